This design comes from an exercise in tuning for a short achievable clock period and few clock cycles on the open sky130 flow, not from production work. At most, simulation tests tie the RTL to the original design; equivalence was not proved. Order is by start time. A run may have started before the one above it ended, and the first run may already hold edits. Some runs may be left out. An edit can pass the tests and still lose a function that they never use. No functional check of the RTL was part of run 2.

### flow/config.mk
export PLATFORM = sky130hd
export DESIGN_NAME = muldiv_sequencer
export DESIGN_NICKNAME = muldiv_sequencer
export VERILOG_FILES = /design/flow/design.v
export SDC_FILE = /design/flow/constraint.sdc
export NUM_CORES = 4
export LEC_CHECK = 0
export CAP_MARGIN = 20
export CORE_MARGIN = 2
export CORE_UTILIZATION = 40
export SLEW_MARGIN = 20
### flow/design.v
package muldiv_pkg;
  typedef enum logic [2:0] {
    OP_MUL    = 3'b000,
    OP_MULH   = 3'b001,
    OP_MULHSU = 3'b010,
    OP_MULHU  = 3'b011,
    OP_DIV    = 3'b100,
    OP_DIVU   = 3'b101,
    OP_REM    = 3'b110,
    OP_REMU   = 3'b111
  } op_e;
  typedef logic [1:0] state_t;
  localparam logic [1:0] ST_IDLE     = 2'd0;
  localparam logic [1:0] ST_MUL_WAIT = 2'd1;
  localparam logic [1:0] ST_DIV_ITER = 2'd2;
  localparam logic [1:0] ST_DONE     = 2'd3;
  localparam int unsigned DIV_ITERATIONS = 32;
  localparam int unsigned CNT_W          = 5;
  localparam int unsigned REM_W          = 33;
  localparam logic [31:0] DIV0_QUOTIENT = 32'hFFFF_FFFF;
  localparam logic [31:0] INT_MIN       = 32'h8000_0000;
endpackage
import muldiv_pkg::*;
module muldiv_div_step (
  input  logic [muldiv_pkg::REM_W-1:0] rem_i,
  input  logic             in_bit_i,
  input  logic [31:0]      divisor_i,
  output logic [muldiv_pkg::REM_W-1:0] rem_o,
  output logic             q_bit_o
);
  logic [REM_W:0] trial;
  logic [REM_W:0] diff;
  always_comb begin
    trial   = {rem_i, in_bit_i};
    diff    = trial - {2'b00, divisor_i};
    q_bit_o = ~diff[REM_W];
    rem_o   = q_bit_o ? diff[REM_W-1:0] : trial[REM_W-1:0];
  end
endmodule
import muldiv_pkg::*;
module muldiv_sequencer #(
  parameter int unsigned MUL_LATENCY = 3,
  parameter int unsigned XLEN        = 32
) (
  input  logic            clk,
  input  logic            rst_n,
  input  logic            start,
  input  logic [2:0]      funct3,
  input  logic [XLEN-1:0] rs1_val,
  input  logic [XLEN-1:0] rs2_val,
  input  logic            kill,
  output logic            stall,
  output logic            busy,
  output logic            done,
  output logic [XLEN-1:0] result
);
  logic [1:0]       state_q, state_d;
  logic [CNT_W-1:0] cnt_q, cnt_d;
  logic [63:0]      prod_q, prod_d;
  logic [31:0]      quo_q, quo_d;
  logic [REM_W-1:0] rem_q, rem_d;
  logic [31:0]      dvs_q, dvs_d;
  logic [1:0]       op_q, op_d;
  logic             qneg_q, qneg_d;
  logic             rneg_q, rneg_d;
  logic [31:0]      result_q, result_d;
  logic             done_q, done_d;
  logic             busy_q, busy_d;
  logic             accept;
  logic             a_sext, b_sext, div_signed;
  logic [63:0]      a_ext, b_ext, mul_full;
  logic             a_neg, b_neg, div_zero, div_ovf;
  logic [31:0]      abs_a, abs_b;
  logic [REM_W-1:0] rem_step;
  logic             q_bit;
  logic [31:0]      quo_step, quo_fin, rem_fin;
  muldiv_div_step u_div_step (
    .rem_i     (rem_q),
    .in_bit_i  (quo_q[31]),
    .divisor_i (dvs_q),
    .rem_o     (rem_step),
    .q_bit_o   (q_bit)
  );
  always_comb begin
    a_sext     = (funct3 != OP_MULHU);
    b_sext     = (funct3 == OP_MUL) || (funct3 == OP_MULH);
    a_ext      = {{32{a_sext & rs1_val[31]}}, rs1_val};
    b_ext      = {{32{b_sext & rs2_val[31]}}, rs2_val};
    mul_full   = a_ext * b_ext;
    div_signed = (funct3 == OP_DIV) || (funct3 == OP_REM);
    a_neg      = div_signed & rs1_val[31];
    b_neg      = div_signed & rs2_val[31];
    abs_a      = a_neg ? (~rs1_val + 32'd1) : rs1_val;
    abs_b      = b_neg ? (~rs2_val + 32'd1) : rs2_val;
    div_zero   = (rs2_val == 32'd0);
    div_ovf    = div_signed && (rs1_val == INT_MIN) && (rs2_val == 32'hFFFF_FFFF);
    quo_step   = {quo_q[30:0], q_bit};
    quo_fin    = qneg_q ? (~quo_step + 32'd1) : quo_step;
    rem_fin    = rneg_q ? (~rem_step[31:0] + 32'd1) : rem_step[31:0];
  end
  always_comb begin
    accept = (state_q == ST_IDLE) && start && !kill;
    stall  = accept ||
             (((state_q == ST_MUL_WAIT) || (state_q == ST_DIV_ITER)) && !kill);
  end
  always_comb begin
    state_d  = state_q;
    cnt_d    = cnt_q;
    prod_d   = prod_q;
    quo_d    = quo_q;
    rem_d    = rem_q;
    dvs_d    = dvs_q;
    op_d     = op_q;
    qneg_d   = qneg_q;
    rneg_d   = rneg_q;
    result_d = result_q;
    case (state_q)
      ST_IDLE: begin
        if (accept) begin
          op_d = funct3[1:0];
          if (!funct3[2]) begin
            prod_d  = mul_full;
            cnt_d   = MUL_LATENCY[CNT_W-1:0] - 1'b1;
            state_d = ST_MUL_WAIT;
          end else if (div_zero) begin
            result_d = funct3[1] ? rs1_val : DIV0_QUOTIENT;
            state_d  = ST_DONE;
          end else if (div_ovf) begin
            result_d = funct3[1] ? 32'd0 : INT_MIN;
            state_d  = ST_DONE;
          end else begin
            quo_d   = abs_a;
            rem_d   = '0;
            dvs_d   = abs_b;
            qneg_d  = a_neg ^ b_neg;
            rneg_d  = a_neg;
            cnt_d   = DIV_ITERATIONS[CNT_W-1:0] - 1'b1;
            state_d = ST_DIV_ITER;
          end
        end
      end
      ST_MUL_WAIT: begin
        if (kill) begin
          state_d = ST_IDLE;
        end else if (cnt_q == '0) begin
          result_d = (op_q == 2'b00) ? prod_q[31:0] : prod_q[63:32];
          state_d  = ST_DONE;
        end else begin
          cnt_d = cnt_q - 1'b1;
        end
      end
      ST_DIV_ITER: begin
        if (kill) begin
          state_d = ST_IDLE;
        end else begin
          quo_d = quo_step;
          rem_d = rem_step;
          if (cnt_q == '0) begin
            result_d = op_q[1] ? rem_fin : quo_fin;
            state_d  = ST_DONE;
          end else begin
            cnt_d = cnt_q - 1'b1;
          end
        end
      end
      default: begin
        state_d = ST_IDLE;
      end
    endcase
    done_d = (state_d == ST_DONE);
    busy_d = (state_d != ST_IDLE);
  end
  always_ff @(posedge clk or negedge rst_n) begin
    if (!rst_n) begin
      state_q  <= ST_IDLE;
      cnt_q    <= '0;
      prod_q   <= '0;
      quo_q    <= '0;
      rem_q    <= '0;
      dvs_q    <= '0;
      op_q     <= '0;
      qneg_q   <= 1'b0;
      rneg_q   <= 1'b0;
      result_q <= '0;
      done_q   <= 1'b0;
      busy_q   <= 1'b0;
    end else begin
      state_q  <= state_d;
      cnt_q    <= cnt_d;
      prod_q   <= prod_d;
      quo_q    <= quo_d;
      rem_q    <= rem_d;
      dvs_q    <= dvs_d;
      op_q     <= op_d;
      qneg_q   <= qneg_d;
      rneg_q   <= rneg_d;
      result_q <= result_d;
      done_q   <= done_d;
      busy_q   <= busy_d;
    end
  end
  assign done   = done_q;
  assign busy   = busy_q;
  assign result = result_q;
endmodule
### flow/run.sh
#!/bin/bash
# synth_recipe.tcl (not shown) runs the flow's synth.tcl, then flattens the netlist and writes it again
# the make line also repeats each setting of config.mk as NAME=value (left out here)
make -C /OpenROAD-flow-scripts/flow DESIGN_CONFIG=/design/flow/config.mk WORK_HOME=/design/flow/orfs CLKGATE_MAP_FILE= SYNTH_SCRIPT=/design/flow/synth_recipe.tcl finish
### flow/constraint.sdc
create_clock -name core_clock -period 12.0 [get_ports {clk}]
set_input_delay 2.4000 -clock core_clock [delete_from_list [all_inputs] [get_ports {clk}]]
set_output_delay 2.4000 -clock core_clock [all_outputs]
set_load 0.01 [all_outputs]
==> impl_results.rst, run 1 <==
.. list-table::
   :header-rows: 1

   * - Metric
     - Value
   * - Clock Tree Buf Depth
     - 3
   * - Required time at the endpoint of the critical path
     - 12.43 ns
   * - Signal arrival time at the worst endpoint
     - 11.45 ns
   * - Commonest register cell after synthesis
     - dfrtp_1
   * - Fin Clk Skew
     - 0.00990 ns
   * - Final routed wirelength across all metal layers
     - 169000 um
   * - EDFF count, synth
     - 0
   * - Area fraction in and, or, nand and nor cells after synthesis
     - 16.0%
   * - Maximum number of pins on one net before global-route repair
     - 111
   * - Proportion of layout cells with a drive suffix above 1
     - 4.89%
   * - Complex-gate fraction of the synthesized area
     - 9.02%
   * - Fmax
     - 90.7 MHz
   * - Maximum fanout count along the critical path
     - 8
   * - Dominant combinational cell family by area after synthesis
     - adder cells
   * - Share of flip-flops with an asynchronous set or reset after synthesis
     - 100%
   * - Synthesis-to-finish area growth
     - 6.29%
   * - Vias in the first global route
     - 43400
   * - Count of input and output buffers
     - 105
   * - Wire length of the first global-routing pass
     - 263000 um
   * - DP Wirelength
     - 133000 um
   * - Number of stages on the worst hold path
     - 2
   * - Top cell type's share of synthesized area
     - 42.7%
   * - Antenna violations before repair
     - 11
   * - Detailed-route DRC error count
     - 0
   * - Total global-route track usage
     - 25.3%
   * - Number of cells on the worst reg-to-reg path
     - 18
   * - Register-to-register setup slack
     - 5.53 ns
   * - Count of mapped cells out of synthesis
     - 6154
   * - Outcome
     - no timing/DRC/antenna violations
   * - Sequential fraction of the synthesis area
     - 9.76%
   * - Flip-flop and latch count after synthesis
     - 206
   * - Final count of hold timing violations
     - 0
   * - Worst hold endpoint
     - prod_q[38]
   * - Cell type with the largest total area after synthesis
     - fa_1
   * - Worst reg2reg endpoint
     - result_q[26]
   * - Startpoint kind of the worst setup timing path
     - input pin
   * - TritonRoute pass-1 iters
     - 6
   * - Clock-pin slew on the worst setup and hold paths
     - 0.06 ns
   * - Post-CTS Hold Buffers
     - 0
   * - Post-synthesis adder-cell area fraction
     - 48.7%
   * - Worst Max-Slew Pin Slew
     - 1.18 ns
   * - Share of synthesized area spent on multiplexers
     - 1.50%
   * - Hold_sp
     - prod_q[38]
   * - Largest cells by area after synthesis
     - fa_1, dfrtp_1, inv_1
   * - Reg-to-Reg Start
     - rem_q[13]
   * - Clock Latency Late Sink
     - 0.55 ns
   * - Die height
     - 367 um
   * - Number of buffers added for setup after CTS
     - 0
   * - Number of DRC markers in iteration 0
     - 3395
   * - Synth Cell Area
     - 52800 um^2
   * - Most frequent cell on the critical path
     - fa_1
   * - Post-detailed-route count of antenna-violating nets
     - 0
   * - Cts bufs inserted
     - 25
   * - Min Tclk post-route
     - 11.02 ns
   * - Number of rows created at floorplan
     - 133
   * - Top library cells by usage in the layout, fill and taps aside
     - inv_1, fa_1, nand2_1
   * - Crit path kind
     - in2reg
   * - Yosys synthesis warning count
     - 2
   * - Routability cong.
     - 0.950
   * - Critical Path Slowest Stage Cell
     - fa_1
   * - Starting utilization of the core area
     - 40.2%
   * - Unrepaired setup endpoints after global routing
     - no
   * - Mean routed wirelength per cell
     - 21.7 um
   * - Largest incremental delay on the critical path
     - 0.73 ns
   * - Setup tns final
     - 0 ns
   * - Nature of the critical path endpoint
     - register
   * - Endpoints failing setup
     - 0
   * - Quantity of gates resized following cts
     - 0
   * - Overall via count from detail_route
     - 41700
   * - Number of distinct library cells after synthesis
     - 80
   * - Clock tree root driver cell
     - clkbuf_16
   * - Total clock sinks
     - 206
   * - Final Net Count
     - 7472
   * - Max-slew violation total from the final report
     - 0
   * - Fill cell total of the finished layout
     - 13100
   * - Vias per std cell
     - 5.35
   * - Area of the die
     - 135000 um^2
   * - Synth Area per Inst
     - 8.59 um^2
   * - Clock tree from TritonCTS
     - done
   * - Horizontal extent of the die
     - 367 um
   * - Leading cell type in the layout, fill and taps excluded
     - inv_1
   * - Boundary Pins
     - 106
   * - Xor/xnor share of the synthesized area
     - 3.22%
   * - Core area
     - 131000 um^2
   * - Number of levels the H-tree was split into
     - 1
   * - HP Class
     - reg2reg
   * - Final cycle utilization of the critical path
     - 91.9%
   * - Max_cap viols
     - 0
   * - Headroom to the max-slew limit
     - 21.3%
   * - Total overflow reported by the global router
     - 0
==> synth_stat cells (all sizes together), types with 6 or more instances <==
master   count
o311ai       8
xor2        90
and4         9
o41ai       18
o21a        15
dfrtp      206
or2         21
fa        1126
a21boi       7
mux2i       34
nand4       22
a21o        51
inv       1274
a31oi       29
ha         254
a311oi       6
nor2       208
a211oi      21
o211ai      12
a21oi      180
nand2     1116
or3         26
buf        100
nand2b      17
nor3        51
a221o        6
mux2        40
nor3b       11
a31o         8
nand3       46
clkbuf     279
and3        19
xnor2      104
nor2b       16
or4         15
o21bai      12
and2       263
o31ai       58
nand3b       8
a211o       11
a22oi        7
nor4        17
o2111ai      7
o21ai      265
==> per-layer routing <==
layer | track usage [%] | part of all wire [%]
met5 | 0 | 0.052
met4 | 8.08 | 3.7
met3 | 3.49 | 6.8
met2 | 41.2 | 47
met1 | 34.8 | 43
==> flip-flops by register name, summed over array words and instances (netlist names) <==
name and flops:
cnt_q 5, state_q 2, qneg_q 1, rem_q 33, busy_q 1, op_q 2, rneg_q 1, prod_q 64
dvs_q 32, result_q 32, quo_q 32, done_q 1
==> cells by family after synthesis <==
| logic type | after synthesis |
|---|---|
| AOI/OAI and AO/OA | 762 |
| xor gates and xnor gates | 194 |
| adders and majority gates | 1380 |
| buffers and inverters | 1654 |
| DFF | 206 |
| muxes | 74 |
| and+or+nand+nor | 1884 |
==> stage by stage <==
stage | utilization (%) | setup WS, ns | instances | cell area [um^2] | hold slack [ns]
after CTS | 42.8 | 0.887 | 7791 | 56100 | 0.466
after floorplan | - | 1.26 | 6154 | 52800 | 0.435
after global placement | 42.1 | 0.310 | 7749 | 55300 | 0.449
after detailed placement | 42.1 | 0.322 | 7749 | 55300 | 0.453
after global routing | 42.8 | 0.498 | 7791 | 56100 | 0.486
final | 42.8 | 0.978 | 7798 | 56200 | 0.462
==> worst max-delay path, delay by kind of cell <==
family                   cells  cell delay [ns]
AND/OR/NAND/NOR              4             1.20
AO/OA/AOI/OAI                7             1.57
adder cells (fa/ha/maj)      9             4.64
buffers and inverters        9             1.46
XOR/XNOR                     1             0.16
==> layout make-up <==
cell class | count | area [um^2] | share of cell area (%)
clock buffer | 30 | 684 | 1.22
inverter | 1275 | 4790 | 8.52
clock inverter | 12 | 148 | 0.263
tap | 1755 | 2200 | 3.91
sequential | 206 | 5150 | 9.18
antenna | 7 | 17.5 | 0.0312
multi-input combinational | 4294 | 41500 | 73.9
timing repair buffer | 219 | 1660 | 2.96
==> worst max-delay path by stage <==
stage / startpoint / to / slack [ns] / cells past startpoint
finish: funct3[1] / prod_q[61] / 0.98 / 30
global route: funct3[1] / prod_q[61] / 0.50 / 30
CTS: funct3[1] / prod_q[61] / 0.89 / 30
detailed placement: funct3[1] / prod_q[61] / 0.32 / 30
global placement: funct3[2] / prod_q[61] / 0.31 / 30
floorplan: funct3[2] / prod_q[61] / 1.26 / 29
Testbench counts, summed over its fixed seeds: cycles 46,886.
Power of run 1 is not shown: default switching activity piles up to over one toggle a cycle in this logic, so the estimate is an artifact.
==> run 2: changes to the inputs <==
==> flow/design.v (replaced) <==
package muldiv_pkg;
  typedef enum logic [2:0] {
    OP_MUL    = 3'b000,
    OP_MULH   = 3'b001,
    OP_MULHSU = 3'b010,
    OP_MULHU  = 3'b011,
    OP_DIV    = 3'b100,
    OP_DIVU   = 3'b101,
    OP_REM    = 3'b110,
    OP_REMU   = 3'b111
  } op_e;
  typedef logic [1:0] state_t;
  localparam logic [1:0] ST_IDLE     = 2'd0;
  localparam logic [1:0] ST_MUL_WAIT = 2'd1;
  localparam logic [1:0] ST_DIV_ITER = 2'd2;
  localparam logic [1:0] ST_DONE     = 2'd3;
  localparam int unsigned DIV_ITERATIONS = 32;
  localparam int unsigned CNT_W          = 5;
  localparam int unsigned REM_W          = 33;
  localparam logic [31:0] DIV0_QUOTIENT = 32'hFFFF_FFFF;
  localparam logic [31:0] INT_MIN       = 32'h8000_0000;
endpackage
module muldiv_div_step (
  input  logic [31:0] rem_i,
  input  logic [2:0]  bits_i,
  input  logic [34:0] m1_i,
  input  logic [34:0] m2_i,
  input  logic [34:0] m3_i,
  input  logic [34:0] m4_i,
  input  logic [34:0] m5_i,
  input  logic [34:0] m6_i,
  input  logic [34:0] m7_i,
  output logic [31:0] rem_o,
  output logic [31:0] nrem_o,
  output logic [2:0]  q_o
);
  logic [34:0] w;
  logic [35:0] d1, d2, d3, d4, d5, d6, d7;
  logic [31:0] n0, n1, n2, n3, n4, n5, n6, n7;
  logic        g1, g2, g3, g4, g5, g6, g7;
  logic        s0, s1, s2, s3, s4, s5, s6, s7;
  assign w  = {rem_i, bits_i};
  assign d1 = {1'b0, w} - {1'b0, m1_i};
  assign d2 = {1'b0, w} - {1'b0, m2_i};
  assign d3 = {1'b0, w} - {1'b0, m3_i};
  assign d4 = {1'b0, w} - {1'b0, m4_i};
  assign d5 = {1'b0, w} - {1'b0, m5_i};
  assign d6 = {1'b0, w} - {1'b0, m6_i};
  assign d7 = {1'b0, w} - {1'b0, m7_i};
  assign n0 = 32'd0 - w[31:0];
  assign n1 = m1_i[31:0] - w[31:0];
  assign n2 = m2_i[31:0] - w[31:0];
  assign n3 = m3_i[31:0] - w[31:0];
  assign n4 = m4_i[31:0] - w[31:0];
  assign n5 = m5_i[31:0] - w[31:0];
  assign n6 = m6_i[31:0] - w[31:0];
  assign n7 = m7_i[31:0] - w[31:0];
  assign g1 = ~d1[35];
  assign g2 = ~d2[35];
  assign g3 = ~d3[35];
  assign g4 = ~d4[35];
  assign g5 = ~d5[35];
  assign g6 = ~d6[35];
  assign g7 = ~d7[35];
  assign s0 = ~g1;
  assign s1 = g1 & ~g2;
  assign s2 = g2 & ~g3;
  assign s3 = g3 & ~g4;
  assign s4 = g4 & ~g5;
  assign s5 = g5 & ~g6;
  assign s6 = g6 & ~g7;
  assign s7 = g7;
  assign q_o = {g4, g6 | s2 | s3, s7 | s5 | s3 | s1};
  assign rem_o  = ({32{s0}} & w[31:0])  | ({32{s1}} & d1[31:0]) |
                  ({32{s2}} & d2[31:0]) | ({32{s3}} & d3[31:0]) |
                  ({32{s4}} & d4[31:0]) | ({32{s5}} & d5[31:0]) |
                  ({32{s6}} & d6[31:0]) | ({32{s7}} & d7[31:0]);
  assign nrem_o = ({32{s0}} & n0) | ({32{s1}} & n1) | ({32{s2}} & n2) | ({32{s3}} & n3) |
                  ({32{s4}} & n4) | ({32{s5}} & n5) | ({32{s6}} & n6) | ({32{s7}} & n7);
endmodule
module muldiv_mul_pp (
  input  logic [32:0]       a_i,
  input  logic [32:0]       b_i,
  output logic [18*64-1:0]  rows_o
);
  localparam logic [63:0] SIGN_K = 64'hAAAA_AAAC_0000_0000;
  logic [34:0] bx;
  logic [16:0] neg;
  assign bx = {b_i[32], b_i, 1'b0};
  genvar i;
  generate
    for (i = 0; i < 17; i = i + 1) begin : g_pp
      logic        one, two;
      logic [33:0] mag, pp;
      logic [63:0] row;
      assign one    = bx[2*i+1] ^ bx[2*i];
      assign two    = (bx[2*i+2] & ~bx[2*i+1] & ~bx[2*i]) | (~bx[2*i+2] & bx[2*i+1] & bx[2*i]);
      assign neg[i] = bx[2*i+2] & ~(bx[2*i+1] & bx[2*i]);
      assign mag    = ({34{one}} & {a_i[32], a_i}) | ({34{two}} & {a_i, 1'b0});
      assign pp     = mag ^ {34{neg[i]}};
      if (i == 0) begin : g_first
        assign row = {29'd0, ~pp[33], pp};
      end else begin : g_rest
        wire [127:0] wide = ({93'd0, ~pp[33], pp} << (2*i)) | ({127'd0, neg[i-1]} << (2*i-2));
        assign row = wide[63:0];
      end
      assign rows_o[i*64 +: 64] = row;
    end
  endgenerate
  assign rows_o[17*64 +: 64] = SIGN_K | {31'd0, neg[16], 32'd0};
endmodule
module muldiv_csa #(
  parameter int N = 3
) (
  input  logic [N*64-1:0]                   rows_i,
  output logic [(2*(N/3) + N%3)*64-1:0]     rows_o
);
  genvar g;
  generate
    for (g = 0; g < N/3; g = g + 1) begin : g_fa
      logic [63:0] x, y, z;
      assign x = rows_i[(3*g)*64 +: 64];
      assign y = rows_i[(3*g+1)*64 +: 64];
      assign z = rows_i[(3*g+2)*64 +: 64];
      assign rows_o[(2*g)*64 +: 64]   = x ^ y ^ z;
      assign rows_o[(2*g+1)*64 +: 64] = {((x[62:0] & y[62:0]) | (x[62:0] & z[62:0]) | (y[62:0] & z[62:0])), 1'b0};
    end
    for (g = 0; g < N%3; g = g + 1) begin : g_pass
      assign rows_o[(2*(N/3)+g)*64 +: 64] = rows_i[(3*(N/3)+g)*64 +: 64];
    end
  endgenerate
endmodule
import muldiv_pkg::*;
module muldiv_sequencer #(
  parameter int unsigned MUL_LATENCY = 3,
  parameter int unsigned XLEN        = 32
) (
  input  logic            clk,
  input  logic            rst_n,
  input  logic            start,
  input  logic [2:0]      funct3,
  input  logic [XLEN-1:0] rs1_val,
  input  logic [XLEN-1:0] rs2_val,
  input  logic            kill,
  output logic            stall,
  output logic            busy,
  output logic            done,
  output logic [XLEN-1:0] result
);
  function logic [5:0] clz32(input logic [31:0] x);
    integer k;
    begin
      clz32 = 6'd32;
      for (k = 0; k < 32; k = k + 1)
        if (x[k]) clz32 = 31 - k;
    end
  endfunction
  function logic lowmask32(input logic [31:0] x);
    logic [31:0] sm;
    integer k;
    begin
      sm[31] = x[31];
      for (k = 30; k >= 0; k = k - 1)
        sm[k] = sm[k+1] | x[k];
      lowmask32 = (sm == x);
    end
  endfunction
  logic        busy_q;
  logic [31:0] held_q;
  logic        mul_q;
  logic [1:0]  op_q;
  logic        dz_q;
  logic        qneg_q, rneg_q;
  logic [31:0] a_q;
  logic [2:0]  cnt_q;
  logic [31:0] rem_q, quo_q, quom_q;
  logic [32:0] win_q;
  logic [31:0] m1_q;
  logic [33:0] m3_q;
  logic [34:0] m5_q, m7_q;
  logic [4*64-1:0] mrow_q;
  logic        accept;
  logic        a_sext, b_sext;
  logic [18*64-1:0] pp_rows;
  logic [12*64-1:0] r12;
  logic [8*64-1:0]  r8;
  logic [6*64-1:0]  r6;
  logic [4*64-1:0]  r4;
  logic        sgn, an, bn, dz;
  logic [31:0] abs_a, abs_b;
  logic [5:0]  za, zb;
  logic signed [7:0] nq;
  logic [2:0]  cnt0;
  logic [31:0] rem0;
  logic [32:0] win0;
  logic [33:0] m3_0;
  logic [34:0] m5_0, m7_0;
  assign accept = start & ~kill & ~busy_q;
  assign a_sext = (funct3[1:0] != 2'b11);
  assign b_sext = ~funct3[1];
  muldiv_mul_pp u_pp (
    .a_i    ({a_sext & rs1_val[31], rs1_val}),
    .b_i    ({b_sext & rs2_val[31], rs2_val}),
    .rows_o (pp_rows)
  );
  muldiv_csa #(.N(18)) u_csa1 (.rows_i(pp_rows), .rows_o(r12));
  muldiv_csa #(.N(12)) u_csa2 (.rows_i(r12),     .rows_o(r8));
  muldiv_csa #(.N(8))  u_csa3 (.rows_i(r8),      .rows_o(r6));
  muldiv_csa #(.N(6))  u_csa4 (.rows_i(r6),      .rows_o(r4));
  assign sgn   = ~funct3[0];
  assign an    = sgn & rs1_val[31];
  assign bn    = sgn & rs2_val[31];
  assign dz    = (rs2_val == 32'd0);
  assign abs_a = an ? (~rs1_val + 32'd1) : rs1_val;
  assign abs_b = bn ? (~rs2_val + 32'd1) : rs2_val;
  assign za    = an ? (clz32(~rs1_val) - {5'd0, lowmask32(~rs1_val)}) : clz32(rs1_val);
  assign zb    = bn ? (clz32(~rs2_val) - {5'd0, lowmask32(~rs2_val)}) : clz32(rs2_val);
  assign nq    = $signed({2'b00, zb}) - $signed({2'b00, za}) + 8'sd1;
  always_comb begin
    if      (nq <= 8'sd3)  cnt0 = 3'd0;
    else if (nq <= 8'sd9)  cnt0 = 3'd1;
    else if (nq <= 8'sd15) cnt0 = 3'd2;
    else if (nq <= 8'sd21) cnt0 = 3'd3;
    else if (nq <= 8'sd27) cnt0 = 3'd4;
    else                   cnt0 = 3'd5;
  end
  always_comb begin
    case (cnt0)
      3'd0:    begin rem0 = {3'd0,  abs_a[31:3]};  win0 = {abs_a[2:0],  30'd0}; end
      3'd1:    begin rem0 = {9'd0,  abs_a[31:9]};  win0 = {abs_a[8:0],  24'd0}; end
      3'd2:    begin rem0 = {15'd0, abs_a[31:15]}; win0 = {abs_a[14:0], 18'd0}; end
      3'd3:    begin rem0 = {21'd0, abs_a[31:21]}; win0 = {abs_a[20:0], 12'd0}; end
      3'd4:    begin rem0 = {27'd0, abs_a[31:27]}; win0 = {abs_a[26:0], 6'd0};  end
      default: begin rem0 = 32'd0;                 win0 = {1'b0, abs_a};        end
    endcase
  end
  assign m3_0 = {2'b00, abs_b} + {1'b0, abs_b, 1'b0};
  assign m5_0 = {3'b000, abs_b} + {1'b0, abs_b, 2'b00};
  assign m7_0 = {abs_b, 3'b000} - {3'b000, abs_b};
  logic        done_c;
  logic [34:0] m1, m2, m3, m4, m5, m6, m7;
  logic [3*64-1:0] r3;
  logic [2*64-1:0] r2;
  logic [63:0] prod;
  logic [31:0] res_mul, res_div, res_c;
  assign done_c = busy_q & (mul_q | dz_q | (cnt_q == 3'd0));
  muldiv_csa #(.N(4)) u_csa5 (.rows_i(mrow_q), .rows_o(r3));
  muldiv_csa #(.N(3)) u_csa6 (.rows_i(r3),     .rows_o(r2));
  assign prod    = r2[63:0] + r2[127:64];
  assign res_mul = (op_q == 2'b00) ? prod[31:0] : prod[63:32];
  assign m1 = {3'd0, m1_q};
  assign m2 = {2'd0, m1_q, 1'b0};
  assign m3 = {1'b0, m3_q};
  assign m4 = {1'b0, m1_q, 2'b00};
  assign m5 = m5_q;
  assign m6 = {m3_q, 1'b0};
  assign m7 = m7_q;
  logic [31:0] it_r1, it_r2, it_n1, it_n2;
  logic [2:0]  it_d1, it_d2;
  logic [31:0] it_q1, it_qm1, it_q2, it_qm2;
  muldiv_div_step u_it1 (
    .rem_i (rem_q), .bits_i (win_q[32:30]),
    .m1_i (m1), .m2_i (m2), .m3_i (m3), .m4_i (m4), .m5_i (m5), .m6_i (m6), .m7_i (m7),
    .rem_o (it_r1), .nrem_o (it_n1), .q_o (it_d1)
  );
  muldiv_div_step u_it2 (
    .rem_i (it_r1), .bits_i (win_q[29:27]),
    .m1_i (m1), .m2_i (m2), .m3_i (m3), .m4_i (m4), .m5_i (m5), .m6_i (m6), .m7_i (m7),
    .rem_o (it_r2), .nrem_o (it_n2), .q_o (it_d2)
  );
  assign it_q1  = {quo_q[28:0], it_d1};
  assign it_qm1 = (it_d1 != 3'd0) ? {quo_q[28:0], it_d1 - 3'd1} : {quom_q[28:0], 3'b111};
  assign it_q2  = {it_q1[28:0], it_d2};
  assign it_qm2 = (it_d2 != 3'd0) ? {it_q1[28:0], it_d2 - 3'd1} : {it_qm1[28:0], 3'b111};
  logic [31:0] fin_r, fin_n, fin_q, fin_qm;
  logic [2:0]  fin_d;
  muldiv_div_step u_fin (
    .rem_i (rem_q), .bits_i (win_q[32:30]),
    .m1_i (m1), .m2_i (m2), .m3_i (m3), .m4_i (m4), .m5_i (m5), .m6_i (m6), .m7_i (m7),
    .rem_o (fin_r), .nrem_o (fin_n), .q_o (fin_d)
  );
  assign fin_q  = {quo_q[28:0], fin_d};
  assign fin_qm = (fin_d != 3'd0) ? {quo_q[28:0], fin_d - 3'd1} : {quom_q[28:0], 3'b111};
  always_comb begin
    if (dz_q)
      res_div = op_q[1] ? a_q : DIV0_QUOTIENT;
    else if (op_q[1])
      res_div = rneg_q ? fin_n : fin_r;
    else
      res_div = qneg_q ? ~fin_qm : fin_q;
  end
  assign res_c = mul_q ? res_mul : res_div;
  always_ff @(posedge clk or negedge rst_n) begin
    if (!rst_n) begin
      busy_q <= 1'b0;
      held_q <= '0;
    end else if (!busy_q) begin
      busy_q <= accept;
    end else if (done_c) begin
      busy_q <= 1'b0;
      held_q <= res_c;
    end else if (kill) begin
      busy_q <= 1'b0;
    end
  end
  always_ff @(posedge clk) begin
    if (!busy_q) begin
      mul_q  <= ~funct3[2];
      op_q   <= funct3[1:0];
      dz_q   <= dz;
      qneg_q <= an ^ bn;
      rneg_q <= an;
      a_q    <= rs1_val;
      cnt_q  <= cnt0;
      rem_q  <= rem0;
      win_q  <= win0;
      quo_q  <= 32'd0;
      quom_q <= 32'hFFFF_FFFF;
      m1_q   <= abs_b;
      m3_q   <= m3_0;
      m5_q   <= m5_0;
      m7_q   <= m7_0;
      mrow_q <= r4;
    end else begin
      rem_q  <= it_r2;
      win_q  <= {win_q[26:0], 6'd0};
      quo_q  <= it_q2;
      quom_q <= it_qm2;
      cnt_q  <= cnt_q - 3'd1;
    end
  end
  assign stall  = busy_q ? (~done_c & ~kill) : (start & ~kill);
  assign busy   = busy_q;
  assign done   = done_c;
  assign result = done_c ? res_c : held_q;
endmodule
--- a/flow/config.mk
+++ b/flow/config.mk
@@ -8,4 +8,6 @@
 export CAP_MARGIN = 20
 export CORE_MARGIN = 2
 export CORE_UTILIZATION = 40
+export SETUP_SLACK_MARGIN = 5
 export SLEW_MARGIN = 20
+export TNS_END_PERCENT = 100
==> run 2 against run 1 <==
  * Design area is 99% higher
  * Clock skew is 0.063 ns higher
  * Count of clock-buffer cells in the layout is 61 higher
==> impl_results.rst, run 2 <==
.. list-table::
   :header-rows: 1

   * - Metric
     - Value
   * - Fill cell total of the finished layout
     - 21100 (+62%)
   * - Number of levels the H-tree was split into
     - 3 (+2)
   * - Critical Path Slowest Stage Cell
     - o211ai_1
   * - Flip-flop and latch count after synthesis
     - 521 (+150%)
   * - Clock tree from TritonCTS
     - done
   * - Yosys synthesis warning count
     - 1 (-1)
   * - Endpoints failing setup
     - 0 (unchanged)
   * - Largest register by flop count
     - mrow_q
   * - Synth Cell Area
     - 90400 um^2 (+71%)
   * - Clock Latency Late Sink
     - 0.76 ns (+0.21 ns)
   * - DP Wirelength
     - 372000 um (+180%)
   * - Vias in the first global route
     - 93100 (+110%)
   * - Nature of the critical path endpoint
     - output port
   * - Most used standard cells in the synthesized netlist
     - ha_1, inv_1, a21oi_1, xor2_1, nand2_1
   * - Mean routed wirelength per cell
     - 34.4 um (+59%)
   * - TritonRoute pass-1 iters
     - 9 (+3)
   * - Leading cell type in the layout, fill and taps excluded
     - ha_1
   * - Largest cells by area after synthesis
     - ha_1, edfxtp_1, fa_1
   * - Met2 routed wirelength
     - 214000 um (+170%)
   * - Cts bufs inserted
     - 70 (+180%)
   * - Area of combinational cells with multiple inputs
     - 77800 um^2 (+87%)
   * - Cell with the most instances after synthesis
     - ha_1
   * - Antenna violations before repair
     - 37 (+26)
   * - Clock Tree Buf Depth
     - 3 (unchanged)
   * - Post-detailed-route count of antenna-violating nets
     - 0 (unchanged)
   * - Signal arrival time at the worst endpoint
     - 6.03 ns (-5.42 ns)
   * - Wire length of the first global-routing pass
     - 687000 um (+160%)
   * - Synth Area per Inst
     - 8.31 um^2 (-3.2%)
   * - Share of flip-flops with an asynchronous set or reset after synthesis
     - 6.33% (-94 points)
   * - Final Net Count
     - 12900 (+73%)
   * - EDFF count, synth
     - 362 (+362)
   * - Vias per std cell
     - 6.56 (+23%)
   * - Count of input and output buffers
     - 105 (unchanged)
   * - Sequential fraction of the synthesis area
     - 15.7% (+6.0 points)
   * - Max_cap viols
     - 0 (unchanged)
   * - Worst Max-Slew Pin Slew
     - 1.24 ns (+0.0630 ns)
   * - Buf+Inv Stages, Crit Path
     - 9 (unchanged)
   * - Total clock sinks
     - 521 (+150%)
   * - Fmax
     - 119 MHz (+31%)
   * - Cell type with the largest total area after synthesis
     - ha_1
   * - Clock-pin slew on the worst setup and hold paths
     - 0.07 ns (about the same)
   * - Number of DRC markers in iteration 0
     - 11300 (+230%)
   * - Core area
     - 225000 um^2 (+71%)
   * - Final cycle utilization of the critical path
     - 70.3% (-22 points)
   * - Required time at the endpoint of the critical path
     - 9.60 ns (-2.83 ns)
   * - Startpoint kind of the worst setup timing path
     - register
   * - Number of rows created at floorplan
     - 174 (+31%)
   * - Setup tns final
     - 0 ns (unchanged)
   * - Routability cong.
     - 1.10 (+16%)
   * - Starting utilization of the core area
     - 40.2% (about the same)
   * - Die height
     - 479 um (+30%)
   * - Horizontal extent of the die
     - 479 um (+30%)
   * - Fin Clk Skew
     - 0.0725 ns (+0.0626 ns)
   * - Overall via count from detail_route
     - 94500 (+130%)
   * - Maximum number of pins on one net before global-route repair
     - 143 (+29%)
   * - Final Util
     - 49.9% (+7.1 points)
   * - Largest register FFs
     - 193 (+200%)
   * - Final routed wirelength across all metal layers
     - 496000 um (+190%)
   * - Max-slew violation total from the final report
     - 0 (unchanged)
   * - Number of distinct library cells after synthesis
     - 99 (+24%)
   * - Proportion of layout cells with a drive suffix above 1
     - 20.5% (+16 points)
   * - Headroom to the max-slew limit
     - 16.8% (-4.5 points)
   * - Largest delay share family, worst path
     - compound AO/OA/AOI/OAI gates
   * - HP Class
     - reg2reg
   * - Area of the die
     - 230000 um^2 (+70%)
   * - Post-CTS Hold Buffers
     - 0 (unchanged)
   * - Top cell type's share of synthesized area
     - 14.2% (-28 points)
   * - Post-route non-filler standard cell count
     - 14400 (+85%)
   * - Total placed cells including tap cells
     - 13600 (+75%)
   * - Commonest register cell after synthesis
     - edfxtp_1
   * - Met3 wire length
     - 51300 um (+350%)
   * - Count of mapped cells out of synthesis
     - 10900 (+77%)
   * - Final count of hold timing violations
     - 0 (unchanged)
   * - Boundary Pins
     - 106 (unchanged)
   * - Synthesis-to-finish area growth
     - 24.0%
   * - Clock tree root driver cell
     - clkbuf_16
   * - Worst hold slack across all endpoints
     - 0.432 ns (-0.0295 ns)
   * - Top library cells by usage in the layout, fill and taps aside
     - ha_1, inv_1, a21oi_1
   * - DR top layer
     - met5
   * - Largest incremental delay on the critical path
     - 0.44 ns (-0.29 ns)
   * - Unrepaired setup endpoints after global routing
     - yes
   * - Metal1 wirelength
     - 181000 um (+150%)
   * - Seq. cell area
     - 14300 um^2 (+180%)
   * - Maximum fanout count along the critical path
     - 7 (-1)
   * - Outcome
     - no timing/DRC/antenna violations
   * - Crit path kind
     - reg2out
   * - Total overflow reported by the global router
     - 0 (unchanged)
   * - Detailed-route DRC error count
     - 0 (unchanged)
   * - Min Tclk post-route
     - 8.43 ns (-2.59 ns)
   * - Cell Chain, Critical Path
     - inv_1 > buf_6 > ha_4 > nand2_4 > nor4_4 > buf_4 > a221oi_4 > nand2_2 > o211ai_1 > and2_4 > nor3_4 > buf_12 > buf_12 > buf_12 > a222oi_1 > o2111ai_1 > a21o_1 > buf_6 > o211ai_1 > buf_6 > a311o_1 > a31oi_2 > buf_4
   * - Total global-route track usage
     - 41.5% (+16 points)
run 2: cell types whose count changed after synthesis, sizes merged, moves of 471 or more:
cell	delta
a21oi	+607
a22oi	+550
fa	-634
ha	+772
nand2	-471
xnor2	+527
xor2	+589
run 2: worst paths after layout:
| kind | start | endpoint | slack, ns | depth (start not counted) |
|---|---|---|---|---|
| max in group asynchronous | rst_n | busy_q | 9.47 | 1 |
| min in group asynchronous | rst_n | held_q[18] | 1.82 | 1 |
| setup reg to reg | rem_q[20] | rem_q[0] | 3.81 | 39 |
| hold reg to reg | win_q[4] | win_q[10] | 0.43 | 2 |
| setup / recovery | rem_q[20] | result[6] | 3.57 | 23 |
| hold / removal | win_q[4] | win_q[10] | 0.43 | 2 |
run 2: kinds of logic (layout without fill, tap and decap cells):
| logic type | count (synthesis) | in the layout | share of synthesized area [%] |
|---|---|---|---|
| XOR/XNOR | 1310 | 1310 | 12.7 |
| multiplexers | 84 | 84 | 0.953 |
| AO/OA/AOI/OAI | 3619 | 3621 | 27.0 |
| other | 0 | 15 | 0 |
| flip-flops | 521 | 521 | 15.7 |
| adder cells (fa/ha/maj) | 1518 | 1518 | 25.1 |
| AND/OR/NAND/NOR | 2253 | 2257 | 11.9 |
| buffers and inverters | 1568 | 2085 | 6.60 |
run 2: what timing repair did:
| item | CTS | global route |
|---|---|---|
| pin swaps | 359 | 270 |
| gates cloned | 18 | 5 |
| setup buffers | 506 | 178 |
| setup endpoints to repair | 214 | 211 |
| resized for setup | 1404 | 419 |
run 2: area by class of cell:
| type | count | area share [%] |
|---|---|---|
| Clock buffer | 91 | 1.73 |
| Antenna cell | 15 | 0.0335 |
| Timing Repair Buffer | 1073 | 9.07 |
| Multi-Input combinational cell | 8790 | 69.5 |
| Tap cell | 2992 | 3.34 |
| Clock inverter | 39 | 0.357 |
| Inverter | 882 | 3.19 |
| Sequential cell | 521 | 12.8 |
run 2: metal layers:
metal | track usage (%) | up-vias
met5 | 0 | -
met1 | 49.1 | 46400
li1 | - | 40200
met4 | 33.2 | 18
met2 | 64.2 | 6082
met3 | 9.95 | 1839
run 2: through the flow:
stage	instance area (um^2)	worst slack, ns
after global routing	112000	3.59
after floorplan	91600	4.53
after CTS	108000	3.60
final	112000	3.57
after detailed placement	95800	0.904
after global placement	95600	0.754
run 2: worst reg2reg max path, delay by kind of cell (launching register included):
kind                       cells  cell delay (ns)
adders and majority gates      2             0.54
DFF                            1             0.39
AOI/OAI and AO/OA             11             2.76
buffers and inverters         16             2.33
and+or+nand+nor               10             1.98
Power of run 2 is left out for the same reason.
==> run 3: changes to the inputs <==
--- a/flow/design.v
+++ b/flow/design.v
@@ -189,7 +189,7 @@
   logic        sgn, an, bn, dz;
   logic [31:0] abs_a, abs_b;
   logic [5:0]  za, zb;
-  logic signed [7:0] nq;
+  logic [6:0]  zb7, za7;
   logic [2:0]  cnt0;
   logic [31:0] rem0;
   logic [32:0] win0;
@@ -215,14 +215,15 @@
   assign abs_b = bn ? (~rs2_val + 32'd1) : rs2_val;
   assign za    = an ? (clz32(~rs1_val) - {5'd0, lowmask32(~rs1_val)}) : clz32(rs1_val);
   assign zb    = bn ? (clz32(~rs2_val) - {5'd0, lowmask32(~rs2_val)}) : clz32(rs2_val);
-  assign nq    = $signed({2'b00, zb}) - $signed({2'b00, za}) + 8'sd1;
+  assign zb7   = {1'b0, zb};
+  assign za7   = {1'b0, za};
   always_comb begin
-    if      (nq <= 8'sd3)  cnt0 = 3'd0;
-    else if (nq <= 8'sd9)  cnt0 = 3'd1;
-    else if (nq <= 8'sd15) cnt0 = 3'd2;
-    else if (nq <= 8'sd21) cnt0 = 3'd3;
-    else if (nq <= 8'sd27) cnt0 = 3'd4;
-    else                   cnt0 = 3'd5;
+    if      (zb7 <= za7 + 7'd2)  cnt0 = 3'd0;
+    else if (zb7 <= za7 + 7'd8)  cnt0 = 3'd1;
+    else if (zb7 <= za7 + 7'd14) cnt0 = 3'd2;
+    else if (zb7 <= za7 + 7'd20) cnt0 = 3'd3;
+    else if (zb7 <= za7 + 7'd26) cnt0 = 3'd4;
+    else                         cnt0 = 3'd5;
   end
   always_comb begin
     case (cnt0)
==> run 3 against run 2 <==
  * Via count grew 0.65%
  * Worst hold slack lost 0.0036 ns
  * Area after synthesis grew 0.30%
  * Critical path type is now reg2reg
  * Critical endpoint is now quom_q[24]
  * Worst setup slack lost 0.14 ns
  * Clock skew shrank 0.025 ns
  * Register-to-register slack lost 0.38 ns
  * Still clean
  * Design area grew 2.2%
  * Core utilization grew 1.0 points
  * Die area grew 0.30%
  * Synthesized cell count grew 0.63%
  * Cell count grew 1.3%
  * Flip-flop and latch count is the same
==> impl_results.rst, run 3 <==
.. list-table::
   :header-rows: 1

   * - Metric
     - Value
   * - Final Net Count
     - 13100 (+1.6%)
   * - Boundary Pins
     - 106 (unchanged)
   * - Max-slew violation total from the final report
     - 0 (unchanged)
   * - Number of distinct library cells after synthesis
     - 102 (+3.0%)
   * - Count of input and output buffers
     - 105 (unchanged)
   * - Startpoint kind of the worst setup timing path
     - register
   * - Clock-pin slew on the worst setup and hold paths
     - 0.07 ns (about the same)
   * - Xor/xnor share of the synthesized area
     - 12.9% (+0.16 points)
   * - DP Area
     - 96600 um^2 (+0.84%)
   * - Number of rows created at floorplan
     - 174 (unchanged)
   * - Dominant combinational cell family by area after synthesis
     - compound AO/OA/AOI/OAI gates
   * - Sequential fraction of the synthesis area
     - 15.7% (-0.048 points)
   * - Clock Tree Buf Depth
     - 3 (unchanged)
   * - Signal arrival time at the worst endpoint
     - 9.17 ns (+3.14 ns)
   * - Fmax
     - 117 MHz (-1.6%)
   * - Most used standard cells in the synthesized netlist
     - ha_1, inv_1, a21oi_1, xnor2_1, nand2_1
   * - Die height
     - 480 um (+0.15%)
   * - Starting utilization of the core area
     - 40.3% (+0.044 points)
   * - Total global-route track usage
     - 43.2% (+1.7 points)
   * - Proportion of layout cells with a drive suffix above 1
     - 21.9% (+1.4 points)
   * - Synth Area per Inst
     - 8.28 um^2 (-0.32%)
   * - Clock tree root driver cell
     - clkbuf_16
   * - Largest register by flop count
     - mrow_q
   * - Nature of the critical path endpoint
     - register
   * - Worst setup endpoint
     - quom_q[24]
   * - Final count of hold timing violations
     - 0 (unchanged)
   * - Synthesis-to-finish area growth
     - 26.3%
   * - Headroom to the max-slew limit
     - 8.83% (-8.0 points)
   * - Horizontal extent of the die
     - 480 um (+0.15%)
   * - Largest incremental delay on the critical path
     - 0.52 ns (+0.08 ns)
   * - Flip-flop and latch count after synthesis
     - 521 (unchanged)
   * - Cts bufs inserted
     - 72 (+2.9%)
   * - Wire length of the first global-routing pass
     - 713000 um (+3.8%)
   * - Number of DRC markers in iteration 0
     - 10800 (-4.7%)
   * - HP Class
     - reg2reg
   * - Complex-gate fraction of the synthesized area
     - 26.8% (-0.16 points)
   * - Fin Clk Skew
     - 0.0476 ns (-0.0248 ns)
   * - Detailed-route DRC error count
     - 0 (unchanged)
   * - Overall via count from detail_route
     - 95200 (+0.65%)
   * - Vias per std cell
     - 6.52 (-0.68%)
   * - Top cell type's share of synthesized area
     - 14.6% (+0.34 points)
   * - Final Util
     - 50.9% (+1.0 points)
   * - TritonRoute pass-1 iters
     - 9 (unchanged)
   * - Largest cells by area after synthesis
     - ha_1, edfxtp_1, fa_1
   * - Post-synthesis adder-cell area fraction
     - 25.4% (+0.29 points)
   * - Antenna violations before repair
     - 24 (-35%)
   * - Vias in the first global route
     - 93800 (+0.77%)
   * - Worst setup path start
     - m3_q[12]
   * - Dpl ws
     - 1.27 ns (+0.369 ns)
   * - Required time at the endpoint of the critical path
     - 12.60 ns (+3.00 ns)
   * - Total clock sinks
     - 521 (unchanged)
   * - Worst Max-Slew Pin Slew
     - 1.36 ns (+0.119 ns)
   * - Routability cong.
     - 1.09 (-0.90%)
   * - Fill cell total of the finished layout
     - 21200 (+0.11%)
   * - Crit path kind
     - reg2reg
   * - Final cycle utilization of the critical path
     - 71.4% (+1.1 points)
   * - Commonest register cell after synthesis
     - edfxtp_1
   * - Largest register FFs
     - 193 (unchanged)
   * - Total placed cells including tap cells
     - 13700 (+1.2%)
   * - Max_cap viols
     - 0 (unchanged)
   * - Min Tclk post-route
     - 8.57 ns (+0.135 ns)
   * - Share of flip-flops with an asynchronous set or reset after synthesis
     - 6.33% (unchanged)
   * - Share of synthesized area spent on multiplexers
     - 0.791% (-0.16 points)
   * - Mean routed wirelength per cell
     - 35.3 um (+2.6%)
   * - Post-detailed-route count of antenna-violating nets
     - 0 (unchanged)
   * - Unrepaired setup endpoints after global routing
     - yes
   * - Area of the die
     - 230000 um^2 (+0.30%)
   * - Maximum number of pins on one net before global-route repair
     - 151 (+5.6%)
   * - Final design area excluding fillers
     - 114000 um^2 (+2.2%)
   * - Clock Latency Late Sink
     - 0.77 ns (about the same)
   * - Leading cell type in the layout, fill and taps excluded
     - ha_1
   * - Number of cells on the worst reg-to-reg path
     - 39 (unchanged)
   * - Worst reg2reg endpoint
     - quom_q[24]
   * - Cell with the most instances after synthesis
     - ha_1
   * - Maximum fanout count along the critical path
     - 6 (-1)
   * - DP Wirelength
     - 387000 um (+4.0%)
   * - Area fraction in and, or, nand and nor cells after synthesis
     - 11.8% (-0.093 points)
   * - Outcome
     - no timing/DRC/antenna violations
   * - Count of mapped cells out of synthesis
     - 10900 (+0.63%)
   * - Register-to-register setup slack
     - 3.43 ns (-0.38 ns)
   * - Setup slack after layout
     - 3.43 ns (-0.135 ns)
   * - Endpoints failing setup
     - 0 (unchanged)
   * - EDFF count, synth
     - 362 (unchanged)
   * - Reg-to-Reg Start
     - m3_q[12]
   * - Final routed wirelength across all metal layers
     - 516000 um (+4.0%)
   * - Critical Path Slowest Stage Cell
     - edfxtp_1
   * - Post-CTS Hold Buffers
     - 0 (unchanged)
   * - Total overflow reported by the global router
     - 0 (unchanged)
   * - Synth Cell Area
     - 90600 um^2 (+0.30%)
   * - Clock tree from TritonCTS
     - done
   * - Cell type with the largest total area after synthesis
     - ha_1
   * - Top library cells by usage in the layout, fill and taps aside
     - ha_1, inv_1, buf_4
   * - Core area
     - 225000 um^2 (+0.19%)
   * - Number of levels the H-tree was split into
     - 3 (unchanged)
   * - Yosys synthesis warning count
     - 1 (unchanged)
   * - Post-route non-filler standard cell count
     - 14600 (+1.3%)
[run 3: cell count changes in the layout (fill, tap and decap cells not counted), sizes merged, moves of 26 or more]
cell    delta
a21o      -38
a21oi     +76
a221oi    -42
a31oi     -26
buf      +111
ha        +28
nand2b    +29
xnor2     +52
xor2      -31
[run 3: worst max-delay path, delay by kind of cell (launching register included)]
kind	cells	cell delay (ns)
AOI/OAI and AO/OA	18	3.99
adders and majority gates	3	0.80
DFF	1	0.52
and+or+nand+nor	5	0.67
muxes	1	0.16
buffers and inverters	12	2.24
[run 3: kinds of logic after synthesis]
logic type,count (synthesis)
AO/OA/AOI/OAI,3636
XOR/XNOR,1331
adder cells (fa/ha/maj),1545
buffers and inverters,1576
flip-flops,521
multiplexers,71
AND/OR/NAND/NOR,2261
[run 3: worst min path at each step]
stage | startpoint | endpoint | slack [ns] | depth (start not counted)
floorplan | win_q[3] | win_q[9] | 0.40 | 2
global placement | win_q[3] | win_q[9] | 0.41 | 2
detailed placement | win_q[3] | win_q[9] | 0.41 | 2
CTS | win_q[3] | win_q[9] | 0.42 | 2
global route | win_q[12] | win_q[18] | 0.45 | 2
finish | win_q[3] | win_q[9] | 0.43 | 2
[run 3: repair_timing]
| item | CTS | global route |
|---|---|---|
| setup buffers | 534 | 167 |
| setup endpoints to repair | 210 | 186 |
| cloned | 18 | 2 |
| hold endpoints to repair | 0 | 0 |
| pin swaps | 403 | 293 |
| gates resized for setup | 1570 | 441 |
[run 3: layer usage]
layer	global-route usage [%]	share of wire [%]	routed length, um	vias up
met2	67.2	43	224000	5905
li1	-	-	-	40500
met1	51.5	37	189000	47100
met3	9.46	9.8	50400	1632
met5	0	0.057	293	-
met4	34.3	10	52000	14
[run 3: cell type report]
| class | count | area [um^2] | share of cell area (%) |
|---|---|---|---|
| clock buffer | 104 | 2170 | 1.89 |
| sequential | 521 | 14300 | 12.5 |
| multi-input combinational | 8845 | 78800 | 68.8 |
| antenna | 30 | 75.1 | 0.0656 |
| inverter | 891 | 3610 | 3.16 |
| tap | 2992 | 3740 | 3.27 |
| timing repair buffer | 1183 | 11400 | 9.95 |
| clock inverter | 30 | 388 | 0.339 |
[run 3: through the flow]
stage | hold WS, ns | TNS (ns)
floorplan | 0.396 | 0
global placement | 0.406 | -24.38
detailed placement | 0.409 | 0
CTS | 0.423 | 0
global route | 0.449 | 0
finish | 0.429 | 0
Testbench counts for the RTL of run 3, summed over its fixed seeds: cycles 5,663.
Power of run 3 is left out for the same reason.
==> run 4: changes to the inputs <==
--- a/flow/design.v
+++ b/flow/design.v
@@ -40,13 +40,13 @@
   logic        g1, g2, g3, g4, g5, g6, g7;
   logic        s0, s1, s2, s3, s4, s5, s6, s7;
   assign w  = {rem_i, bits_i};
-  assign d1 = {1'b0, w} - {1'b0, m1_i};
-  assign d2 = {1'b0, w} - {1'b0, m2_i};
-  assign d3 = {1'b0, w} - {1'b0, m3_i};
-  assign d4 = {1'b0, w} - {1'b0, m4_i};
-  assign d5 = {1'b0, w} - {1'b0, m5_i};
-  assign d6 = {1'b0, w} - {1'b0, m6_i};
-  assign d7 = {1'b0, w} - {1'b0, m7_i};
+  muldiv_add #(.W(35)) u_d1 (.a_i(w), .b_i(~m1_i), .cin_i(1'b1), .s_o(d1[34:0]), .cout_o(d1[35]));
+  muldiv_add #(.W(35)) u_d2 (.a_i(w), .b_i(~m2_i), .cin_i(1'b1), .s_o(d2[34:0]), .cout_o(d2[35]));
+  muldiv_add #(.W(35)) u_d3 (.a_i(w), .b_i(~m3_i), .cin_i(1'b1), .s_o(d3[34:0]), .cout_o(d3[35]));
+  muldiv_add #(.W(35)) u_d4 (.a_i(w), .b_i(~m4_i), .cin_i(1'b1), .s_o(d4[34:0]), .cout_o(d4[35]));
+  muldiv_add #(.W(35)) u_d5 (.a_i(w), .b_i(~m5_i), .cin_i(1'b1), .s_o(d5[34:0]), .cout_o(d5[35]));
+  muldiv_add #(.W(35)) u_d6 (.a_i(w), .b_i(~m6_i), .cin_i(1'b1), .s_o(d6[34:0]), .cout_o(d6[35]));
+  muldiv_add #(.W(35)) u_d7 (.a_i(w), .b_i(~m7_i), .cin_i(1'b1), .s_o(d7[34:0]), .cout_o(d7[35]));
   assign n0 = 32'd0 - w[31:0];
   assign n1 = m1_i[31:0] - w[31:0];
   assign n2 = m2_i[31:0] - w[31:0];
@@ -55,13 +55,13 @@
   assign n5 = m5_i[31:0] - w[31:0];
   assign n6 = m6_i[31:0] - w[31:0];
   assign n7 = m7_i[31:0] - w[31:0];
-  assign g1 = ~d1[35];
-  assign g2 = ~d2[35];
-  assign g3 = ~d3[35];
-  assign g4 = ~d4[35];
-  assign g5 = ~d5[35];
-  assign g6 = ~d6[35];
-  assign g7 = ~d7[35];
+  assign g1 = d1[35];
+  assign g2 = d2[35];
+  assign g3 = d3[35];
+  assign g4 = d4[35];
+  assign g5 = d5[35];
+  assign g6 = d6[35];
+  assign g7 = d7[35];
   assign s0 = ~g1;
   assign s1 = g1 & ~g2;
   assign s2 = g2 & ~g3;
@@ -130,6 +130,119 @@
     end
   endgenerate
 endmodule
+module muldiv_div_last (
+  input  logic [31:0]     rem_i,
+  input  logic [2:0]      bits_i,
+  input  logic [34:0]     m1_i,
+  input  logic [34:0]     m2_i,
+  input  logic [34:0]     m3_i,
+  input  logic [34:0]     m4_i,
+  input  logic [34:0]     m5_i,
+  input  logic [34:0]     m6_i,
+  input  logic [34:0]     m7_i,
+  input  logic [31:0]     quo_i,
+  input  logic            rem_sel_i,
+  input  logic            rneg_i,
+  input  logic            qneg_i,
+  output logic [7:0]      sel_o,
+  output logic [32*8-1:0] cand_o
+);
+  logic [34:0] w;
+  logic [35:0] d1, d2, d3, d4, d5, d6, d7;
+  logic        g1, g2, g3, g4, g5, g6, g7;
+  logic [32*8-1:0] mn;
+  logic [28:0] quom;
+  assign w  = {rem_i, bits_i};
+  muldiv_add #(.W(35)) u_d1 (.a_i(w), .b_i(~m1_i), .cin_i(1'b1), .s_o(d1[34:0]), .cout_o(d1[35]));
+  muldiv_add #(.W(35)) u_d2 (.a_i(w), .b_i(~m2_i), .cin_i(1'b1), .s_o(d2[34:0]), .cout_o(d2[35]));
+  muldiv_add #(.W(35)) u_d3 (.a_i(w), .b_i(~m3_i), .cin_i(1'b1), .s_o(d3[34:0]), .cout_o(d3[35]));
+  muldiv_add #(.W(35)) u_d4 (.a_i(w), .b_i(~m4_i), .cin_i(1'b1), .s_o(d4[34:0]), .cout_o(d4[35]));
+  muldiv_add #(.W(35)) u_d5 (.a_i(w), .b_i(~m5_i), .cin_i(1'b1), .s_o(d5[34:0]), .cout_o(d5[35]));
+  muldiv_add #(.W(35)) u_d6 (.a_i(w), .b_i(~m6_i), .cin_i(1'b1), .s_o(d6[34:0]), .cout_o(d6[35]));
+  muldiv_add #(.W(35)) u_d7 (.a_i(w), .b_i(~m7_i), .cin_i(1'b1), .s_o(d7[34:0]), .cout_o(d7[35]));
+  assign g1 = d1[35];
+  assign g2 = d2[35];
+  assign g3 = d3[35];
+  assign g4 = d4[35];
+  assign g5 = d5[35];
+  assign g6 = d6[35];
+  assign g7 = d7[35];
+  assign sel_o = {g7, g6 & ~g7, g5 & ~g6, g4 & ~g5, g3 & ~g4, g2 & ~g3, g1 & ~g2, ~g1};
+  assign mn = ~{m7_i[31:0], m6_i[31:0], m5_i[31:0], m4_i[31:0],
+                m3_i[31:0], m2_i[31:0], m1_i[31:0], 32'd0};
+  assign quom = quo_i[28:0] - 29'd1;
+  genvar j;
+  generate
+    for (j = 0; j < 8; j = j + 1) begin : g_cand
+      logic [31:0] q, qm, qv, sum, rv;
+      muldiv_add #(.W(32)) u_rv (.a_i(w[31:0]), .b_i(mn[j*32 +: 32]), .cin_i(~rneg_i),
+                                 .s_o(sum), .cout_o());
+      assign rv = sum ^ {32{rneg_i}};
+      assign q  = {quo_i[28:0], j[2:0]};
+      if (j == 0) begin : g_z
+        assign qm = {quom, 3'b111};
+      end else begin : g_nz
+        assign qm = {quo_i[28:0], j[2:0] - 3'd1};
+      end
+      assign qv = qneg_i ? ~qm : q;
+      assign cand_o[j*32 +: 32] = rem_sel_i ? rv : qv;
+    end
+  endgenerate
+endmodule
+module muldiv_out (
+  input  logic            held_en_i,
+  input  logic [31:0]     held_i,
+  input  logic            mlo_i,
+  input  logic            mhi_i,
+  input  logic [63:0]     prod_i,
+  input  logic            dz_i,
+  input  logic [31:0]     dzv_i,
+  input  logic            div_i,
+  input  logic [7:0]      dsel_i,
+  input  logic [32*8-1:0] dcand_i,
+  output logic [31:0]     result_o
+);
+  always_comb begin
+    result_o = ({32{held_en_i}} & held_i) | ({32{mlo_i}} & prod_i[31:0]) |
+               ({32{mhi_i}} & prod_i[63:32]) | ({32{dz_i}} & dzv_i);
+    for (int k = 0; k < 8; k = k + 1)
+      result_o = result_o | ({32{div_i & dsel_i[k]}} & dcand_i[k*32 +: 32]);
+  end
+endmodule
+module muldiv_add #(
+  parameter int W = 32
+) (
+  input  logic [W-1:0] a_i,
+  input  logic [W-1:0] b_i,
+  input  logic         cin_i,
+  output logic [W-1:0] s_o,
+  output logic         cout_o
+);
+  localparam int N = W + 1;
+  localparam int L = (N <= 2) ? 1 : (N <= 4) ? 2 : (N <= 8) ? 3 : (N <= 16) ? 4 :
+                     (N <= 32) ? 5 : (N <= 64) ? 6 : (N <= 128) ? 7 : 8;
+  logic [N-1:0]       p0;
+  logic [(L+1)*N-1:0] gg, pp;
+  assign p0 = {a_i ^ b_i, 1'b0};
+  assign gg[N-1:0] = {a_i & b_i, cin_i};
+  assign pp[N-1:0] = p0;
+  genvar k, i;
+  generate
+    for (k = 0; k < L; k = k + 1) begin : g_lvl
+      for (i = 0; i < N; i = i + 1) begin : g_bit
+        if (i >= (1 << k)) begin : g_op
+          assign gg[(k+1)*N + i] = gg[k*N + i] | (pp[k*N + i] & gg[k*N + i - (1 << k)]);
+          assign pp[(k+1)*N + i] = pp[k*N + i] & pp[k*N + i - (1 << k)];
+        end else begin : g_pass
+          assign gg[(k+1)*N + i] = gg[k*N + i];
+          assign pp[(k+1)*N + i] = pp[k*N + i];
+        end
+      end
+    end
+  endgenerate
+  assign s_o    = p0[N-1:1] ^ gg[L*N +: W];
+  assign cout_o = gg[L*N + N - 1];
+endmodule
 import muldiv_pkg::*;
 module muldiv_sequencer #(
   parameter int unsigned MUL_LATENCY = 3,
@@ -148,54 +261,72 @@
   output logic [XLEN-1:0] result
 );
   function logic [5:0] clz32(input logic [31:0] x);
+    logic [3:0]  nib;
+    logic [7:0]  v1;
+    logic [15:0] z1;
+    logic [3:0]  v2;
+    logic [11:0] z2;
+    logic [1:0]  v3;
+    logic [7:0]  z3;
+    logic [4:0]  z4;
     integer k;
     begin
-      clz32 = 6'd32;
-      for (k = 0; k < 32; k = k + 1)
-        if (x[k]) clz32 = 31 - k;
+      for (k = 0; k < 8; k = k + 1) begin
+        nib          = x[4*k +: 4];
+        v1[k]        = |nib;
+        z1[2*k +: 2] = nib[3] ? 2'd0 : nib[2] ? 2'd1 : nib[1] ? 2'd2 : 2'd3;
+      end
+      for (k = 0; k < 4; k = k + 1) begin
+        v2[k]        = v1[2*k+1] | v1[2*k];
+        z2[3*k +: 3] = v1[2*k+1] ? {1'b0, z1[4*k+2 +: 2]} : {1'b1, z1[4*k +: 2]};
+      end
+      for (k = 0; k < 2; k = k + 1) begin
+        v3[k]        = v2[2*k+1] | v2[2*k];
+        z3[4*k +: 4] = v2[2*k+1] ? {1'b0, z2[6*k+3 +: 3]} : {1'b1, z2[6*k +: 3]};
+      end
+      z4    = v3[1] ? {1'b0, z3[7:4]} : {1'b1, z3[3:0]};
+      clz32 = (v3[1] | v3[0]) ? {1'b0, z4} : 6'd32;
     end
   endfunction
   function logic lowmask32(input logic [31:0] x);
-    logic [31:0] sm;
-    integer k;
     begin
-      sm[31] = x[31];
-      for (k = 30; k >= 0; k = k - 1)
-        sm[k] = sm[k+1] | x[k];
-      lowmask32 = (sm == x);
+      lowmask32 = ((x[31:1] & ~x[30:0]) == 31'd0);
     end
   endfunction
   logic        busy_q;
   logic [31:0] held_q;
-  logic        mul_q;
-  logic [1:0]  op_q;
-  logic        dz_q;
-  logic        qneg_q, rneg_q;
-  logic [31:0] a_q;
+  logic        done_q;                       
+  logic        sel_mlo_q, sel_mhi_q;         
+  logic        sel_dz_q, sel_div_q;          
+  logic [31:0] dzv_q;                        
+  logic        rsel_q, qneg_q, rneg_q;
   logic [2:0]  cnt_q;
-  logic [31:0] rem_q, quo_q, quom_q;
+  logic [31:0] rem_q, quo_q;
   logic [32:0] win_q;
   logic [31:0] m1_q;
   logic [33:0] m3_q;
   logic [34:0] m5_q, m7_q;
-  logic [4*64-1:0] mrow_q;
-  logic        accept;
+  logic [2*64-1:0] mrow_q;
+  logic        accept, is_mul, fin0;
   logic        a_sext, b_sext;
   logic [18*64-1:0] pp_rows;
   logic [12*64-1:0] r12;
   logic [8*64-1:0]  r8;
   logic [6*64-1:0]  r6;
   logic [4*64-1:0]  r4;
+  logic [3*64-1:0]  r3;
+  logic [2*64-1:0]  r2;
   logic        sgn, an, bn, dz;
   logic [31:0] abs_a, abs_b;
   logic [5:0]  za, zb;
-  logic [6:0]  zb7, za7;
+  logic [6:0]  zd;
   logic [2:0]  cnt0;
   logic [31:0] rem0;
   logic [32:0] win0;
   logic [33:0] m3_0;
   logic [34:0] m5_0, m7_0;
   assign accept = start & ~kill & ~busy_q;
+  assign is_mul = ~funct3[2];
   assign a_sext = (funct3[1:0] != 2'b11);
   assign b_sext = ~funct3[1];
   muldiv_mul_pp u_pp (
@@ -207,6 +338,8 @@
   muldiv_csa #(.N(12)) u_csa2 (.rows_i(r12),     .rows_o(r8));
   muldiv_csa #(.N(8))  u_csa3 (.rows_i(r8),      .rows_o(r6));
   muldiv_csa #(.N(6))  u_csa4 (.rows_i(r6),      .rows_o(r4));
+  muldiv_csa #(.N(4))  u_csa5 (.rows_i(r4),      .rows_o(r3));
+  muldiv_csa #(.N(3))  u_csa6 (.rows_i(r3),      .rows_o(r2));
   assign sgn   = ~funct3[0];
   assign an    = sgn & rs1_val[31];
   assign bn    = sgn & rs2_val[31];
@@ -215,15 +348,14 @@
   assign abs_b = bn ? (~rs2_val + 32'd1) : rs2_val;
   assign za    = an ? (clz32(~rs1_val) - {5'd0, lowmask32(~rs1_val)}) : clz32(rs1_val);
   assign zb    = bn ? (clz32(~rs2_val) - {5'd0, lowmask32(~rs2_val)}) : clz32(rs2_val);
-  assign zb7   = {1'b0, zb};
-  assign za7   = {1'b0, za};
+  assign zd = {1'b0, zb} - {1'b0, za};
   always_comb begin
-    if      (zb7 <= za7 + 7'd2)  cnt0 = 3'd0;
-    else if (zb7 <= za7 + 7'd8)  cnt0 = 3'd1;
-    else if (zb7 <= za7 + 7'd14) cnt0 = 3'd2;
-    else if (zb7 <= za7 + 7'd20) cnt0 = 3'd3;
-    else if (zb7 <= za7 + 7'd26) cnt0 = 3'd4;
-    else                         cnt0 = 3'd5;
+    if      (zd[6] || zd <= 7'd2) cnt0 = 3'd0;
+    else if (zd <= 7'd8)          cnt0 = 3'd1;
+    else if (zd <= 7'd14)         cnt0 = 3'd2;
+    else if (zd <= 7'd20)         cnt0 = 3'd3;
+    else if (zd <= 7'd26)         cnt0 = 3'd4;
+    else                          cnt0 = 3'd5;
   end
   always_comb begin
     case (cnt0)
@@ -238,17 +370,11 @@
   assign m3_0 = {2'b00, abs_b} + {1'b0, abs_b, 1'b0};
   assign m5_0 = {3'b000, abs_b} + {1'b0, abs_b, 2'b00};
   assign m7_0 = {abs_b, 3'b000} - {3'b000, abs_b};
-  logic        done_c;
+  assign fin0 = is_mul | dz | (cnt0 == 3'd0);
   logic [34:0] m1, m2, m3, m4, m5, m6, m7;
-  logic [3*64-1:0] r3;
-  logic [2*64-1:0] r2;
   logic [63:0] prod;
-  logic [31:0] res_mul, res_div, res_c;
-  assign done_c = busy_q & (mul_q | dz_q | (cnt_q == 3'd0));
-  muldiv_csa #(.N(4)) u_csa5 (.rows_i(mrow_q), .rows_o(r3));
-  muldiv_csa #(.N(3)) u_csa6 (.rows_i(r3),     .rows_o(r2));
-  assign prod    = r2[63:0] + r2[127:64];
-  assign res_mul = (op_q == 2'b00) ? prod[31:0] : prod[63:32];
+  muldiv_add #(.W(64)) u_prod (.a_i(mrow_q[63:0]), .b_i(mrow_q[127:64]), .cin_i(1'b0),
+                               .s_o(prod), .cout_o());
   assign m1 = {3'd0, m1_q};
   assign m2 = {2'd0, m1_q, 1'b0};
   assign m3 = {1'b0, m3_q};
@@ -256,82 +382,84 @@
   assign m5 = m5_q;
   assign m6 = {m3_q, 1'b0};
   assign m7 = m7_q;
-  logic [31:0] it_r1, it_r2, it_n1, it_n2;
+  logic [31:0] it_r1, it_r2;
   logic [2:0]  it_d1, it_d2;
-  logic [31:0] it_q1, it_qm1, it_q2, it_qm2;
   muldiv_div_step u_it1 (
     .rem_i (rem_q), .bits_i (win_q[32:30]),
     .m1_i (m1), .m2_i (m2), .m3_i (m3), .m4_i (m4), .m5_i (m5), .m6_i (m6), .m7_i (m7),
-    .rem_o (it_r1), .nrem_o (it_n1), .q_o (it_d1)
+    .rem_o (it_r1), .nrem_o (), .q_o (it_d1)
   );
   muldiv_div_step u_it2 (
     .rem_i (it_r1), .bits_i (win_q[29:27]),
     .m1_i (m1), .m2_i (m2), .m3_i (m3), .m4_i (m4), .m5_i (m5), .m6_i (m6), .m7_i (m7),
-    .rem_o (it_r2), .nrem_o (it_n2), .q_o (it_d2)
+    .rem_o (it_r2), .nrem_o (), .q_o (it_d2)
   );
-  assign it_q1  = {quo_q[28:0], it_d1};
-  assign it_qm1 = (it_d1 != 3'd0) ? {quo_q[28:0], it_d1 - 3'd1} : {quom_q[28:0], 3'b111};
-  assign it_q2  = {it_q1[28:0], it_d2};
-  assign it_qm2 = (it_d2 != 3'd0) ? {it_q1[28:0], it_d2 - 3'd1} : {it_qm1[28:0], 3'b111};
-  logic [31:0] fin_r, fin_n, fin_q, fin_qm;
-  logic [2:0]  fin_d;
-  muldiv_div_step u_fin (
+  logic [7:0]      fin_sel;
+  logic [32*8-1:0] fin_cand;
+  muldiv_div_last u_fin (
     .rem_i (rem_q), .bits_i (win_q[32:30]),
     .m1_i (m1), .m2_i (m2), .m3_i (m3), .m4_i (m4), .m5_i (m5), .m6_i (m6), .m7_i (m7),
-    .rem_o (fin_r), .nrem_o (fin_n), .q_o (fin_d)
+    .quo_i (quo_q), .rem_sel_i (rsel_q), .rneg_i (rneg_q), .qneg_i (qneg_q),
+    .sel_o (fin_sel), .cand_o (fin_cand)
+  );
+  muldiv_out u_out (
+    .held_en_i (~done_q), .held_i (held_q),
+    .mlo_i (sel_mlo_q), .mhi_i (sel_mhi_q), .prod_i (prod),
+    .dz_i (sel_dz_q), .dzv_i (dzv_q),
+    .div_i (sel_div_q), .dsel_i (fin_sel), .dcand_i (fin_cand),
+    .result_o (result)
   );
-  assign fin_q  = {quo_q[28:0], fin_d};
-  assign fin_qm = (fin_d != 3'd0) ? {quo_q[28:0], fin_d - 3'd1} : {quom_q[28:0], 3'b111};
-  always_comb begin
-    if (dz_q)
-      res_div = op_q[1] ? a_q : DIV0_QUOTIENT;
-    else if (op_q[1])
-      res_div = rneg_q ? fin_n : fin_r;
-    else
-      res_div = qneg_q ? ~fin_qm : fin_q;
-  end
-  assign res_c = mul_q ? res_mul : res_div;
   always_ff @(posedge clk or negedge rst_n) begin
     if (!rst_n) begin
-      busy_q <= 1'b0;
-      held_q <= '0;
-    end else if (!busy_q) begin
-      busy_q <= accept;
-    end else if (done_c) begin
-      busy_q <= 1'b0;
-      held_q <= res_c;
-    end else if (kill) begin
-      busy_q <= 1'b0;
+      busy_q    <= 1'b0;
+      held_q    <= '0;
+      done_q    <= 1'b0;
+      sel_mlo_q <= 1'b0;
+      sel_mhi_q <= 1'b0;
+      sel_dz_q  <= 1'b0;
+      sel_div_q <= 1'b0;
+    end else begin
+      held_q <= result;
+      if (!busy_q) begin
+        busy_q    <= accept;
+        done_q    <= accept & fin0;
+        sel_mlo_q <= accept & is_mul & (funct3[1:0] == 2'b00);
+        sel_mhi_q <= accept & is_mul & (funct3[1:0] != 2'b00);
+        sel_dz_q  <= accept & ~is_mul & dz;
+        sel_div_q <= accept & ~is_mul & ~dz & (cnt0 == 3'd0);
+      end else begin
+        busy_q    <= ~done_q & ~kill;
+        done_q    <= ~done_q & ~kill & (cnt_q == 3'd1);
+        sel_mlo_q <= 1'b0;
+        sel_mhi_q <= 1'b0;
+        sel_dz_q  <= 1'b0;
+        sel_div_q <= ~done_q & ~kill & (cnt_q == 3'd1);
+      end
     end
   end
   always_ff @(posedge clk) begin
     if (!busy_q) begin
-      mul_q  <= ~funct3[2];
-      op_q   <= funct3[1:0];
-      dz_q   <= dz;
+      dzv_q  <= funct3[1] ? rs1_val : DIV0_QUOTIENT;
+      rsel_q <= funct3[1];
       qneg_q <= an ^ bn;
       rneg_q <= an;
-      a_q    <= rs1_val;
       cnt_q  <= cnt0;
       rem_q  <= rem0;
       win_q  <= win0;
       quo_q  <= 32'd0;
-      quom_q <= 32'hFFFF_FFFF;
       m1_q   <= abs_b;
       m3_q   <= m3_0;
       m5_q   <= m5_0;
       m7_q   <= m7_0;
-      mrow_q <= r4;
+      mrow_q <= r2;
     end else begin
       rem_q  <= it_r2;
       win_q  <= {win_q[26:0], 6'd0};
-      quo_q  <= it_q2;
-      quom_q <= it_qm2;
+      quo_q  <= {quo_q[25:0], it_d1, it_d2};
       cnt_q  <= cnt_q - 3'd1;
     end
   end
-  assign stall  = busy_q ? (~done_c & ~kill) : (start & ~kill);
-  assign busy   = busy_q;
-  assign done   = done_c;
-  assign result = done_c ? res_c : held_q;
+  assign stall = busy_q ? (~done_q & ~kill) : (start & ~kill);
+  assign busy  = busy_q;
+  assign done  = done_q;
 endmodule
--- a/flow/config.mk
+++ b/flow/config.mk
@@ -7,7 +7,10 @@
 export LEC_CHECK = 0
 export CAP_MARGIN = 20
 export CORE_MARGIN = 2
-export CORE_UTILIZATION = 40
+export CORE_UTILIZATION = 65
+export PLACE_DENSITY = 0.75
 export SETUP_SLACK_MARGIN = 5
 export SLEW_MARGIN = 20
+export SYNTH_HIERARCHICAL = 1
+export SYNTH_MINIMUM_KEEP_SIZE = 0
 export TNS_END_PERCENT = 100
==> run 4 against run 3 <==
  * The flow now stops in global routing (5_1_grt)
  * Synthesized cell count grew 42%
  * Area after synthesis grew 40%
==> impl_results.rst, run 4 <==
.. list-table::
   :header-rows: 1

   * - Metric
     - Value
   * - Die height
     - 446 um (-7.2%)
   * - Cts bufs inserted
     - 58 (-19%)
   * - Post-CTS Hold Buffers
     - 0 (unchanged)
   * - Outcome
     - aborted with a tool error
   * - Dpl ws
     - 2.45 ns (+1.18 ns)
   * - Routability cong.
     - 1.15 (+5.5%)
   * - Total overflow reported by the global router
     - 731
   * - Synth Cell Area
     - 127000 um^2 (+40%)
   * - Total global-route track usage
     - 76.4%
   * - Boundary Pins
     - 106 (unchanged)
   * - Synth Area per Inst
     - 8.18 um^2 (-1.3%)
   * - Yosys synthesis warning count
     - 8 (+7)
   * - Number of rows created at floorplan
     - 162 (-6.9%)
   * - Clock tree root driver cell
     - clkbuf_16
   * - Horizontal extent of the die
     - 446 um (-7.2%)
   * - Maximum number of pins on one net before global-route repair
     - 200
   * - Number of levels the H-tree was split into
     - 2 (-1)
   * - Wire length of the first global-routing pass
     - 1110000 um
   * - First reported error
     - [ERROR GRT-0116] Global routing finished with congestion. Check the congestion regions in the DRC Viewer.
   * - Count of input and output buffers
     - 105 (unchanged)
   * - Count of mapped cells out of synthesis
     - 15500 (+42%)
   * - Clock Tree Buf Depth
     - 3 (unchanged)
   * - DP Wirelength
     - 446000 um (+15%)
   * - Vias in the first global route
     - 149000
   * - DP Area
     - 125000 um^2 (+29%)
   * - Failing step
     - global routing (5_1_grt)
   * - Starting utilization of the core area
     - 65.2% (+25 points)
==> run 4: layer usage <==
metal  GRT usage (%)  GRT overflow
met2            89.6           331
met3            62.1           106
met4            69.6           185
met5            36.0            19
met1            80.7            90
==> run 4: how the worst max path moves through the flow <==
stage	cells after the start	end	start	slack, ns
after global placement	19	rem_q[9]	rs2_val[26]	1.46
after CTS	15	result[2]	rem_q[7]	4.81
after detailed placement	19	rem_q[5]	rs2_val[26]	2.45
after floorplan	18	cnt_q[0]	rs1_val[19]	5.01
==> run 4: metrics by stage <==
stage	cells	utilization [%]
2_1_floorplan	16200	-
3_3_place_gp	17100	64.2
3_5_place_dp	17100	64.2
4_1_cts	17700	70.8
==> run 4: repair_timing <==
item / 4_1_cts
gates cloned: 49
setup buffers: 432
pin swaps: 461
setup endpoints to repair: 254
gates resized for setup: 1452
Testbench counts for the RTL of run 4, summed over its fixed seeds: cycles 5,663.
==> run 5: changes to the inputs <==
--- a/flow/config.mk
+++ b/flow/config.mk
@@ -7,8 +7,8 @@
 export LEC_CHECK = 0
 export CAP_MARGIN = 20
 export CORE_MARGIN = 2
-export CORE_UTILIZATION = 65
-export PLACE_DENSITY = 0.75
+export CORE_UTILIZATION = 50
+export PLACE_DENSITY = 0.65
 export SETUP_SLACK_MARGIN = 5
 export SLEW_MARGIN = 20
 export SYNTH_HIERARCHICAL = 1
==> run 5 against run 4 <==
  * The run now finishes clean
  * Area after synthesis stayed put
  * Synthesized cell count stayed put
==> impl_results.rst, run 5 <==
.. list-table::
   :header-rows: 1

   * - Metric
     - Value
   * - Routability cong.
     - 1.04 (-10%)
   * - Cell Chain, Critical Path
     - buf_12 > buf_4 > clkinvlp_4 > ha_4 > a21oi_2 > o21ai_1 > a221oi_2 > nor3_2 > buf_4 > o21ai_2 > o311ai_1 > xnor2_1 > a21oi_1 > a22oi_2 > nand4_1 > a21o_4 > buf_2
   * - Clock tree from TritonCTS
     - done
   * - Cts bufs inserted
     - 66 (+14%)
   * - Proportion of layout cells with a drive suffix above 1
     - 15.9%
   * - Die height
     - 507 um (+14%)
   * - Final cycle utilization of the critical path
     - 63.9%
   * - Core area
     - 252000 um^2
   * - Clock-pin slew on the worst setup and hold paths
     - 0.06 ns
   * - Fin Clk Skew
     - 0.0588 ns
   * - Count of input and output buffers
     - 105 (unchanged)
   * - Nature of the critical path endpoint
     - output port
   * - Unrepaired setup endpoints after global routing
     - yes
   * - Fmax
     - 130 MHz
   * - Starting utilization of the core area
     - 50.4% (-15 points)
   * - Final routed wirelength across all metal layers
     - 539000 um
   * - Largest incremental delay on the critical path
     - 0.63 ns
   * - Most frequent cell on the critical path
     - buf_4
   * - Vias in the first global route
     - 115000
   * - Worst Max-Slew Pin Slew
     - 1.38 ns
   * - Setup slack after layout
     - 4.34 ns
   * - Number of rows created at floorplan
     - 184 (+14%)
   * - Min Tclk post-route
     - 7.66 ns
   * - Outcome
     - no timing/DRC/antenna violations
   * - Startpoint kind of the worst setup timing path
     - register
   * - Critical Path Slowest Stage Cell
     - nand4_1
   * - Maximum fanout count along the critical path
     - 4
   * - Clock Tree Buf Depth
     - 3 (unchanged)
   * - Signal arrival time at the worst endpoint
     - 5.26 ns
   * - Detailed-route DRC error count
     - 0
   * - Setup tns final
     - 0 ns
   * - Headroom to the max-slew limit
     - 7.50%
   * - Antenna violations before repair
     - 15
   * - Horizontal extent of the die
     - 507 um (+14%)
   * - Mean routed wirelength per cell
     - 28.9 um
   * - Final count of hold timing violations
     - 0
   * - HP Class
     - reg2reg
   * - Clock tree root driver cell
     - clkbuf_16
   * - Overall via count from detail_route
     - 125000
   * - Largest register by flop count
     - mrow_q
   * - Top library cells by usage in the layout, fill and taps aside
     - a21oi_1, inv_1, fa_1
   * - TritonRoute pass-1 iters
     - 17
   * - Leading cell type in the layout, fill and taps excluded
     - a21oi_1
   * - Yosys synthesis warning count
     - 8 (unchanged)
   * - Total overflow reported by the global router
     - 0
   * - Required time at the endpoint of the critical path
     - 9.60 ns
   * - Area of the die
     - 257000 um^2
   * - Count of mapped cells out of synthesis
     - 15500 (unchanged)
   * - Synthesis-to-finish area growth
     - 11.7%
   * - Post-detailed-route count of antenna-violating nets
     - 0
   * - Largest register FFs
     - 128
   * - Crit path kind
     - reg2out
   * - DP Wirelength
     - 391000 um (-12%)
   * - Worst hold slack across all endpoints
     - 0.425 ns
   * - Max_cap viols
     - 0
   * - Maximum number of pins on one net before global-route repair
     - 154
   * - Total clock sinks
     - 429
   * - Wire length of the first global-routing pass
     - 769000 um
   * - Number of levels the H-tree was split into
     - 3 (+1)
   * - Synth Area per Inst
     - 8.18 um^2 (unchanged)
   * - Clock Latency Late Sink
     - 0.74 ns
   * - Number of DRC markers in iteration 0
     - 20700
   * - Dpl ws
     - 2.70 ns (+0.249 ns)
   * - Total global-route track usage
     - 39.7%
   * - Endpoints failing setup
     - 0
   * - Final Net Count
     - 17500
   * - Max-slew violation total from the final report
     - 0
   * - Vias per std cell
     - 6.70
   * - Synth Cell Area
     - 127000 um^2 (unchanged)
   * - Boundary Pins
     - 106 (unchanged)
run 5: per-layer routing:
| layer | GRT usage, % | up-vias | part of all wire [%] |
|---|---|---|---|
| met5 | 0.167 | - | 0.035 |
| met4 | 31.5 | 10 | 10 |
| met3 | 11.0 | 2102 | 12 |
| met2 | 57.4 | 8535 | 41 |
| met1 | 49.5 | 59500 | 37 |
| li1 | - | 54700 | - |
run 5: cell type report:
cell class                      instances  area [um^2]
Timing Repair inverter                  4         40.0
Inverter                             1136         4540
Multi-Input combinational cell      12600       108000
Clock buffer                           86         1790
Antenna cell                           11         27.5
Sequential cell                       429        11800
Clock inverter                         33          373
Timing Repair Buffer                  978        10700
Tap cell                             3348         4190
Fill cell                           23000       110000
run 5: path summary, 6_finish.rpt:
| check | startpoint | to | slack, ns | depth (start not counted) |
|---|---|---|---|---|
| min reg2reg | win_q[25] | win_q[31] | 0.43 | 1 |
| max reg2reg | m1_q[8] | rem_q[1] | 5.06 | 32 |
| max in group asynchronous | rst_n | busy_q | 9.47 | 1 |
| max | m1_q[12] | result[29] | 4.34 | 17 |
| min | win_q[25] | win_q[31] | 0.43 | 1 |
| min in group asynchronous | rst_n | busy_q | 1.82 | 1 |
run 5: timing repair:
action / in CTS / in global routing
resized for setup: 1163 / 722
pin swaps: 368 / 456
setup endpoints to repair: 265 / 242
hold buffers: 0 / 0
setup buffers: 383 / 161
cloned: 35 / 27
run 5: critical path: cells and delay by family (launching register included):
family,cells,cell delay [ns]
AND/OR/NAND/NOR,2,0.98
XOR/XNOR,1,0.19
flip-flops,1,0.40
AO/OA/AOI/OAI,8,1.75
adder cells (fa/ha/maj),1,0.39
buffers and inverters,5,0.82
run 5: metrics by stage:
step	cells	util, %	cell area [um^2]
global placement	17900	50.0	126000
detailed placement	17900	50.0	126000
finish	18600	56.3	142000
CTS	18400	54.5	137000
global route	18600	56.2	142000
floorplan	16200	-	129000
Power of run 5 is left out for the same reason.
==> run 6: changes to the inputs <==
==> flow/flow/run.sh (new file) <==
#!/bin/bash
# The standard layout (standard.sh: ORFS from the standard synthesis to the final
# layout, at the design's clock period and constraints), with two settings of the
# gate-level optimisation changed:
#  - MATCH_CELL_FOOTPRINT=0: timing repair may resize a gate to a cell of another
#    footprint (the platform default limits it to the same footprint);
#  - the buffer on every input and output port is a buf_4 instead of the cell that
#    buffer_ports picks by default.
# The make output goes to flow_make.log; ORFS keeps each step's log under orfs/logs.
set -euo pipefail
std=$(cat standard.sh)
own=${std//'"${@:-finish}"'/'MATCH_CELL_FOOTPRINT=0 "BUFFER_PORTS_ARGS=-buffer_cell sky130_fd_sc_hd__buf_4" "${@:-finish}"'}
if [[ "$own" == "$std" ]]; then
  echo "standard.sh has an unexpected form" >&2
  exit 1
fi
printf '%s\n' "$own" > standard_own.sh
bash standard_own.sh > flow_make.log 2>&1
==> flow/standard.sh (new file) <==
#!/bin/bash
# synth_recipe.tcl (not shown) runs the flow's synth.tcl, then flattens the netlist and writes it again
# the make line also repeats each setting of config.mk as NAME=value (left out here)
make -C /OpenROAD-flow-scripts/flow DESIGN_CONFIG=/design/flow/config.mk WORK_HOME=/design/flow/orfs CLKGATE_MAP_FILE= SYNTH_SCRIPT=/design/flow/synth_recipe.tcl "${@:-finish}"
removed: flow/run.sh
==> run 6 against run 5 <==
  * Still clean
  * Worst hold slack better by 0.0054 ns
  * Design area fell by 3.9%
  * Register-to-register slack lost 0.31 ns
  * First-iteration DRC count decreased by 8.8%
  * Worst setup slack better by 0.014 ns
  * Maximum frequency rose by 0.19%
  * Critical path type unchanged
  * Critical endpoint is now result[30]
==> impl_results.rst, run 6 <==
.. list-table::
   :header-rows: 1

   * - Metric
     - Value
   * - Worst Max-Slew Pin Slew
     - 1.24 ns (-0.136 ns)
   * - Max-slew violation total from the final report
     - 0 (unchanged)
   * - Die height
     - 507 um (unchanged)
   * - Signal arrival time at the worst endpoint
     - 5.25 ns (about the same)
   * - Hold_sp
     - win_q[0]
   * - Post-CTS Hold Buffers
     - 0 (unchanged)
   * - Cts bufs inserted
     - 57 (-14%)
   * - Final Net Count
     - 17200 (-1.6%)
   * - Antenna violations before repair
     - 29 (+14)
   * - Number of stages on the worst hold path
     - 1 (unchanged)
   * - Overall via count from detail_route
     - 122000 (-1.9%)
   * - Fmax
     - 131 MHz (+0.19%)
   * - Worst hold endpoint
     - win_q[6]
   * - Leading cell type in the layout, fill and taps excluded
     - a21oi_1
   * - Starting utilization of the core area
     - 50.4% (unchanged)
   * - Horizontal extent of the die
     - 507 um (unchanged)
   * - Reg-to-Reg Start
     - m1_q[0]
   * - Proportion of layout cells with a drive suffix above 1
     - 12.9% (-3.0 points)
   * - Vias per std cell
     - 6.67 (-0.37%)
   * - Required time at the endpoint of the critical path
     - 9.60 ns (about the same)
   * - Maximum fanout count along the critical path
     - 6 (+2)
   * - Clock-pin slew on the worst setup and hold paths
     - 0.07 ns (about the same)
   * - Synth Cell Area
     - 127000 um^2 (unchanged)
   * - Routability cong.
     - 1.05 (+0.75%)
   * - Crit path kind
     - reg2out
   * - Post-detailed-route count of antenna-violating nets
     - 0 (unchanged)
   * - DP Wirelength
     - 392000 um (+0.16%)
   * - Unrepaired setup endpoints after global routing
     - yes
   * - Total global-route track usage
     - 38.3% (-1.3 points)
   * - Boundary Pins
     - 106 (unchanged)
   * - Synthesis-to-finish area growth
     - 7.31%
   * - Count of input and output buffers
     - 105 (unchanged)
   * - Number of cells on the worst reg-to-reg path
     - 31 (-3.1%)
   * - Largest register by flop count
     - mrow_q
   * - Final routed wirelength across all metal layers
     - 520000 um (-3.5%)
   * - Number of rows created at floorplan
     - 184 (unchanged)
   * - Register-to-register setup slack
     - 4.75 ns (-0.31 ns)
   * - Wire length of the first global-routing pass
     - 749000 um (-2.5%)
   * - Clock tree root driver cell
     - clkbuf_16
   * - Fin Clk Skew
     - 0.0431 ns (-0.0157 ns)
   * - Largest register FFs
     - 128 (unchanged)
   * - Top library cells by usage in the layout, fill and taps aside
     - a21oi_1, inv_1, ha_1
   * - Nature of the critical path endpoint
     - output port
   * - Setup tns final
     - 0 ns (unchanged)
   * - Detailed-route DRC error count
     - 0 (unchanged)
   * - Core area
     - 252000 um^2 (unchanged)
   * - Max_cap viols
     - 0 (unchanged)
   * - Worst reg2reg endpoint
     - rem_q[1]
   * - Yosys synthesis warning count
     - 8 (unchanged)
   * - Number of levels the H-tree was split into
     - 2 (-1)
   * - Area of the die
     - 257000 um^2 (unchanged)
   * - Mean routed wirelength per cell
     - 28.3 um (-2.0%)
   * - HP Class
     - reg2reg
   * - Total clock sinks
     - 429 (unchanged)
   * - Number of DRC markers in iteration 0
     - 18900 (-8.8%)
   * - Vias in the first global route
     - 113000 (-1.8%)
   * - Final count of hold timing violations
     - 0 (unchanged)
   * - Clock Latency Late Sink
     - 0.70 ns (-0.04 ns)
   * - Maximum number of pins on one net before global-route repair
     - 169 (+9.7%)
   * - Outcome
     - no timing/DRC/antenna violations
   * - Synth Area per Inst
     - 8.18 um^2 (unchanged)
   * - Min Tclk post-route
     - 7.65 ns (-0.0143 ns)
   * - Total overflow reported by the global router
     - 0 (unchanged)
   * - Count of mapped cells out of synthesis
     - 15500 (unchanged)
   * - TritonRoute pass-1 iters
     - 22 (+5)
   * - Endpoints failing setup
     - 0 (unchanged)
   * - Clock tree from TritonCTS
     - done
   * - Final cycle utilization of the critical path
     - 63.7% (-0.12 points)
   * - Clock Tree Buf Depth
     - 3 (unchanged)
   * - Headroom to the max-slew limit
     - 16.8% (+9.3 points)
   * - Startpoint kind of the worst setup timing path
     - register
[run 6: cell count changes in the layout (fill, tap and decap cells not counted), sizes merged, moves of 5 or more]
cell	delta
clkdlybuf4s50	-13
bufbuf	-8
and2	-5
buf	-199
dlymetal6s2s	-5
clkbuf	-39
inv	+24
clkinvlp	-31
[run 6: worst max-delay path: stages, from the launching register on]
cell and delay, ns:
edfxtp_1 0.50, inv_1 0.18, ha_1 0.43, nand3_1 0.17, o211ai_4 0.31, a21oi_4 0.10
buf_12 0.15, a311oi_4 0.31, nor4b_2 0.11, o31ai_2 0.22, xor2_1 0.27, xnor2_2 0.19
a21oi_1 0.11, a22oi_1 0.20, nand4_1 0.63, a21o_4 0.51, buf_6 0.14
[run 6: layer usage]
metal | part of all wire [%] | track usage, % | routed length (um)
met4 | 8.1 | 24.7 | 42000
met5 | 0.025 | 0 | 129
met3 | 11 | 8.61 | 58400
met1 | 39 | 50.1 | 201000
met2 | 42 | 56.9 | 218000
[run 6: how the worst max path moves through the flow]
stage,from,to,slack [ns]
finish,m5_q[2],result[30],4.35
global route,rneg_q,result[27],4.30
CTS,m1_q[1],result[30],4.62
detailed placement,win_q[30],rem_q[2],3.26
global placement,win_q[30],rem_q[2],3.36
floorplan,rs1_val[19],cnt_q[0],5.01
[run 6: layout make-up]
cell class / instances / area [um^2]
clock inverter: 32 / 395
inverter: 1136 / 4380
sequential: 429 / 11800
clock buffer: 76 / 1580
multi-input combinational: 12600 / 106000
tap: 3348 / 4190
timing repair buffer: 721 / 7370
fill: 23600 / 116000
antenna: 12 / 30.0
[run 6: per-stage QoR]
stage	utilization [%]	hold WS [ns]	worst slack, ns	cells	area [um^2]
floorplan	-	0.405	5.01	16200	129000
global placement	49.7	0.413	3.36	17800	125000
detailed placement	49.7	0.414	3.26	17800	125000
CTS	52.6	0.431	4.62	18200	132000
global route	54.0	0.453	4.30	18300	136000
finish	54.0	0.431	4.35	18400	136000
[run 6: repair_timing]
| item | 4_1_cts | 5_1_grt |
|---|---|---|
| setup buffers | 237 | 126 |
| resized for setup | 576 | 528 |
| pin swaps | 166 | 221 |
| setup endpoints to repair | 233 | 214 |
| gates cloned | 18 | 9 |
Power of run 6 is left out for the same reason.
==> run 7: changes to the inputs <==
--- a/flow/design.v
+++ b/flow/design.v
@@ -133,17 +133,18 @@
 module muldiv_div_last (
   input  logic [31:0]     rem_i,
   input  logic [2:0]      bits_i,
-  input  logic [34:0]     m1_i,
-  input  logic [34:0]     m2_i,
-  input  logic [34:0]     m3_i,
-  input  logic [34:0]     m4_i,
-  input  logic [34:0]     m5_i,
-  input  logic [34:0]     m6_i,
-  input  logic [34:0]     m7_i,
+  input  logic [34:0]     mn1_i,
+  input  logic [34:0]     mn2_i,
+  input  logic [34:0]     mn3_i,
+  input  logic [34:0]     mn4_i,
+  input  logic [34:0]     mn5_i,
+  input  logic [34:0]     mn6_i,
+  input  logic [34:0]     mn7_i,
   input  logic [31:0]     quo_i,
-  input  logic            rem_sel_i,
-  input  logic            rneg_i,
   input  logic            qneg_i,
+  input  logic            rp_i,
+  input  logic            rn_i,
+  input  logic            qu_i,
   output logic [7:0]      sel_o,
   output logic [32*8-1:0] cand_o
 );
@@ -153,13 +154,13 @@
   logic [32*8-1:0] mn;
   logic [28:0] quom;
   assign w  = {rem_i, bits_i};
-  muldiv_add #(.W(35)) u_d1 (.a_i(w), .b_i(~m1_i), .cin_i(1'b1), .s_o(d1[34:0]), .cout_o(d1[35]));
-  muldiv_add #(.W(35)) u_d2 (.a_i(w), .b_i(~m2_i), .cin_i(1'b1), .s_o(d2[34:0]), .cout_o(d2[35]));
-  muldiv_add #(.W(35)) u_d3 (.a_i(w), .b_i(~m3_i), .cin_i(1'b1), .s_o(d3[34:0]), .cout_o(d3[35]));
-  muldiv_add #(.W(35)) u_d4 (.a_i(w), .b_i(~m4_i), .cin_i(1'b1), .s_o(d4[34:0]), .cout_o(d4[35]));
-  muldiv_add #(.W(35)) u_d5 (.a_i(w), .b_i(~m5_i), .cin_i(1'b1), .s_o(d5[34:0]), .cout_o(d5[35]));
-  muldiv_add #(.W(35)) u_d6 (.a_i(w), .b_i(~m6_i), .cin_i(1'b1), .s_o(d6[34:0]), .cout_o(d6[35]));
-  muldiv_add #(.W(35)) u_d7 (.a_i(w), .b_i(~m7_i), .cin_i(1'b1), .s_o(d7[34:0]), .cout_o(d7[35]));
+  muldiv_add #(.W(35)) u_d1 (.a_i(w), .b_i(mn1_i), .cin_i(1'b1), .s_o(d1[34:0]), .cout_o(d1[35]));
+  muldiv_add #(.W(35)) u_d2 (.a_i(w), .b_i(mn2_i), .cin_i(1'b1), .s_o(d2[34:0]), .cout_o(d2[35]));
+  muldiv_add #(.W(35)) u_d3 (.a_i(w), .b_i(mn3_i), .cin_i(1'b1), .s_o(d3[34:0]), .cout_o(d3[35]));
+  muldiv_add #(.W(35)) u_d4 (.a_i(w), .b_i(mn4_i), .cin_i(1'b1), .s_o(d4[34:0]), .cout_o(d4[35]));
+  muldiv_add #(.W(35)) u_d5 (.a_i(w), .b_i(mn5_i), .cin_i(1'b1), .s_o(d5[34:0]), .cout_o(d5[35]));
+  muldiv_add #(.W(35)) u_d6 (.a_i(w), .b_i(mn6_i), .cin_i(1'b1), .s_o(d6[34:0]), .cout_o(d6[35]));
+  muldiv_add #(.W(35)) u_d7 (.a_i(w), .b_i(mn7_i), .cin_i(1'b1), .s_o(d7[34:0]), .cout_o(d7[35]));
   assign g1 = d1[35];
   assign g2 = d2[35];
   assign g3 = d3[35];
@@ -168,16 +169,15 @@
   assign g6 = d6[35];
   assign g7 = d7[35];
   assign sel_o = {g7, g6 & ~g7, g5 & ~g6, g4 & ~g5, g3 & ~g4, g2 & ~g3, g1 & ~g2, ~g1};
-  assign mn = ~{m7_i[31:0], m6_i[31:0], m5_i[31:0], m4_i[31:0],
-                m3_i[31:0], m2_i[31:0], m1_i[31:0], 32'd0};
+  assign mn = {mn7_i[31:0], mn6_i[31:0], mn5_i[31:0], mn4_i[31:0],
+               mn3_i[31:0], mn2_i[31:0], mn1_i[31:0], 32'hFFFF_FFFF};
   assign quom = quo_i[28:0] - 29'd1;
   genvar j;
   generate
     for (j = 0; j < 8; j = j + 1) begin : g_cand
-      logic [31:0] q, qm, qv, sum, rv;
-      muldiv_add #(.W(32)) u_rv (.a_i(w[31:0]), .b_i(mn[j*32 +: 32]), .cin_i(~rneg_i),
-                                 .s_o(sum), .cout_o());
-      assign rv = sum ^ {32{rneg_i}};
+      logic [31:0] q, qm, qv, sum0, sum1;
+      muldiv_add2 #(.W(32)) u_rv (.a_i(w[31:0]), .b_i(mn[j*32 +: 32]),
+                                  .s0_o(sum0), .s1_o(sum1));
       assign q  = {quo_i[28:0], j[2:0]};
       if (j == 0) begin : g_z
         assign qm = {quom, 3'b111};
@@ -185,7 +185,7 @@
         assign qm = {quo_i[28:0], j[2:0] - 3'd1};
       end
       assign qv = qneg_i ? ~qm : q;
-      assign cand_o[j*32 +: 32] = rem_sel_i ? rv : qv;
+      assign cand_o[j*32 +: 32] = ({32{rp_i}} & sum1) | ({32{rn_i}} & ~sum0) | ({32{qu_i}} & qv);
     end
   endgenerate
 endmodule
@@ -197,7 +197,6 @@
   input  logic [63:0]     prod_i,
   input  logic            dz_i,
   input  logic [31:0]     dzv_i,
-  input  logic            div_i,
   input  logic [7:0]      dsel_i,
   input  logic [32*8-1:0] dcand_i,
   output logic [31:0]     result_o
@@ -206,7 +205,7 @@
     result_o = ({32{held_en_i}} & held_i) | ({32{mlo_i}} & prod_i[31:0]) |
                ({32{mhi_i}} & prod_i[63:32]) | ({32{dz_i}} & dzv_i);
     for (int k = 0; k < 8; k = k + 1)
-      result_o = result_o | ({32{div_i & dsel_i[k]}} & dcand_i[k*32 +: 32]);
+      result_o = result_o | ({32{dsel_i[k]}} & dcand_i[k*32 +: 32]);
   end
 endmodule
 module muldiv_add #(
@@ -243,6 +242,41 @@
   assign s_o    = p0[N-1:1] ^ gg[L*N +: W];
   assign cout_o = gg[L*N + N - 1];
 endmodule
+module muldiv_add2 #(
+  parameter int W = 32
+) (
+  input  logic [W-1:0] a_i,
+  input  logic [W-1:0] b_i,
+  output logic [W-1:0] s0_o,
+  output logic [W-1:0] s1_o
+);
+  localparam int L = (W <= 2) ? 1 : (W <= 4) ? 2 : (W <= 8) ? 3 : (W <= 16) ? 4 :
+                     (W <= 32) ? 5 : (W <= 64) ? 6 : (W <= 128) ? 7 : 8;
+  logic [W-1:0]       p0;
+  logic [(L+1)*W-1:0] gg, pp;
+  logic [W-1:0]       gt, pt;
+  assign p0        = a_i ^ b_i;
+  assign gg[W-1:0] = a_i & b_i;
+  assign pp[W-1:0] = p0;
+  genvar k, i;
+  generate
+    for (k = 0; k < L; k = k + 1) begin : g_lvl
+      for (i = 0; i < W; i = i + 1) begin : g_bit
+        if (i >= (1 << k)) begin : g_op
+          assign gg[(k+1)*W + i] = gg[k*W + i] | (pp[k*W + i] & gg[k*W + i - (1 << k)]);
+          assign pp[(k+1)*W + i] = pp[k*W + i] & pp[k*W + i - (1 << k)];
+        end else begin : g_pass
+          assign gg[(k+1)*W + i] = gg[k*W + i];
+          assign pp[(k+1)*W + i] = pp[k*W + i];
+        end
+      end
+    end
+  endgenerate
+  assign gt = gg[L*W +: W];
+  assign pt = pp[L*W +: W];
+  assign s0_o = p0 ^ {gt[W-2:0], 1'b0};
+  assign s1_o = p0 ^ {gt[W-2:0] | pt[W-2:0], 1'b1};
+endmodule
 import muldiv_pkg::*;
 module muldiv_sequencer #(
   parameter int unsigned MUL_LATENCY = 3,
@@ -297,15 +331,20 @@
   logic [31:0] held_q;
   logic        done_q;                       
   logic        sel_mlo_q, sel_mhi_q;         
-  logic        sel_dz_q, sel_div_q;          
+  logic        sel_dz_q;                     
+  logic        sel_rp_q, sel_rn_q, sel_qu_q;  
   logic [31:0] dzv_q;                        
   logic        rsel_q, qneg_q, rneg_q;
+  logic        sel_div_n;
   logic [2:0]  cnt_q;
   logic [31:0] rem_q, quo_q;
   logic [32:0] win_q;
   logic [31:0] m1_q;
   logic [33:0] m3_q;
   logic [34:0] m5_q, m7_q;
+  logic [31:0] fn1_q;                        
+  logic [33:0] fn3_q;
+  logic [34:0] fn5_q, fn7_q;
   logic [2*64-1:0] mrow_q;
   logic        accept, is_mul, fin0;
   logic        a_sext, b_sext;
@@ -372,6 +411,7 @@
   assign m7_0 = {abs_b, 3'b000} - {3'b000, abs_b};
   assign fin0 = is_mul | dz | (cnt0 == 3'd0);
   logic [34:0] m1, m2, m3, m4, m5, m6, m7;
+  logic [34:0] n1, n2, n3, n4, n5, n6, n7;
   logic [63:0] prod;
   muldiv_add #(.W(64)) u_prod (.a_i(mrow_q[63:0]), .b_i(mrow_q[127:64]), .cin_i(1'b0),
                                .s_o(prod), .cout_o());
@@ -382,6 +422,13 @@
   assign m5 = m5_q;
   assign m6 = {m3_q, 1'b0};
   assign m7 = m7_q;
+  assign n1 = {3'b111, fn1_q};
+  assign n2 = {2'b11, fn1_q, 1'b1};
+  assign n3 = {1'b1, fn3_q};
+  assign n4 = {1'b1, fn1_q, 2'b11};
+  assign n5 = fn5_q;
+  assign n6 = {fn3_q, 1'b1};
+  assign n7 = fn7_q;
   logic [31:0] it_r1, it_r2;
   logic [2:0]  it_d1, it_d2;
   muldiv_div_step u_it1 (
@@ -398,17 +445,19 @@
   logic [32*8-1:0] fin_cand;
   muldiv_div_last u_fin (
     .rem_i (rem_q), .bits_i (win_q[32:30]),
-    .m1_i (m1), .m2_i (m2), .m3_i (m3), .m4_i (m4), .m5_i (m5), .m6_i (m6), .m7_i (m7),
-    .quo_i (quo_q), .rem_sel_i (rsel_q), .rneg_i (rneg_q), .qneg_i (qneg_q),
+    .mn1_i (n1), .mn2_i (n2), .mn3_i (n3), .mn4_i (n4), .mn5_i (n5), .mn6_i (n6), .mn7_i (n7),
+    .quo_i (quo_q), .qneg_i (qneg_q), .rp_i (sel_rp_q), .rn_i (sel_rn_q), .qu_i (sel_qu_q),
     .sel_o (fin_sel), .cand_o (fin_cand)
   );
   muldiv_out u_out (
     .held_en_i (~done_q), .held_i (held_q),
     .mlo_i (sel_mlo_q), .mhi_i (sel_mhi_q), .prod_i (prod),
     .dz_i (sel_dz_q), .dzv_i (dzv_q),
-    .div_i (sel_div_q), .dsel_i (fin_sel), .dcand_i (fin_cand),
+    .dsel_i (fin_sel), .dcand_i (fin_cand),
     .result_o (result)
   );
+  assign sel_div_n = busy_q ? (~done_q & ~kill & (cnt_q == 3'd1))
+                            : (accept & ~is_mul & ~dz & (cnt0 == 3'd0));
   always_ff @(posedge clk or negedge rst_n) begin
     if (!rst_n) begin
       busy_q    <= 1'b0;
@@ -417,7 +466,9 @@
       sel_mlo_q <= 1'b0;
       sel_mhi_q <= 1'b0;
       sel_dz_q  <= 1'b0;
-      sel_div_q <= 1'b0;
+      sel_rp_q  <= 1'b0;
+      sel_rn_q  <= 1'b0;
+      sel_qu_q  <= 1'b0;
     end else begin
       held_q <= result;
       if (!busy_q) begin
@@ -426,14 +477,18 @@
         sel_mlo_q <= accept & is_mul & (funct3[1:0] == 2'b00);
         sel_mhi_q <= accept & is_mul & (funct3[1:0] != 2'b00);
         sel_dz_q  <= accept & ~is_mul & dz;
-        sel_div_q <= accept & ~is_mul & ~dz & (cnt0 == 3'd0);
+        sel_rp_q  <= sel_div_n & funct3[1] & ~an;
+        sel_rn_q  <= sel_div_n & funct3[1] & an;
+        sel_qu_q  <= sel_div_n & ~funct3[1];
       end else begin
         busy_q    <= ~done_q & ~kill;
         done_q    <= ~done_q & ~kill & (cnt_q == 3'd1);
         sel_mlo_q <= 1'b0;
         sel_mhi_q <= 1'b0;
         sel_dz_q  <= 1'b0;
-        sel_div_q <= ~done_q & ~kill & (cnt_q == 3'd1);
+        sel_rp_q  <= sel_div_n & rsel_q & ~rneg_q;
+        sel_rn_q  <= sel_div_n & rsel_q & rneg_q;
+        sel_qu_q  <= sel_div_n & ~rsel_q;
       end
     end
   end
@@ -451,6 +506,10 @@
       m3_q   <= m3_0;
       m5_q   <= m5_0;
       m7_q   <= m7_0;
+      fn1_q  <= ~abs_b;
+      fn3_q  <= ~m3_0;
+      fn5_q  <= ~m5_0;
+      fn7_q  <= ~m7_0;
       mrow_q <= r2;
     end else begin
       rem_q  <= it_r2;
==> run 7 against run 6 <==
  * Global-route usage up 6.2 points
  * Critical path depth down 2
  * First-iteration DRC count up 26%
  * Die area up 8.0%
  * Core utilization up 1.6 points
  * Clock skew up 0.021 ns
  * Cell count up 8.8%
  * Largest cell class unchanged
==> impl_results.rst, run 7 <==
.. list-table::
   :header-rows: 1

   * - Metric
     - Value
   * - Signal arrival time at the worst endpoint
     - 5.02 ns (-0.23 ns)
   * - Worst Max-Slew Pin Slew
     - 1.42 ns (+0.178 ns)
   * - Final Net Count
     - 18600 (+7.8%)
   * - Total placed cells including tap cells
     - 19300 (+8.2%)
   * - TritonRoute pass-1 iters
     - 22 (unchanged)
   * - Vias in the first global route
     - 124000 (+10%)
   * - Clock-pin slew on the worst setup and hold paths
     - 0.07 ns (about the same)
   * - Outcome
     - no timing/DRC/antenna violations
   * - Core area
     - 273000 um^2 (+8.5%)
   * - Vias per std cell
     - 6.96 (+4.3%)
   * - Synth Area per Inst
     - 8.15 um^2 (-0.35%)
   * - Largest incremental delay on the critical path
     - 0.46 ns (-0.17 ns)
   * - Critical Path Slowest Stage Cell
     - ha_1
   * - Count of mapped cells out of synthesis
     - 16800 (+8.4%)
   * - Fin Clk Skew
     - 0.0644 ns (+0.0213 ns)
   * - Total global-route track usage
     - 44.5% (+6.2 points)
   * - Largest register FFs
     - 128 (unchanged)
   * - Final count of hold timing violations
     - 0 (unchanged)
   * - Starting utilization of the core area
     - 50.2% (-0.18 points)
   * - Detailed-route DRC error count
     - 0 (unchanged)
   * - Clock Tree Buf Depth
     - 3 (unchanged)
   * - Routability cong.
     - 1.11 (+6.4%)
   * - DP Area
     - 136000 um^2 (+8.6%)
   * - Setup tns final
     - 0 ns (unchanged)
   * - Fmax
     - 135 MHz (+3.0%)
   * - Final cycle utilization of the critical path
     - 61.9% (-1.9 points)
   * - Horizontal extent of the die
     - 527 um (+3.9%)
   * - Headroom to the max-slew limit
     - 4.88% (-12 points)
   * - Startpoint kind of the worst setup timing path
     - register
   * - Boundary Pins
     - 106 (unchanged)
   * - Number of DRC markers in iteration 0
     - 23800 (+26%)
   * - Endpoints failing setup
     - 0 (unchanged)
   * - Wire length of the first global-routing pass
     - 906000 um (+21%)
   * - Synth Cell Area
     - 137000 um^2 (+8.1%)
   * - Clock tree root driver cell
     - clkbuf_16
   * - Required time at the endpoint of the critical path
     - 9.60 ns (about the same)
   * - Proportion of layout cells with a drive suffix above 1
     - 15.3% (+2.4 points)
   * - Crit path kind
     - reg2out
   * - Area of the die
     - 278000 um^2 (+8.0%)
   * - Leading cell type in the layout, fill and taps excluded
     - a21oi_1
   * - Count of input and output buffers
     - 105 (unchanged)
   * - DP Wirelength
     - 493000 um (+26%)
   * - Clock tree from TritonCTS
     - done
   * - Overall via count from detail_route
     - 139000 (+13%)
   * - Mean routed wirelength per cell
     - 32.7 um (+16%)
   * - Total overflow reported by the global router
     - 0 (unchanged)
   * - Total clock sinks
     - 562 (+31%)
   * - Nature of the critical path endpoint
     - output port
   * - Yosys synthesis warning count
     - 8 (unchanged)
   * - Most frequent cell on the critical path
     - nand2_1
   * - Post-route non-filler standard cell count
     - 20000 (+8.8%)
   * - Min Tclk post-route
     - 7.42 ns (-0.225 ns)
   * - Max-slew violation total from the final report
     - 0 (unchanged)
   * - Maximum number of pins on one net before global-route repair
     - 128 (-24%)
   * - Post-detailed-route count of antenna-violating nets
     - 0 (unchanged)
   * - Final routed wirelength across all metal layers
     - 654000 um (+26%)
   * - Synthesis-to-finish area growth
     - 10.9%
   * - Final design area excluding fillers
     - 152000 um^2 (+12%)
   * - Number of levels the H-tree was split into
     - 3 (+1)
   * - Number of rows created at floorplan
     - 192 (+4.3%)
   * - Die height
     - 527 um (+3.9%)
   * - Largest register by flop count
     - mrow_q
   * - Antenna violations before repair
     - 32 (+10%)
   * - Max_cap viols
     - 0 (unchanged)
   * - Clock Latency Late Sink
     - 0.75 ns (+0.05 ns)
   * - Unrepaired setup endpoints after global routing
     - yes
   * - Top library cells by usage in the layout, fill and taps aside
     - a21oi_1, nand2_1, inv_1
   * - HP Class
     - reg2reg
   * - Fill cell total of the finished layout
     - 25400 (+7.3%)
   * - Maximum fanout count along the critical path
     - 22 (+16)
   * - Cts bufs inserted
     - 75 (+32%)
   * - Cell Chain, Critical Path
     - buf_12 > ha_1 > a21oi_1 > nand2_1 > a211o_1 > nand2_1 > a21boi_1 > o21ai_1 > xor2_1 > nand2_1 > o221ai_1 > a221oi_1 > nand3_1 > buf_4
   * - Final Util
     - 55.7% (+1.6 points)
## run 7: changes by cell type in the layout (fill, tap and decap cells not counted), sizes merged, moves of 44 or more
cell / delta
inv: -55
a211o: +44
nand2: +376
a22oi: -182
o21ai: +108
edfxtp: +131
nor4: +47
buf: +183
nor2b: +44
o221ai: +186
a221oi: +99
a22o: +94
nor2: +64
## run 7: path summary, 6_finish.rpt
| path | startpoint | to | slack, ns | cells after the start |
|---|---|---|---|---|
| setup / recovery | rem_q[8] | result[28] | 4.58 | 14 |
| hold / removal | win_q[21] | win_q[27] | 0.42 | 2 |
| max in group asynchronous | rst_n | busy_q | 9.50 | 1 |
| hold reg to reg | win_q[21] | win_q[27] | 0.42 | 2 |
| setup reg to reg | rem_q[1] | rem_q[1] | 4.73 | 34 |
| min in group asynchronous | rst_n | held_q[31] | 1.76 | 1 |
## run 7: per-stage QoR
step / worst slack [ns] / hold WS [ns]
final: 4.58 / 0.416
after CTS: 4.73 / 0.423
after global routing: 4.67 / 0.441
after floorplan: 5.00 / 0.404
after detailed placement: 2.52 / 0.412
after global placement: 2.73 / 0.408
## run 7: layer usage
layer	GRT usage (%)	wire length (um)	part of all wire (%)	vias to the layer above
li1	-	-	-	59300
met5	0	335	0.051	-
met1	56.9	243000	37	67000
met4	31.5	59100	9.0	20
met2	61.2	254000	39	10300
met3	16.8	97400	15	2279
## run 7: cell type report
class                   instances  area (um^2)  share of cell area, %
diodes                         28         70.1                 0.0461
clock buffers                  91         2000                   1.32
clock inverters                44          524                  0.345
inverters                    1077         4170                   2.74
multi-input cells           13700       115000                   75.9
flip-flops and latches        562        15800                   10.4
well taps                    3589         4490                   2.96
repair buffers                914         9560                   6.30
repair inverters                2         17.5                 0.0115
## run 7: repair_timing
item,in CTS,in global routing
pin swaps,188,289
endpoints found under the hold margin,0,0
hold buffers,0,0
resized for setup,967,807
cloned,20,15
setup buffers,256,208
setup endpoints to repair,250,227
## run 7: critical path, delay by kind of cell (launching register included)
kind	cells	cell delay, ns
XOR/XNOR	1	0.16
AO/OA/AOI/OAI	6	2.01
buffers and inverters	2	0.47
flip-flops	1	0.40
AND/OR/NAND/NOR	4	0.72
adder cells (fa/ha/maj)	1	0.46
Testbench counts for the RTL of run 7, summed over its fixed seeds: cycles 5,663.
Power of run 7 is left out for the same reason.

## port drivers added, routing unchanged
In the flow no input, the clock included, has a driving cell. The finished layouts below were timed again as built, in two steps. Step 1, drivers: a clkbuf_16 drives clk and a buf_2 each remaining input, both assumed. Step 2 also shifts input and output timing later by t, the mid clock arrival at the registers, as if the neighbouring blocks saw the same clock. a / b / c = no drivers / after step 1 / after step 2; a / b = the first two.
run	t, ns	setup WS [ns]	clock arrival spread, ns
run 1	0.601	0.978 / 1.010 / 0.408	0.011 / 0.011
run 2	0.821	3.566 / 3.464 / 3.654	0.072 / 0.072
run 3	0.848	3.430 / 3.354 / 3.048	0.052 / 0.052
run 5	0.812	4.337 / 4.247 / 4.104	0.080 / 0.080
run 6	0.748	4.351 / 4.282 / 4.199	0.044 / 0.043
run 7	0.817	4.576 / 4.482 / 4.069	0.064 / 0.065
After both steps setup and hold are still met in every run listed. For run 1, which loses most, drivers alone change the setup slack by +0.032 ns; drivers and shift together by -0.570 ns.
